What follows belongs to an exercise in optimizing a design on an open flow for small area, a short achievable clock period and few clock cycles; a production flow would make more cautious choices. RTL that was checked went through simulation tests only; none was proved equivalent to the original. Order is by start time. A run may have started before the one above it ended, and the first run may already hold edits. Not every run is shown, and edits may drop behaviour that the tests do not exercise. Only the layout flow was run in runs 4 and 5; the RTL was not checked for function there. Power is estimated from default activity; no workload was simulated.

[design.v]
package ml_pkg;
  localparam int unsigned DefWidth    = 32;
  localparam int unsigned DefFracBits = 16;
  localparam int unsigned SatW        = 128;
  typedef enum logic [1:0] {StIdle, StRun, StDone} fsm_state_e;
  function automatic logic signed [SatW-1:0] sat_to_width(input logic signed [SatW-1:0] v,
                                                          input int unsigned w);
    logic signed [SatW-1:0] one;
    logic signed [SatW-1:0] hi;
    logic signed [SatW-1:0] lo;
    one = SatW'(1);
    hi  = (one <<< (w - 1)) - one;
    lo  = -(one <<< (w - 1));
    if (v > hi) begin
      sat_to_width = hi;
    end else if (v < lo) begin
      sat_to_width = lo;
    end else begin
      sat_to_width = v;
    end
  endfunction
endpackage
module mac_unit #(
  parameter int unsigned Width = 32,
  parameter int unsigned AccW  = 66
) (
  input  logic                   clk_i,
  input  logic                   rst_ni,
  input  logic                   en_i,
  input  logic                   clear_i,
  input  logic signed [Width-1:0] a_i,
  input  logic signed [Width-1:0] b_i,
  output logic signed [AccW-1:0]  acc_o
);
  localparam int unsigned ProdW = 2 * Width;
  logic signed [ProdW-1:0] prod;
  logic signed [AccW-1:0]  acc_d, acc_q;
  always_comb begin
    prod  = ProdW'(a_i) * ProdW'(b_i);
    acc_d = acc_q;
    if (en_i) begin
      acc_d = clear_i ? AccW'(prod) : acc_q + AccW'(prod);
    end
  end
  always_ff @(posedge clk_i or negedge rst_ni) begin
    if (!rst_ni) begin
      acc_q <= '0;
    end else begin
      acc_q <= acc_d;
    end
  end
  assign acc_o = acc_q;
endmodule
module fc_layer_seq #(
  parameter int unsigned WIDTH      = ml_pkg::DefWidth,
  parameter int unsigned FRAC_BITS  = ml_pkg::DefFracBits,
  parameter int unsigned IN_LENGTH  = 16,
  parameter int unsigned OUT_LENGTH = 16
) (
  input  logic                                   clk,
  input  logic                                   rst_n,
  input  logic                                   in_valid,
  output logic                                   in_ready,
  input  logic [IN_LENGTH*WIDTH-1:0]             inputs,
  input  logic [OUT_LENGTH*WIDTH-1:0]            biases,
  input  logic                                   relu_en,
  output logic                                   w_rd_en,
  output logic [$clog2(OUT_LENGTH*IN_LENGTH)-1:0] w_addr,
  input  logic [WIDTH-1:0]                       w_data,
  output logic                                   out_valid,
  input  logic                                   out_ready,
  output logic [OUT_LENGTH*WIDTH-1:0]            outputs,
  output logic                                   busy
);
  localparam int unsigned NTotal = OUT_LENGTH * IN_LENGTH;
  localparam int unsigned AW     = $clog2(NTotal);
  localparam int unsigned IW     = (IN_LENGTH > 1) ? $clog2(IN_LENGTH) : 1;
  localparam int unsigned OW     = (OUT_LENGTH > 1) ? $clog2(OUT_LENGTH) : 1;
  localparam int unsigned AccW   = 2 * WIDTH + $clog2(IN_LENGTH);
  ml_pkg::fsm_state_e state_d, state_q;
  logic [IN_LENGTH*WIDTH-1:0]  x_d, x_q;
  logic [OUT_LENGTH*WIDTH-1:0] b_d, b_q;
  logic [OUT_LENGTH*WIDTH-1:0] out_d, out_q;
  logic                        relu_d, relu_q;
  logic                        rd_en_d, rd_en_q;
  logic [AW-1:0]               addr_d, addr_q;
  logic [IW-1:0]               i_d, i_q;
  logic [OW-1:0]               o_d, o_q;
  logic                        dv_d, dv_q;
  logic [IW-1:0]               di_d, di_q;
  logic [OW-1:0]               do_d, do_q;
  logic                        fin_d, fin_q;
  logic [OW-1:0]               fo_d, fo_q;
  logic signed [AccW-1:0]  acc;
  logic signed [AccW-1:0]  acc_shift;
  logic signed [AccW:0]    biased;
  logic signed [WIDTH-1:0] bias_sel;
  logic signed [ml_pkg::SatW-1:0]  sat_v;
  logic [WIDTH-1:0]        fin_val;
  localparam logic signed [ml_pkg::SatW-1:0] SatOne = ml_pkg::SatW'(1);
  localparam logic signed [ml_pkg::SatW-1:0] SatHi  = (SatOne <<< (WIDTH - 1)) - SatOne;
  localparam logic signed [ml_pkg::SatW-1:0] SatLo  = -(SatOne <<< (WIDTH - 1));
  mac_unit #(
    .Width (WIDTH),
    .AccW  (AccW)
  ) u_mac (
    .clk_i   (clk),
    .rst_ni  (rst_n),
    .en_i    (dv_q),
    .clear_i (di_q == '0),
    .a_i     (w_data),
    .b_i     (x_q[di_q*WIDTH +: WIDTH]),
    .acc_o   (acc)
  );
  always_comb begin
    acc_shift = acc >>> FRAC_BITS;
    bias_sel  = $signed(b_q[fo_q*WIDTH +: WIDTH]);
    biased    = (AccW+1)'(acc_shift) + (AccW+1)'(bias_sel);
    sat_v     = ml_pkg::SatW'(biased);
    if (sat_v > SatHi) begin
      sat_v = SatHi;
    end else if (sat_v < SatLo) begin
      sat_v = SatLo;
    end
    if (relu_q && (sat_v < 0)) begin
      sat_v = '0;
    end
    fin_val = sat_v[WIDTH-1:0];
  end
  always_comb begin
    state_d = state_q;
    x_d     = x_q;
    b_d     = b_q;
    relu_d  = relu_q;
    rd_en_d = rd_en_q;
    addr_d  = addr_q;
    i_d     = i_q;
    o_d     = o_q;
    out_d   = out_q;
    dv_d    = rd_en_q;
    di_d    = i_q;
    do_d    = o_q;
    fin_d   = dv_q && (di_q == IW'(IN_LENGTH - 1));
    fo_d    = do_q;
    case (state_q)
      ml_pkg::StIdle: begin
        if (in_valid) begin
          state_d = ml_pkg::StRun;
          x_d     = inputs;
          b_d     = biases;
          relu_d  = relu_en;
          rd_en_d = 1'b1;
          addr_d  = '0;
          i_d     = '0;
          o_d     = '0;
        end
      end
      ml_pkg::StRun: begin
        if (rd_en_q) begin
          if (addr_q == AW'(NTotal - 1)) begin
            rd_en_d = 1'b0;
          end else begin
            addr_d = addr_q + AW'(1);
          end
          if (i_q == IW'(IN_LENGTH - 1)) begin
            i_d = '0;
            o_d = o_q + OW'(1);
          end else begin
            i_d = i_q + IW'(1);
          end
        end
        if (fin_q && (fo_q == OW'(OUT_LENGTH - 1))) begin
          state_d = ml_pkg::StDone;
        end
      end
      ml_pkg::StDone: begin
        if (out_ready) begin
          state_d = ml_pkg::StIdle;
        end
      end
      default: state_d = ml_pkg::StIdle;
    endcase
    if (fin_q) begin
      out_d[fo_q*WIDTH +: WIDTH] = fin_val;
    end
  end
  always_ff @(posedge clk or negedge rst_n) begin
    if (!rst_n) begin
      state_q <= ml_pkg::StIdle;
      x_q     <= '0;
      b_q     <= '0;
      relu_q  <= 1'b0;
      rd_en_q <= 1'b0;
      addr_q  <= '0;
      i_q     <= '0;
      o_q     <= '0;
      out_q   <= '0;
      dv_q    <= 1'b0;
      di_q    <= '0;
      do_q    <= '0;
      fin_q   <= 1'b0;
      fo_q    <= '0;
    end else begin
      state_q <= state_d;
      x_q     <= x_d;
      b_q     <= b_d;
      relu_q  <= relu_d;
      rd_en_q <= rd_en_d;
      addr_q  <= addr_d;
      i_q     <= i_d;
      o_q     <= o_d;
      out_q   <= out_d;
      dv_q    <= dv_d;
      di_q    <= di_d;
      do_q    <= do_d;
      fin_q   <= fin_d;
      fo_q    <= fo_d;
    end
  end
  assign in_ready  = (state_q == ml_pkg::StIdle);
  assign out_valid = (state_q == ml_pkg::StDone);
  assign busy      = (state_q != ml_pkg::StIdle);
  assign w_rd_en   = rd_en_q;
  assign w_addr    = addr_q;
  assign outputs   = out_q;
endmodule
[run.sh]
#!/bin/bash
# synth_recipe.tcl (not shown) runs the flow's synth.tcl, then flattens the netlist and writes it again
# the make line also repeats each setting of config.mk as NAME=value (left out here)
make -C /OpenROAD-flow-scripts/flow DESIGN_CONFIG=/design/flow/config.mk WORK_HOME=/design/flow/orfs CLKGATE_MAP_FILE= SYNTH_SCRIPT=/design/flow/synth_recipe.tcl finish
[config.mk]
export PLATFORM = sky130hd
export DESIGN_NAME = fc_layer_seq
export DESIGN_NICKNAME = fc_layer_seq
export VERILOG_FILES = /design/flow/design.v
export SDC_FILE = /design/flow/constraint.sdc
export NUM_CORES = 4
export LEC_CHECK = 0
export CAP_MARGIN = 20
export CORE_MARGIN = 2
export CORE_UTILIZATION = 40
export SLEW_MARGIN = 20
[constraint.sdc]
create_clock -name core_clock -period 13.0 [get_ports {clk}]
set_input_delay 2.6000 -clock core_clock [delete_from_list [all_inputs] [get_ports {clk}]]
set_output_delay 2.6000 -clock core_clock [all_outputs]
set_load 0.01 [all_outputs]
==> impl_metrics.json, run 1 <==
{
  "cp-end-kind": "register",
  "rr_startpoint": "di_q[0]",
  "vias": 96500,
  "final_common_cell": "dfrtp_1",
  "use_met1_pct": 40.7,
  "grt-ovfl-total": 0,
  "syn_area_mm2": 0.120,
  "fmax_mhz": 79.5,
  "grt_pass1_vias": 98200,
  "synth_mux_area_share_pct": 15.9,
  "grt_max_degree": 219,
  "syn_inst": 10900,
  "synth_xor_area_share_pct": 1.20,
  "syn2layout_area_growth_pct": 24.9,
  "stdcell_area_mm2": 0.150,
  "yosysTopAreaCellShare_pct": 34.2,
  "synth_edf_count": 0,
  "period_minus_slack_ns": 12.57,
  "cts_buffers": 194,
  "grt_pass1_wl_um": 711000,
  "grt_use_total_pct": 32.3,
  "io_buffers": 1584,
  "synthDistinctLibCells": 78,
  "yosys.area.top_type": "dfrtp_1",
  "synth_fp_nets": 13400,
  "crit_fanout": 24,
  "finalHoldViolations": 0,
  "gp_congestion": 0.975,
  "busiest_layer": "met2",
  "final_cell_mix": "dfrtp_1 (1629), clkdlybuf4s50_1 (1583), fa_1 (1084), mux2_2 (1044), inv_1 (994)",
  "cts.sinks": 1638,
  "worstPathRequired_ns": 13.67,
  "die_h_um": 552,
  "synth_adder_area_share_pct": 21.4,
  "worst_path_most_repeated_cell": "fa_1",
  "antenna_left": 0,
  "num_rows": 201,
  "viasPerCell": 5.81,
  "yosys.area_share.simple_pct": 12.8,
  "ys_warn_count": 2,
  "drcViolationCount": 0,
  "cp_slowest_stage_delay_ns": 0.63,
  "r2r_cells": 41,
  "use_met3_pct": 7.94,
  "fp.dieW_um": 552,
  "startpoint_type": "primary input",
  "grtUsageMet2_pct": 50.5,
  "slew_headroom_pct": 12.3,
  "yosysSeqAreaShare_pct": 34.2,
  "fillers": 26700,
  "setup_viol": 0,
  "synth_comb_area_leader": "adder cells",
  "critPathSlowestCell": "fa_1",
  "pre_cts_ws_ns": -0.799,
  "hold_path_startpoint": "do_q[0]",
  "clock_path_buffers": 4,
  "ys_async_sr_fraction_pct": 100,
  "postSynthAreaPerCell_um2": 11.0,
  "rsz0062_at_grt": "no",
  "tightest_slew_ns": 1.32,
  "dpl.hpwl_um": 385000,
  "timing.max_cap.violations": 0,
  "synthFlopType": "dfrtp_1",
  "antenna_found_initial": 218,
  "r2r_setup_slack_ns": 0.48,
  "setup_ws_ns": 0.427,
  "cts_tree": "built",
  "drive_above_1_share_pct": 19.6,
  "htreeDepth": 4,
  "clk_pin_slew_ns": 0.06,
  "fin_nets": 14700,
  "ios": 1585,
  "ys_ff_latch": 1638,
  "first_iter_violations": 9603,
  "hold_end": "fo_q[0]",
  "post_drt_wl_per_cell_um": 30.1,
  "synthTopCellsByArea": "dfrtp_1 (34%), fa_1 (18%), mux2_2 (9.8%), mux4_2 (6.0%), ha_1 (3.3%)",
  "r2r-end": "u_mac.acc_q[66]",
  "wirelength_um": 500000,
  "place_area_mm2": 0.142,
  "slew_viol_final": 0,
  "hold_path.class": "register to register",
  "first_pass_iters": 6,
  "crit_type": "primary input to register",
  "status": "timing/DRC/antenna clean",
  "hold_path_depth": 0,
  "coreArea_mm2": 0.299,
  "skew_ns": 0.0897,
  "dieArea_mm2": 0.304,
  "fin_crit_sh_pct": 96.7,
  "clock_latency_ns": 0.88,
  "cts_root_buffer": "clkbuf_16",
  "arrival_ns": 13.24,
  "synth_compound_area_share_pct": 8.25,
  "start_util_pct": 40.1
}
==> registers in the layout, summed over array words and instances, names as in the netlist <==
signal       flops
b_q            512
out_q          512
x_q            512
u_mac.acc_q     68
addr_q           8
di_q             4
do_q             4
fo_q             4
i_q              4
o_q              4
state_q          2
dv_q             1
fin_q            1
rd_en_q          1
relu_q           1
==> how the worst max path moves through the flow <==
stage	startpoint	endpoint	slack, ns	depth (start not counted)
after floorplan	w_data[31]	u_mac.acc_q[65]	1.09	34
after global placement	w_data[15]	u_mac.acc_q[66]	-0.68	39
after detailed placement	w_data[15]	u_mac.acc_q[66]	-0.80	39
after CTS	w_data[15]	u_mac.acc_q[66]	0.06	39
after global routing	di_q[0]	u_mac.acc_q[66]	0.0007	42
final	w_data[15]	u_mac.acc_q[66]	0.43	40
==> metal layers <==
metal,wire (um),vias up
met3,42100,1059
met1,192000,50200
met4,33100,86
met2,233000,4150
met5,563,-
li1,-,41000
==> what timing repair did <==
item | in CTS | in global routing
setup buffers | 9 | 7
endpoints found under the hold margin | 0 | 0
pin swaps | 0 | 3
gates cloned | 0 | 2
hold buffers | 0 | 0
endpoints found under the setup margin | 1 | 10
gates resized for setup | 0 | 16
==> kinds of logic (layout without fill, tap and decap cells) <==
family / after synthesis / count (layout)
simple gates: 3060 / 3060
compound gates: 1286 / 1286
other cells: 0 / 214
flops: 1638 / 1638
mux: 1373 / 1373
buf+inv: 1973 / 3523
xor+xnor: 165 / 165
fa+ha+maj: 1400 / 1400
==> cells in the mapped netlist (32+ instances only) <==
master,instances
ha_1,316
a21oi_1,284
and2_1,543
nand4_1,483
xor2_1,66
dfrtp_1,1638
and3_1,32
xnor2_1,99
o221a_1,161
buf_1,51
mux4_2,319
nor3_1,296
a21o_1,88
nor2_1,491
fa_1,1084
nand3_1,372
clkbuf_1,906
o21ai_0,155
o221a_2,74
mux2_2,1044
nand2_1,701
inv_1,994
a311oi_1,250
==> through the flow <==
stage | hold WS [ns] | setup TNS [ns] | util, % | instances
after floorplan | 0.331 | 0 | - | 10900
after global placement | 0.340 | -4.76 | 47.5 | 16000
after detailed placement | 0.343 | -5.75 | 47.5 | 16000
after CTS | 0.352 | 0 | 49.8 | 16400
after global routing | 0.365 | 0 | 50.1 | 16600
final | 0.349 | 0 | 50.1 | 16600
==> area by class of cell <==
class,count,area (um^2),area share (%)
Timing Repair Buffer,2172,21100,14.1
Multi-Input combinational cell,7284,71700,47.9
Tap cell,3958,4950,3.31
Clock buffer,282,5650,3.77
Inverter,994,3730,2.49
Sequential cell,1638,41000,27.4
Clock inverter,75,1100,0.733
Antenna cell,214,536,0.357
==> critical path, delay by kind of cell <==
kind | cells | cell delay, ns
buffers and inverters | 8 | 1.62
xor gates and xnor gates | 1 | 0.19
adders and majority gates | 10 | 4.60
and+or+nand+nor | 3 | 0.50
AOI/OAI and AO/OA | 18 | 3.69
Testbench counts, summed over its fixed seeds: cycles 20,800.
Power of run 1 is not shown: default switching activity piles up to over one toggle a cycle in this logic, so the estimate is an artifact.
==> run 2, diff against run 1 <==
==> design.v (replaced) <==
package ml_pkg;
  localparam int unsigned DefWidth    = 32;
  localparam int unsigned DefFracBits = 16;
  localparam int unsigned SatW        = 128;
  typedef enum logic [1:0] {StIdle, StRun, StDone} fsm_state_e;
  function automatic logic signed [SatW-1:0] sat_to_width(input logic signed [SatW-1:0] v,
                                                          input int unsigned w);
    logic signed [SatW-1:0] one;
    logic signed [SatW-1:0] hi;
    logic signed [SatW-1:0] lo;
    one = SatW'(1);
    hi  = (one <<< (w - 1)) - one;
    lo  = -(one <<< (w - 1));
    if (v > hi) begin
      sat_to_width = hi;
    end else if (v < lo) begin
      sat_to_width = lo;
    end else begin
      sat_to_width = v;
    end
  endfunction
endpackage
module mac_unit (
  input  logic signed [17:0] a_i,
  input  logic signed [18:0] b_i,
  output logic signed [36:0] p_o
);
  assign p_o = 37'(a_i) * 37'(b_i);
endmodule
module fc_layer_seq #(
  parameter int unsigned WIDTH      = ml_pkg::DefWidth,
  parameter int unsigned FRAC_BITS  = ml_pkg::DefFracBits,
  parameter int unsigned IN_LENGTH  = 16,
  parameter int unsigned OUT_LENGTH = 16
) (
  input  logic                                   clk,
  input  logic                                   rst_n,
  input  logic                                   in_valid,
  output logic                                   in_ready,
  input  logic [IN_LENGTH*WIDTH-1:0]             inputs,
  input  logic [OUT_LENGTH*WIDTH-1:0]            biases,
  input  logic                                   relu_en,
  output logic                                   w_rd_en,
  output logic [$clog2(OUT_LENGTH*IN_LENGTH)-1:0] w_addr,
  input  logic [WIDTH-1:0]                       w_data,
  output logic                                   out_valid,
  input  logic                                   out_ready,
  output logic [OUT_LENGTH*WIDTH-1:0]            outputs,
  output logic                                   busy
);
  localparam int unsigned W    = 32;
  localparam int unsigned N    = 16;
  localparam int unsigned AccW = 68;
  logic            idle_q;      
  logic            done_q;      
  logic            start_q;     
  logic            slow_q;      
  logic            relu_q;
  logic [N*W-1:0]  x_q;
  logic [N-1:0]    nz_q;        
  logic [N-1:0]    xsm_q;       
  logic [N*W-1:0]  out_q;       
  logic [3:0]      fcnt_q;      
  logic accept;
  assign accept = idle_q & in_valid;
  logic [N-1:0] nzm;
  assign nzm = nz_q | {{(N-1){1'b0}}, (nz_q == '0)};
  logic [7:0]   addr_q;         
  logic [1:0]   c_q;            
  logic [N-1:0] pm_q;           
  logic         iss_q;          
  logic         rd_en_q;
  logic         d_live_q, d_last_q;
  logic [3:0]   d_i_q, d_o_q;
  logic [1:0]   d_c_q;
  logic         m_valid_q, m_last_q;
  logic [3:0]   m_o_q;
  logic [1:0]   m_c_q;
  logic signed [17:0] m_w_q;
  logic signed [18:0] m_x_q;
  logic         m_wbig_q;
  logic         a_valid_q, a_last_q;
  logic [1:0]   a_sh_q;
  logic signed [36:0] a_p_q;
  logic signed [AccW-1:0] acc_q;
  logic         init_q;         
  logic [N-1:0] pm_c;
  logic         adv_i;
  logic         last_c;
  logic         restart;
  logic [3:0]   restart_o;
  logic [N-1:0] pm_low, nzm_low;
  logic [3:0]   pm_low_idx, nzm_low_idx;
  function automatic logic [3:0] enc16(input logic [N-1:0] oh);
    logic [3:0] r;
    r = '0;
    for (int k = 0; k < N; k++) begin
      if (oh[k]) r = r | 4'(k);
    end
    enc16 = r;
  endfunction
  always_comb begin
    pm_c        = start_q ? (nzm & ~16'h0003) : pm_q;
    adv_i       = !slow_q || (c_q == 2'd3);
    last_c      = (pm_c == '0) && adv_i;
    pm_low      = pm_c & (~pm_c + 16'd1);
    nzm_low     = nzm & (~nzm + 16'd1);
    pm_low_idx  = enc16(pm_low);
    nzm_low_idx = enc16(nzm_low);
  end
  assign restart   = (start_q && (xsm_q != '1)) || (m_valid_q && !slow_q && m_wbig_q);
  assign restart_o = start_q ? 4'd0 : m_o_q;
  always_ff @(posedge clk or negedge rst_n) begin
    if (!rst_n) begin
      idle_q    <= 1'b1;
      done_q    <= 1'b0;
      start_q   <= 1'b0;
      slow_q    <= 1'b0;
      iss_q     <= 1'b0;
      rd_en_q   <= 1'b0;
      addr_q    <= '0;
      d_live_q  <= 1'b0;
      d_last_q  <= 1'b0;
      m_valid_q <= 1'b0;
      m_last_q  <= 1'b0;
      a_valid_q <= 1'b0;
      a_last_q  <= 1'b0;
      init_q    <= 1'b1;
      fcnt_q    <= '0;
    end else begin
      start_q <= accept;
      if (idle_q) begin
        if (in_valid) idle_q <= 1'b0;
      end else if (done_q) begin
        if (out_ready) begin
          done_q <= 1'b0;
          idle_q <= 1'b1;
        end
      end else if (a_last_q && fcnt_q == 4'd15) begin
        done_q <= 1'b1;
      end
      d_live_q <= 1'b0;
      d_last_q <= 1'b0;
      if (idle_q) begin
        slow_q  <= 1'b0;
        rd_en_q <= 1'b1;
        addr_q  <= accept ? 8'd1 : 8'd0;
        iss_q   <= accept;
        d_live_q <= accept;
      end else if (restart) begin
        slow_q  <= 1'b1;
        iss_q   <= 1'b1;
        rd_en_q <= 1'b1;
        addr_q  <= {restart_o, nzm_low_idx};
      end else begin
        d_live_q <= iss_q;
        d_last_q <= iss_q && last_c;
        if (iss_q && adv_i) begin
          if (pm_c != '0) begin
            addr_q[3:0] <= pm_low_idx;
          end else if (addr_q[7:4] != 4'd15) begin
            addr_q <= {addr_q[7:4] + 4'd1, nzm_low_idx};
          end else begin
            iss_q  <= 1'b0;
            addr_q <= '0;
          end
        end
      end
      m_valid_q <= d_live_q && nzm[d_i_q] && !restart;
      m_last_q  <= d_last_q && !restart;
      a_valid_q <= m_valid_q && !restart;
      a_last_q  <= m_last_q && !restart;
      if (accept || restart) begin
        init_q <= 1'b1;
      end else if (a_valid_q || a_last_q) begin
        init_q <= a_last_q;
      end
      if (accept) begin
        fcnt_q <= '0;
      end else if (a_last_q) begin
        fcnt_q <= fcnt_q + 4'd1;
      end
    end
  end
  logic [W-1:0]       x_sel;
  logic signed [17:0] w_op;
  logic signed [18:0] x_op;
  logic signed [36:0] prod;
  logic signed [AccW-1:0] p_ext, base, acc_d;
  logic [W-1:0]       fin;
  logic               in_range;
  always_comb begin
    x_sel = x_q[d_i_q*W +: W];
    if (!slow_q) begin
      w_op = w_data[17:0];
      x_op = x_sel[18:0];
    end else begin
      w_op = d_c_q[1] ? {{2{w_data[31]}}, w_data[31:16]} : {2'b00, w_data[15:0]};
      x_op = d_c_q[0] ? {{3{x_sel[31]}}, x_sel[31:16]} : {3'b000, x_sel[15:0]};
    end
  end
  mac_unit u_mul (
    .a_i (m_w_q),
    .b_i (m_x_q),
    .p_o (prod)
  );
  always_comb begin
    p_ext = AccW'(a_p_q);
    case (a_sh_q)
      2'd1:    p_ext = p_ext <<< 16;
      2'd2:    p_ext = p_ext <<< 32;
      default: p_ext = p_ext;
    endcase
    base  = init_q ? AccW'($signed({out_q[W-1:0], 16'h0000})) : acc_q;
    acc_d = base + (a_valid_q ? p_ext : '0);
    in_range = (acc_d[AccW-1:47] == '0) || (acc_d[AccW-1:47] == '1);
    if (relu_q && acc_d[AccW-1]) begin
      fin = '0;
    end else if (in_range) begin
      fin = acc_d[47:16];
    end else begin
      fin = acc_d[AccW-1] ? 32'h8000_0000 : 32'h7FFF_FFFF;
    end
  end
  always_ff @(posedge clk) begin
    if (idle_q) begin
      x_q    <= inputs;
      out_q  <= biases;
      relu_q <= relu_en;
      for (int k = 0; k < N; k++) begin
        nz_q[k]  <= (inputs[k*W +: W] != '0);
        xsm_q[k] <= (inputs[k*W+18 +: 14] == '0) || (inputs[k*W+18 +: 14] == '1);
      end
    end else if (a_last_q) begin
      out_q <= {fin, out_q[N*W-1:W]};
    end
    if (idle_q || restart) begin
      c_q <= '0;
    end else if (iss_q) begin
      c_q <= adv_i ? 2'd0 : c_q + 2'd1;
    end
    if (restart) begin
      pm_q <= nzm & ~nzm_low;
    end else if (iss_q && adv_i) begin
      pm_q <= (pm_c != '0) ? (pm_c & ~pm_low) : (nzm & ~nzm_low);
    end
    if (idle_q) begin
      d_i_q <= '0;
      d_o_q <= '0;
      d_c_q <= '0;
    end else begin
      d_i_q <= addr_q[3:0];
      d_o_q <= addr_q[7:4];
      d_c_q <= c_q;
    end
    m_w_q    <= w_op;
    m_x_q    <= x_op;
    m_wbig_q <= !((w_data[31:17] == '0) || (w_data[31:17] == '1));
    m_o_q    <= d_o_q;
    m_c_q    <= d_c_q;
    a_p_q  <= prod;
    a_sh_q <= {1'b0, m_c_q[1]} + {1'b0, m_c_q[0]};
    if (a_valid_q || a_last_q) begin
      acc_q <= acc_d;
    end
  end
  assign in_ready  = idle_q;
  assign busy      = !idle_q;
  assign out_valid = done_q;
  assign w_rd_en   = rd_en_q;
  assign w_addr    = addr_q;
  assign outputs   = out_q;
endmodule
==> impl_metrics.json, run 2 <==
{
  "synth_fp_nets": 6587,
  "synthTopCellsByArea": "edfxtp_1 (49%), fa_1 (10%), mux2_2 (8.8%), mux4_2 (5.3%), ha_1 (3.0%)",
  "yosysTopAreaCellShare_pct": 49.4,
  "synthDistinctLibCells": 98,
  "start_util_pct": 40.3,
  "haltStage": "I/O pin placement",
  "status": "did not finish",
  "syn_area_mm2": 0.0693,
  "error_line": "[ERROR PPL-0024] Number of IO pins (1585) exceeds maximum number of available positions (1520). Increase the die perimeter from 1680.74um to 2155.60um.",
  "num_rows": 152,
  "ys_warn_count": 1,
  "syn_inst": 5012,
  "synth_edf_count": 1140,
  "postSynthAreaPerCell_um2": 13.8,
  "fp.dieW_um": 420,
  "yosys.area.top_type": "edfxtp_1",
  "die_h_um": 420,
  "yosysMostFrequentCell": "edfxtp_1",
  "ys_ff_latch": 1260,
  "synth_common_cells": "edfxtp_1 (1140), mux2_2 (541), inv_1 (478)",
  "synthFlopType": "edfxtp_1",
  "ys_async_sr_fraction_pct": 1.98,
  "yosysSeqAreaShare_pct": 53.1
}
run 2: cell types whose count changed after synthesis, moves of 257 or more:
| cell | before | now |
|---|---|---|
| inv_1 | 994 | 478 |
| nor2_1 | 491 | 162 |
| nand4_1 | 483 | 106 |
| and2_1 | 543 | 185 |
| mux2_2 | 1044 | 541 |
| clkbuf_1 | 906 | 175 |
| nor3_1 | 296 | 39 |
| fa_1 | 1084 | 346 |
| edfxtp_1 | 0 | 1140 |
| nand2_1 | 701 | 330 |
| dfrtp_1 | 1638 | 23 |
| nand3_1 | 372 | 42 |
run 2: cells by family after synthesis:
kind of cell	Yosys count	share of synthesized area [%]
buf+inv	700	4.02
flops	1260	53.1
fa+ha+maj	514	13.0
mux	719	14.3
compound gates	530	5.26
simple gates	1190	9.05
xor+xnor	99	1.25
Testbench counts for the RTL of run 2, summed over its fixed seeds: cycles 12,039.
==> run 3, diff against run 2 <==
--- a/config.mk
+++ b/config.mk
@@ -6,6 +6,6 @@
 export NUM_CORES = 4
 export LEC_CHECK = 0
 export CAP_MARGIN = 20
-export CORE_MARGIN = 2
-export CORE_UTILIZATION = 40
+export CORE_AREA = 10 10 550 550
+export DIE_AREA = 0 0 560 560
 export SLEW_MARGIN = 20
==> impl_metrics.json, run 3 <==
{
  "cp_slowest_stage_delay_ns": 0.91,
  "startpoint_type": "register",
  "postCtsHoldBufs": 0,
  "cts_buffers": 160,
  "syn2layout_area_growth_pct": 36.8,
  "r2r_cells": 26,
  "cts.sinks": 1260,
  "postCtsSetupRepairBufs": 0,
  "rsz0062_at_grt": "no",
  "gp_congestion": 1.02,
  "ios": 1585,
  "first_pass_iters": 6,
  "ys_ff_latch": 1260,
  "timing.max_cap.violations": 0,
  "fin_nets": 8155,
  "crit_fanout": 18,
  "yosysTopAreaCellShare_pct": 49.4,
  "synth_edf_count": 1140,
  "cts_root_buffer": "clkbuf_16",
  "skew_ns": 0.0603,
  "cp-end-kind": "register",
  "antenna_left": 0,
  "crit_type": "register to register",
  "fmax_mhz": 135,
  "synthTopCellsByArea": "edfxtp_1 (49%), fa_1 (10%), mux2_2 (8.8%), mux4_2 (5.3%), ha_1 (3.0%)",
  "synthFlopType": "edfxtp_1",
  "clock_latency_ns": 0.86,
  "largest_registers": "out_q x512, x_q x512, acc_q x68",
  "dieArea_mm2": 0.314,
  "clock_path_buffers": 4,
  "hold_path_depth": 0,
  "die_h_um": 560,
  "fin_crit_sh_pct": 57.0,
  "grt_pass1_vias": 53300,
  "yosysMostFrequentCell": "edfxtp_1",
  "syn_inst": 5012,
  "finalHoldViolations": 0,
  "wirelength_um": 438000,
  "ys_async_sr_fraction_pct": 1.98,
  "slew_headroom_pct": 21.5,
  "synth_fp_nets": 6587,
  "synth_common_cells": "edfxtp_1 (1140), mux2_2 (541), inv_1 (478)",
  "ff_latch_area_mm2": 0.0368,
  "coreArea_mm2": 0.291,
  "place_area_mm2": 0.0894,
  "htreeDepth": 4,
  "yosys.area.top_type": "edfxtp_1",
  "yosysSeqAreaShare_pct": 53.1,
  "multi_input_area_mm2": 0.0297,
  "postSynthAreaPerCell_um2": 13.8,
  "worstPathRequired_ns": 13.70,
  "viasPerCell": 4.90,
  "hold_path.class": "register to register",
  "fin_util_pct": 32.6,
  "clk_pin_slew_ns": 0.06,
  "io_buffers": 1584,
  "drive_above_1_share_pct": 15.4,
  "tightest_slew_ns": 1.18,
  "final.setup.tns_ns": 0,
  "grt_pass1_wl_um": 558000,
  "post_drt_wl_per_cell_um": 41.0,
  "critPathSlowestCell": "dfxtp_1",
  "final_cell_mix": "clkdlybuf4s50_1 (1583), edfxtp_1 (1140), mux2_2 (541), inv_1 (478), fa_1 (346)",
  "dpl.hpwl_um": 376000,
  "fp.dieW_um": 560,
  "grt_use_total_pct": 26.8,
  "final_common_cell": "clkdlybuf4s50_1",
  "ys_warn_count": 1,
  "grt_max_degree": 160,
  "setup_viol": 0,
  "grt-ovfl-total": 0,
  "arrival_ns": 8.11,
  "stdcell_count": 10700,
  "r2r_setup_slack_ns": 5.60,
  "stdcell_area_mm2": 0.0948,
  "status": "timing/DRC/antenna clean",
  "cts_resized": 0,
  "first_iter_violations": 5088,
  "slew_viol_final": 0,
  "start_util_pct": 23.8,
  "vias": 52300,
  "drcViolationCount": 0,
  "antenna_found_initial": 248,
  "cts_tree": "built",
  "period_minus_slack_ns": 7.40,
  "num_rows": 198,
  "synthDistinctLibCells": 98,
  "fillers": 28800,
  "syn_area_mm2": 0.0693,
  "place_inst": 10300
}
-- run 3: area by class of cell --
type / count / share of cell area [%]
clock buffer: 202 / 4.51
timing repair buffer: 1627 / 17.1
multi-input combinational: 3052 / 31.4
clock inverter: 82 / 0.961
antenna: 83 / 0.219
tap: 3900 / 5.15
inverter: 479 / 1.90
sequential: 1260 / 38.8
-- run 3: final timing paths --
kind | startpoint | end
setup / recovery | m_x_q[5] | a_p_q[35]
hold / removal | d_o_q[1] | m_o_q[1]
setup reg to reg | m_x_q[5] | a_p_q[35]
hold reg to reg | d_o_q[1] | m_o_q[1]
max in group asynchronous | rst_n | addr_q[5]
min in group asynchronous | rst_n | a_valid_q
-- run 3: cell families (layout without fill, tap and decap cells) --
logic type	after synthesis	after routing	synth area share, %
DFF	1260	1260	53.1
xor gates and xnor gates	99	99	1.25
AOI/OAI and AO/OA	530	530	5.26
other	0	83	0
adders and majority gates	514	514	13.0
and+or+nand+nor	1190	1190	9.05
buffers and inverters	700	2390	4.02
muxes	719	719	14.3
-- run 3: per-layer routing --
metal / track usage, % / up-vias / wire length (um)
met5: 0 / - / 462
met4: 13.5 / 72 / 27700
met3: 6.72 / 742 / 30100
met2: 50.3 / 2768 / 233000
met1: 27.4 / 27000 / 147000
li1: - / 21700 / -
-- run 3: worst max-delay path, delay by kind of cell, from the launching register on --
family,cells,cell delay [ns]
adders and majority gates,8,2.92
AOI/OAI and AO/OA,10,2.24
buffers and inverters,4,0.21
and+or+nand+nor,4,0.98
DFF,1,0.91
-- run 3: metrics by stage --
step / hold slack, ns / setup WS, ns
after CTS: 0.324 / 5.54
final: 0.324 / 5.60
after detailed placement: 0.312 / 5.54
after global placement: 0.311 / 5.74
after global routing: 0.336 / 5.06
after floorplan: 0.310 / 1.58
Power of run 3 is left out for the same reason.
==> run 4, diff against run 3 <==
--- a/design.v
+++ b/design.v
@@ -21,11 +21,379 @@
   endfunction
 endpackage
 module mac_unit (
-  input  logic signed [17:0] a_i,
-  input  logic signed [18:0] b_i,
-  output logic signed [36:0] p_o
+  input  logic [17:0] a_i,
+  input  logic [9:0]  one_i,
+  input  logic [9:0]  two_i,
+  input  logic [9:0]  neg_i,
+  output logic [67:0] s_o,
+  output logic [67:0] c_o
 );
-  assign p_o = 37'(a_i) * 37'(b_i);
+  logic [19:0] pp [10];
+  logic [19:0] ax;   
+  assign ax = {{2{a_i[17]}}, a_i};
+  always_comb begin
+    for (int j = 0; j < 10; j++) begin
+      pp[j][0] = (one_i[j] & ax[0]) ^ neg_i[j];
+      for (int b = 1; b < 20; b++) begin
+        pp[j][b] = ((one_i[j] & ax[b]) | (two_i[j] & ax[b-1])) ^ neg_i[j];
+      end
+    end
+  end
+  logic fs0, fc0, fs1, fc1, fs2, fc2, fs3, fc3, fs4, fc4, fs5, fc5, fs6, fc6, fs7, fc7;
+  logic fs8, fc8, fs9, fc9, fs10, fc10, fs11, fc11, fs12, fc12, fs13, fc13, fs14, fc14, fs15, fc15;
+  logic fs16, fc16, fs17, fc17, fs18, fc18, fs19, fc19, fs20, fc20, fs21, fc21, fs22, fc22, fs23, fc23;
+  logic fs24, fc24, fs25, fc25, fs26, fc26, fs27, fc27, fs28, fc28, fs29, fc29, fs30, fc30, fs31, fc31;
+  logic fs32, fc32, fs33, fc33, fs34, fc34, fs35, fc35, fs36, fc36, fs37, fc37, fs38, fc38, fs39, fc39;
+  logic fs40, fc40, fs41, fc41, fs42, fc42, fs43, fc43, fs44, fc44, fs45, fc45, fs46, fc46, fs47, fc47;
+  logic fs48, fc48, fs49, fc49, fs50, fc50, fs51, fc51, fs52, fc52, fs53, fc53, fs54, fc54, fs55, fc55;
+  logic fs56, fc56, fs57, fc57, fs58, fc58, fs59, fc59, fs60, fc60, fs61, fc61, fs62, fc62, fs63, fc63;
+  logic fs64, fc64, fs65, fc65, fs66, fc66, fs67, fc67, fs68, fc68, fs69, fc69, fs70, fc70, fs71, fc71;
+  logic fs72, fc72, fs73, fc73, fs74, fc74, fs75, fc75, fs76, fc76, fs77, fc77, fs78, fc78, fs79, fc79;
+  logic fs80, fc80, fs81, fc81, fs82, fc82, fs83, fc83, fs84, fc84, fs85, fc85, fs86, fc86, fs87, fc87;
+  logic fs88, fc88, fs89, fc89, fs90, fc90, fs91, fc91, fs92, fc92, fs93, fc93, fs94, fc94, fs95, fc95;
+  logic fs96, fc96, fs97, fc97, fs98, fc98, fs99, fc99, fs100, fc100, fs101, fc101, fs102, fc102, fs103, fc103;
+  logic fs104, fc104, fs105, fc105, fs106, fc106, fs107, fc107, fs108, fc108, fs109, fc109, fs110, fc110, fs111, fc111;
+  logic fs112, fc112, fs113, fc113, fs114, fc114, fs115, fc115, fs116, fc116, fs117, fc117, fs118, fc118, fs119, fc119;
+  logic fs120, fc120, fs121, fc121, fs122, fc122, fs123, fc123, fs124, fc124, fs125, fc125, fs126, fc126, fs127, fc127;
+  logic fs128, fc128, fs129, fc129, fs130, fc130, fs131, fc131, fs132, fc132, fs133, fc133, fs134, fc134, fs135, fc135;
+  logic fs136, fc136, fs137, fc137, fs138, fc138, fs139, fc139, fs140, fc140, fs141, fc141, fs142, fc142, fs143, fc143;
+  logic fs144, fc144, hs0, hc0, hs1, hc1, hs2, hc2, hs3, hc3, hs4, hc4, hs5, hc5, hs6, hc6;
+  logic hs7, hc7, hs8, hc8, hs9, hc9, hs10, hc10, hs11, hc11, hs12, hc12, hs13, hc13, hs14, hc14;
+  logic hs15, hc15, hs16, hc16, hs17, hc17, hs18, hc18, hs19, hc19, hs20, hc20, hs21, hc21, hs22, hc22;
+  logic hs23, hc23, hs24, hc24, hs25, hc25;
+  assign hs0 = pp[0][16] ^ pp[1][14];
+  assign hc0 = pp[0][16] & pp[1][14];
+  assign hs1 = pp[0][17] ^ pp[1][15];
+  assign hc1 = pp[0][17] & pp[1][15];
+  assign {fc0, fs0} = {1'b0, pp[0][18]} + {1'b0, pp[1][16]} + {1'b0, pp[2][14]};
+  assign hs2 = pp[3][12] ^ pp[4][10];
+  assign hc2 = pp[3][12] & pp[4][10];
+  assign {fc1, fs1} = {1'b0, ~pp[0][19]} + {1'b0, pp[1][17]} + {1'b0, pp[2][15]};
+  assign {fc2, fs2} = {1'b0, pp[3][13]} + {1'b0, pp[4][11]} + {1'b0, pp[5][9]};
+  assign {fc3, fs3} = {1'b0, pp[1][18]} + {1'b0, pp[2][16]} + {1'b0, pp[3][14]};
+  assign hs3 = pp[4][12] ^ pp[5][10];
+  assign hc3 = pp[4][12] & pp[5][10];
+  assign {fc4, fs4} = {1'b0, ~pp[1][19]} + {1'b0, pp[2][17]} + {1'b0, pp[3][15]};
+  assign hs4 = pp[2][18] ^ pp[3][16];
+  assign hc4 = pp[2][18] & pp[3][16];
+  assign hs5 = pp[0][10] ^ pp[1][8];
+  assign hc5 = pp[0][10] & pp[1][8];
+  assign hs6 = pp[0][11] ^ pp[1][9];
+  assign hc6 = pp[0][11] & pp[1][9];
+  assign {fc5, fs5} = {1'b0, pp[0][12]} + {1'b0, pp[1][10]} + {1'b0, pp[2][8]};
+  assign hs7 = pp[3][6] ^ pp[4][4];
+  assign hc7 = pp[3][6] & pp[4][4];
+  assign {fc6, fs6} = {1'b0, pp[0][13]} + {1'b0, pp[1][11]} + {1'b0, pp[2][9]};
+  assign hs8 = pp[3][7] ^ pp[4][5];
+  assign hc8 = pp[3][7] & pp[4][5];
+  assign {fc7, fs7} = {1'b0, pp[0][14]} + {1'b0, pp[1][12]} + {1'b0, pp[2][10]};
+  assign {fc8, fs8} = {1'b0, pp[3][8]} + {1'b0, pp[4][6]} + {1'b0, pp[5][4]};
+  assign hs9 = pp[6][2] ^ pp[7][0];
+  assign hc9 = pp[6][2] & pp[7][0];
+  assign {fc9, fs9} = {1'b0, pp[0][15]} + {1'b0, pp[1][13]} + {1'b0, pp[2][11]};
+  assign {fc10, fs10} = {1'b0, pp[3][9]} + {1'b0, pp[4][7]} + {1'b0, pp[5][5]};
+  assign hs10 = pp[6][3] ^ pp[7][1];
+  assign hc10 = pp[6][3] & pp[7][1];
+  assign {fc11, fs11} = {1'b0, hs0} + {1'b0, pp[2][12]} + {1'b0, pp[3][10]};
+  assign {fc12, fs12} = {1'b0, pp[4][8]} + {1'b0, pp[5][6]} + {1'b0, pp[6][4]};
+  assign {fc13, fs13} = {1'b0, pp[7][2]} + {1'b0, pp[8][0]} + {1'b0, neg_i[8]};
+  assign {fc14, fs14} = {1'b0, hc0} + {1'b0, hs1} + {1'b0, pp[2][13]};
+  assign {fc15, fs15} = {1'b0, pp[3][11]} + {1'b0, pp[4][9]} + {1'b0, pp[5][7]};
+  assign {fc16, fs16} = {1'b0, pp[6][5]} + {1'b0, pp[7][3]} + {1'b0, pp[8][1]};
+  assign {fc17, fs17} = {1'b0, hc1} + {1'b0, fs0} + {1'b0, hs2};
+  assign {fc18, fs18} = {1'b0, pp[5][8]} + {1'b0, pp[6][6]} + {1'b0, pp[7][4]};
+  assign {fc19, fs19} = {1'b0, pp[8][2]} + {1'b0, pp[9][0]} + {1'b0, neg_i[9]};
+  assign {fc20, fs20} = {1'b0, fc0} + {1'b0, hc2} + {1'b0, fs1};
+  assign {fc21, fs21} = {1'b0, fs2} + {1'b0, pp[6][7]} + {1'b0, pp[7][5]};
+  assign {fc22, fs22} = {1'b0, pp[8][3]} + {1'b0, pp[9][1]} + {1'b0, 1'b1};
+  assign {fc23, fs23} = {1'b0, fc1} + {1'b0, fc2} + {1'b0, fs3};
+  assign {fc24, fs24} = {1'b0, hs3} + {1'b0, pp[6][8]} + {1'b0, pp[7][6]};
+  assign {fc25, fs25} = {1'b0, pp[8][4]} + {1'b0, pp[9][2]} + {1'b0, 1'b1};
+  assign {fc26, fs26} = {1'b0, fc3} + {1'b0, hc3} + {1'b0, fs4};
+  assign {fc27, fs27} = {1'b0, pp[4][13]} + {1'b0, pp[5][11]} + {1'b0, pp[6][9]};
+  assign {fc28, fs28} = {1'b0, pp[7][7]} + {1'b0, pp[8][5]} + {1'b0, pp[9][3]};
+  assign {fc29, fs29} = {1'b0, fc4} + {1'b0, hs4} + {1'b0, pp[4][14]};
+  assign {fc30, fs30} = {1'b0, pp[5][12]} + {1'b0, pp[6][10]} + {1'b0, pp[7][8]};
+  assign {fc31, fs31} = {1'b0, pp[8][6]} + {1'b0, pp[9][4]} + {1'b0, 1'b1};
+  assign {fc32, fs32} = {1'b0, hc4} + {1'b0, ~pp[2][19]} + {1'b0, pp[3][17]};
+  assign {fc33, fs33} = {1'b0, pp[4][15]} + {1'b0, pp[5][13]} + {1'b0, pp[6][11]};
+  assign {fc34, fs34} = {1'b0, pp[7][9]} + {1'b0, pp[8][7]} + {1'b0, pp[9][5]};
+  assign {fc35, fs35} = {1'b0, pp[3][18]} + {1'b0, pp[4][16]} + {1'b0, pp[5][14]};
+  assign {fc36, fs36} = {1'b0, pp[6][12]} + {1'b0, pp[7][10]} + {1'b0, pp[8][8]};
+  assign hs11 = pp[9][6] ^ 1'b1;
+  assign hc11 = pp[9][6] & 1'b1;
+  assign {fc37, fs37} = {1'b0, ~pp[3][19]} + {1'b0, pp[4][17]} + {1'b0, pp[5][15]};
+  assign {fc38, fs38} = {1'b0, pp[6][13]} + {1'b0, pp[7][11]} + {1'b0, pp[8][9]};
+  assign {fc39, fs39} = {1'b0, pp[4][18]} + {1'b0, pp[5][16]} + {1'b0, pp[6][14]};
+  assign hs12 = pp[7][12] ^ pp[8][10];
+  assign hc12 = pp[7][12] & pp[8][10];
+  assign {fc40, fs40} = {1'b0, ~pp[4][19]} + {1'b0, pp[5][17]} + {1'b0, pp[6][15]};
+  assign hs13 = pp[5][18] ^ pp[6][16];
+  assign hc13 = pp[5][18] & pp[6][16];
+  assign hs14 = pp[0][6] ^ pp[1][4];
+  assign hc14 = pp[0][6] & pp[1][4];
+  assign hs15 = pp[0][7] ^ pp[1][5];
+  assign hc15 = pp[0][7] & pp[1][5];
+  assign {fc41, fs41} = {1'b0, pp[0][8]} + {1'b0, pp[1][6]} + {1'b0, pp[2][4]};
+  assign hs16 = pp[3][2] ^ pp[4][0];
+  assign hc16 = pp[3][2] & pp[4][0];
+  assign {fc42, fs42} = {1'b0, pp[0][9]} + {1'b0, pp[1][7]} + {1'b0, pp[2][5]};
+  assign hs17 = pp[3][3] ^ pp[4][1];
+  assign hc17 = pp[3][3] & pp[4][1];
+  assign {fc43, fs43} = {1'b0, hs5} + {1'b0, pp[2][6]} + {1'b0, pp[3][4]};
+  assign {fc44, fs44} = {1'b0, pp[4][2]} + {1'b0, pp[5][0]} + {1'b0, neg_i[5]};
+  assign {fc45, fs45} = {1'b0, hc5} + {1'b0, hs6} + {1'b0, pp[2][7]};
+  assign {fc46, fs46} = {1'b0, pp[3][5]} + {1'b0, pp[4][3]} + {1'b0, pp[5][1]};
+  assign {fc47, fs47} = {1'b0, hc6} + {1'b0, fs5} + {1'b0, hs7};
+  assign {fc48, fs48} = {1'b0, pp[5][2]} + {1'b0, pp[6][0]} + {1'b0, neg_i[6]};
+  assign {fc49, fs49} = {1'b0, fc5} + {1'b0, hc7} + {1'b0, fs6};
+  assign {fc50, fs50} = {1'b0, hs8} + {1'b0, pp[5][3]} + {1'b0, pp[6][1]};
+  assign {fc51, fs51} = {1'b0, fc6} + {1'b0, hc8} + {1'b0, fs7};
+  assign {fc52, fs52} = {1'b0, fs8} + {1'b0, hs9} + {1'b0, neg_i[7]};
+  assign {fc53, fs53} = {1'b0, fc7} + {1'b0, fc8} + {1'b0, hc9};
+  assign {fc54, fs54} = {1'b0, fs9} + {1'b0, fs10} + {1'b0, hs10};
+  assign {fc55, fs55} = {1'b0, fc9} + {1'b0, fc10} + {1'b0, hc10};
+  assign {fc56, fs56} = {1'b0, fs11} + {1'b0, fs12} + {1'b0, fs13};
+  assign {fc57, fs57} = {1'b0, fc11} + {1'b0, fc12} + {1'b0, fc13};
+  assign {fc58, fs58} = {1'b0, fs14} + {1'b0, fs15} + {1'b0, fs16};
+  assign {fc59, fs59} = {1'b0, fc14} + {1'b0, fc15} + {1'b0, fc16};
+  assign {fc60, fs60} = {1'b0, fs17} + {1'b0, fs18} + {1'b0, fs19};
+  assign {fc61, fs61} = {1'b0, fc17} + {1'b0, fc18} + {1'b0, fc19};
+  assign {fc62, fs62} = {1'b0, fs20} + {1'b0, fs21} + {1'b0, fs22};
+  assign {fc63, fs63} = {1'b0, fc20} + {1'b0, fc21} + {1'b0, fc22};
+  assign {fc64, fs64} = {1'b0, fs23} + {1'b0, fs24} + {1'b0, fs25};
+  assign {fc65, fs65} = {1'b0, fc23} + {1'b0, fc24} + {1'b0, fc25};
+  assign {fc66, fs66} = {1'b0, fs26} + {1'b0, fs27} + {1'b0, fs28};
+  assign {fc67, fs67} = {1'b0, fc26} + {1'b0, fc27} + {1'b0, fc28};
+  assign {fc68, fs68} = {1'b0, fs29} + {1'b0, fs30} + {1'b0, fs31};
+  assign {fc69, fs69} = {1'b0, fc29} + {1'b0, fc30} + {1'b0, fc31};
+  assign {fc70, fs70} = {1'b0, fs32} + {1'b0, fs33} + {1'b0, fs34};
+  assign {fc71, fs71} = {1'b0, fc32} + {1'b0, fc33} + {1'b0, fc34};
+  assign {fc72, fs72} = {1'b0, fs35} + {1'b0, fs36} + {1'b0, hs11};
+  assign {fc73, fs73} = {1'b0, fc35} + {1'b0, fc36} + {1'b0, hc11};
+  assign {fc74, fs74} = {1'b0, fs37} + {1'b0, fs38} + {1'b0, pp[9][7]};
+  assign {fc75, fs75} = {1'b0, fc37} + {1'b0, fc38} + {1'b0, fs39};
+  assign {fc76, fs76} = {1'b0, hs12} + {1'b0, pp[9][8]} + {1'b0, 1'b1};
+  assign {fc77, fs77} = {1'b0, fc39} + {1'b0, hc12} + {1'b0, fs40};
+  assign {fc78, fs78} = {1'b0, pp[7][13]} + {1'b0, pp[8][11]} + {1'b0, pp[9][9]};
+  assign {fc79, fs79} = {1'b0, fc40} + {1'b0, hs13} + {1'b0, pp[7][14]};
+  assign {fc80, fs80} = {1'b0, pp[8][12]} + {1'b0, pp[9][10]} + {1'b0, 1'b1};
+  assign {fc81, fs81} = {1'b0, hc13} + {1'b0, ~pp[5][19]} + {1'b0, pp[6][17]};
+  assign {fc82, fs82} = {1'b0, pp[7][15]} + {1'b0, pp[8][13]} + {1'b0, pp[9][11]};
+  assign {fc83, fs83} = {1'b0, pp[6][18]} + {1'b0, pp[7][16]} + {1'b0, pp[8][14]};
+  assign hs18 = pp[9][12] ^ 1'b1;
+  assign hc18 = pp[9][12] & 1'b1;
+  assign {fc84, fs84} = {1'b0, ~pp[6][19]} + {1'b0, pp[7][17]} + {1'b0, pp[8][15]};
+  assign hs19 = pp[7][18] ^ pp[8][16];
+  assign hc19 = pp[7][18] & pp[8][16];
+  assign hs20 = pp[0][4] ^ pp[1][2];
+  assign hc20 = pp[0][4] & pp[1][2];
+  assign hs21 = pp[0][5] ^ pp[1][3];
+  assign hc21 = pp[0][5] & pp[1][3];
+  assign {fc85, fs85} = {1'b0, hs14} + {1'b0, pp[2][2]} + {1'b0, pp[3][0]};
+  assign {fc86, fs86} = {1'b0, hc14} + {1'b0, hs15} + {1'b0, pp[2][3]};
+  assign {fc87, fs87} = {1'b0, hc15} + {1'b0, fs41} + {1'b0, hs16};
+  assign {fc88, fs88} = {1'b0, fc41} + {1'b0, hc16} + {1'b0, fs42};
+  assign {fc89, fs89} = {1'b0, fc42} + {1'b0, hc17} + {1'b0, fs43};
+  assign {fc90, fs90} = {1'b0, fc43} + {1'b0, fc44} + {1'b0, fs45};
+  assign {fc91, fs91} = {1'b0, fc45} + {1'b0, fc46} + {1'b0, fs47};
+  assign {fc92, fs92} = {1'b0, fc47} + {1'b0, fc48} + {1'b0, fs49};
+  assign {fc93, fs93} = {1'b0, fc49} + {1'b0, fc50} + {1'b0, fs51};
+  assign {fc94, fs94} = {1'b0, fc51} + {1'b0, fc52} + {1'b0, fs53};
+  assign {fc95, fs95} = {1'b0, fc53} + {1'b0, fc54} + {1'b0, fs55};
+  assign {fc96, fs96} = {1'b0, fc55} + {1'b0, fc56} + {1'b0, fs57};
+  assign {fc97, fs97} = {1'b0, fc57} + {1'b0, fc58} + {1'b0, fs59};
+  assign {fc98, fs98} = {1'b0, fc59} + {1'b0, fc60} + {1'b0, fs61};
+  assign {fc99, fs99} = {1'b0, fc61} + {1'b0, fc62} + {1'b0, fs63};
+  assign {fc100, fs100} = {1'b0, fc63} + {1'b0, fc64} + {1'b0, fs65};
+  assign {fc101, fs101} = {1'b0, fc65} + {1'b0, fc66} + {1'b0, fs67};
+  assign {fc102, fs102} = {1'b0, fc67} + {1'b0, fc68} + {1'b0, fs69};
+  assign {fc103, fs103} = {1'b0, fc69} + {1'b0, fc70} + {1'b0, fs71};
+  assign {fc104, fs104} = {1'b0, fc71} + {1'b0, fc72} + {1'b0, fs73};
+  assign {fc105, fs105} = {1'b0, fc73} + {1'b0, fc74} + {1'b0, fs75};
+  assign {fc106, fs106} = {1'b0, fc75} + {1'b0, fc76} + {1'b0, fs77};
+  assign {fc107, fs107} = {1'b0, fc77} + {1'b0, fc78} + {1'b0, fs79};
+  assign {fc108, fs108} = {1'b0, fc79} + {1'b0, fc80} + {1'b0, fs81};
+  assign {fc109, fs109} = {1'b0, fc81} + {1'b0, fc82} + {1'b0, fs83};
+  assign {fc110, fs110} = {1'b0, fc83} + {1'b0, hc18} + {1'b0, fs84};
+  assign {fc111, fs111} = {1'b0, fc84} + {1'b0, hs19} + {1'b0, pp[9][14]};
+  assign {fc112, fs112} = {1'b0, hc19} + {1'b0, ~pp[7][19]} + {1'b0, pp[8][17]};
+  assign hs22 = pp[8][18] ^ pp[9][16];
+  assign hc22 = pp[8][18] & pp[9][16];
+  assign hs23 = pp[0][2] ^ pp[1][0];
+  assign hc23 = pp[0][2] & pp[1][0];
+  assign hs24 = pp[0][3] ^ pp[1][1];
+  assign hc24 = pp[0][3] & pp[1][1];
+  assign {fc113, fs113} = {1'b0, hs20} + {1'b0, pp[2][0]} + {1'b0, neg_i[2]};
+  assign {fc114, fs114} = {1'b0, hc20} + {1'b0, hs21} + {1'b0, pp[2][1]};
+  assign {fc115, fs115} = {1'b0, hc21} + {1'b0, fs85} + {1'b0, neg_i[3]};
+  assign {fc116, fs116} = {1'b0, fc85} + {1'b0, fs86} + {1'b0, pp[3][1]};
+  assign {fc117, fs117} = {1'b0, fc86} + {1'b0, fs87} + {1'b0, neg_i[4]};
+  assign {fc118, fs118} = {1'b0, fc87} + {1'b0, fs88} + {1'b0, hs17};
+  assign {fc119, fs119} = {1'b0, fc88} + {1'b0, fs89} + {1'b0, fs44};
+  assign {fc120, fs120} = {1'b0, fc89} + {1'b0, fs90} + {1'b0, fs46};
+  assign {fc121, fs121} = {1'b0, fc90} + {1'b0, fs91} + {1'b0, fs48};
+  assign {fc122, fs122} = {1'b0, fc91} + {1'b0, fs92} + {1'b0, fs50};
+  assign {fc123, fs123} = {1'b0, fc92} + {1'b0, fs93} + {1'b0, fs52};
+  assign {fc124, fs124} = {1'b0, fc93} + {1'b0, fs94} + {1'b0, fs54};
+  assign {fc125, fs125} = {1'b0, fc94} + {1'b0, fs95} + {1'b0, fs56};
+  assign {fc126, fs126} = {1'b0, fc95} + {1'b0, fs96} + {1'b0, fs58};
+  assign {fc127, fs127} = {1'b0, fc96} + {1'b0, fs97} + {1'b0, fs60};
+  assign {fc128, fs128} = {1'b0, fc97} + {1'b0, fs98} + {1'b0, fs62};
+  assign {fc129, fs129} = {1'b0, fc98} + {1'b0, fs99} + {1'b0, fs64};
+  assign {fc130, fs130} = {1'b0, fc99} + {1'b0, fs100} + {1'b0, fs66};
+  assign {fc131, fs131} = {1'b0, fc100} + {1'b0, fs101} + {1'b0, fs68};
+  assign {fc132, fs132} = {1'b0, fc101} + {1'b0, fs102} + {1'b0, fs70};
+  assign {fc133, fs133} = {1'b0, fc102} + {1'b0, fs103} + {1'b0, fs72};
+  assign {fc134, fs134} = {1'b0, fc103} + {1'b0, fs104} + {1'b0, fs74};
+  assign {fc135, fs135} = {1'b0, fc104} + {1'b0, fs105} + {1'b0, fs76};
+  assign {fc136, fs136} = {1'b0, fc105} + {1'b0, fs106} + {1'b0, fs78};
+  assign {fc137, fs137} = {1'b0, fc106} + {1'b0, fs107} + {1'b0, fs80};
+  assign {fc138, fs138} = {1'b0, fc107} + {1'b0, fs108} + {1'b0, fs82};
+  assign {fc139, fs139} = {1'b0, fc108} + {1'b0, fs109} + {1'b0, hs18};
+  assign {fc140, fs140} = {1'b0, fc109} + {1'b0, fs110} + {1'b0, pp[9][13]};
+  assign {fc141, fs141} = {1'b0, fc110} + {1'b0, fs111} + {1'b0, 1'b1};
+  assign {fc142, fs142} = {1'b0, fc111} + {1'b0, fs112} + {1'b0, pp[9][15]};
+  assign {fc143, fs143} = {1'b0, fc112} + {1'b0, hs22} + {1'b0, 1'b1};
+  assign {fc144, fs144} = {1'b0, hc22} + {1'b0, ~pp[8][19]} + {1'b0, pp[9][17]};
+  assign hs25 = pp[9][18] ^ 1'b1;
+  assign hc25 = pp[9][18] & 1'b1;
+  assign s_o[0] = pp[0][0];
+  assign c_o[0] = neg_i[0];
+  assign s_o[1] = pp[0][1];
+  assign c_o[1] = 1'b0;
+  assign s_o[2] = hs23;
+  assign c_o[2] = neg_i[1];
+  assign s_o[3] = hc23;
+  assign c_o[3] = hs24;
+  assign s_o[4] = hc24;
+  assign c_o[4] = fs113;
+  assign s_o[5] = fc113;
+  assign c_o[5] = fs114;
+  assign s_o[6] = fc114;
+  assign c_o[6] = fs115;
+  assign s_o[7] = fc115;
+  assign c_o[7] = fs116;
+  assign s_o[8] = fc116;
+  assign c_o[8] = fs117;
+  assign s_o[9] = fc117;
+  assign c_o[9] = fs118;
+  assign s_o[10] = fc118;
+  assign c_o[10] = fs119;
+  assign s_o[11] = fc119;
+  assign c_o[11] = fs120;
+  assign s_o[12] = fc120;
+  assign c_o[12] = fs121;
+  assign s_o[13] = fc121;
+  assign c_o[13] = fs122;
+  assign s_o[14] = fc122;
+  assign c_o[14] = fs123;
+  assign s_o[15] = fc123;
+  assign c_o[15] = fs124;
+  assign s_o[16] = fc124;
+  assign c_o[16] = fs125;
+  assign s_o[17] = fc125;
+  assign c_o[17] = fs126;
+  assign s_o[18] = fc126;
+  assign c_o[18] = fs127;
+  assign s_o[19] = fc127;
+  assign c_o[19] = fs128;
+  assign s_o[20] = fc128;
+  assign c_o[20] = fs129;
+  assign s_o[21] = fc129;
+  assign c_o[21] = fs130;
+  assign s_o[22] = fc130;
+  assign c_o[22] = fs131;
+  assign s_o[23] = fc131;
+  assign c_o[23] = fs132;
+  assign s_o[24] = fc132;
+  assign c_o[24] = fs133;
+  assign s_o[25] = fc133;
+  assign c_o[25] = fs134;
+  assign s_o[26] = fc134;
+  assign c_o[26] = fs135;
+  assign s_o[27] = fc135;
+  assign c_o[27] = fs136;
+  assign s_o[28] = fc136;
+  assign c_o[28] = fs137;
+  assign s_o[29] = fc137;
+  assign c_o[29] = fs138;
+  assign s_o[30] = fc138;
+  assign c_o[30] = fs139;
+  assign s_o[31] = fc139;
+  assign c_o[31] = fs140;
+  assign s_o[32] = fc140;
+  assign c_o[32] = fs141;
+  assign s_o[33] = fc141;
+  assign c_o[33] = fs142;
+  assign s_o[34] = fc142;
+  assign c_o[34] = fs143;
+  assign s_o[35] = fc143;
+  assign c_o[35] = fs144;
+  assign s_o[36] = fc144;
+  assign c_o[36] = hs25;
+  assign s_o[37] = hc25;
+  assign c_o[37] = ~pp[9][19];
+  assign s_o[38] = 1'b1;
+  assign c_o[38] = 1'b0;
+  assign s_o[39] = 1'b1;
+  assign c_o[39] = 1'b0;
+  assign s_o[40] = 1'b1;
+  assign c_o[40] = 1'b0;
+  assign s_o[41] = 1'b1;
+  assign c_o[41] = 1'b0;
+  assign s_o[42] = 1'b1;
+  assign c_o[42] = 1'b0;
+  assign s_o[43] = 1'b1;
+  assign c_o[43] = 1'b0;
+  assign s_o[44] = 1'b1;
+  assign c_o[44] = 1'b0;
+  assign s_o[45] = 1'b1;
+  assign c_o[45] = 1'b0;
+  assign s_o[46] = 1'b1;
+  assign c_o[46] = 1'b0;
+  assign s_o[47] = 1'b1;
+  assign c_o[47] = 1'b0;
+  assign s_o[48] = 1'b1;
+  assign c_o[48] = 1'b0;
+  assign s_o[49] = 1'b1;
+  assign c_o[49] = 1'b0;
+  assign s_o[50] = 1'b1;
+  assign c_o[50] = 1'b0;
+  assign s_o[51] = 1'b1;
+  assign c_o[51] = 1'b0;
+  assign s_o[52] = 1'b1;
+  assign c_o[52] = 1'b0;
+  assign s_o[53] = 1'b1;
+  assign c_o[53] = 1'b0;
+  assign s_o[54] = 1'b1;
+  assign c_o[54] = 1'b0;
+  assign s_o[55] = 1'b1;
+  assign c_o[55] = 1'b0;
+  assign s_o[56] = 1'b1;
+  assign c_o[56] = 1'b0;
+  assign s_o[57] = 1'b1;
+  assign c_o[57] = 1'b0;
+  assign s_o[58] = 1'b1;
+  assign c_o[58] = 1'b0;
+  assign s_o[59] = 1'b1;
+  assign c_o[59] = 1'b0;
+  assign s_o[60] = 1'b1;
+  assign c_o[60] = 1'b0;
+  assign s_o[61] = 1'b1;
+  assign c_o[61] = 1'b0;
+  assign s_o[62] = 1'b1;
+  assign c_o[62] = 1'b0;
+  assign s_o[63] = 1'b1;
+  assign c_o[63] = 1'b0;
+  assign s_o[64] = 1'b1;
+  assign c_o[64] = 1'b0;
+  assign s_o[65] = 1'b1;
+  assign c_o[65] = 1'b0;
+  assign s_o[66] = 1'b1;
+  assign c_o[66] = 1'b0;
+  assign s_o[67] = 1'b1;
+  assign c_o[67] = 1'b0;
 endmodule
 module fc_layer_seq #(
   parameter int unsigned WIDTH      = ml_pkg::DefWidth,
@@ -76,12 +444,12 @@
   logic         m_valid_q, m_last_q;
   logic [3:0]   m_o_q;
   logic [1:0]   m_c_q;
-  logic signed [17:0] m_w_q;
-  logic signed [18:0] m_x_q;
+  logic [17:0] m_w_q;
+  logic [9:0]  m_one_q, m_two_q, m_neg_q;    
   logic         m_wbig_q;
   logic         a_valid_q, a_last_q;
   logic [1:0]   a_sh_q;
-  logic signed [36:0] a_p_q;
+  logic [AccW-1:0] a_s_q, a_c_q;           
   logic signed [AccW-1:0] acc_q;
   logic         init_q;         
   logic [N-1:0] pm_c;
@@ -185,8 +553,11 @@
   logic [W-1:0]       x_sel;
   logic signed [17:0] w_op;
   logic signed [18:0] x_op;
-  logic signed [36:0] prod;
-  logic signed [AccW-1:0] p_ext, base, acc_d;
+  logic [AccW-1:0]    prod_s, prod_c;
+  logic [20:0]        xe;
+  logic [9:0]         one_d, two_d, neg_d;
+  logic [AccW-1:0]    ps, pc;
+  logic signed [AccW-1:0] base, acc_d;
   logic [W-1:0]       fin;
   logic               in_range;
   always_comb begin
@@ -198,21 +569,33 @@
       w_op = d_c_q[1] ? {{2{w_data[31]}}, w_data[31:16]} : {2'b00, w_data[15:0]};
       x_op = d_c_q[0] ? {{3{x_sel[31]}}, x_sel[31:16]} : {3'b000, x_sel[15:0]};
     end
+    xe = {x_op[18], x_op, 1'b0};
+    for (int j = 0; j < 10; j++) begin
+      one_d[j] = xe[2*j+1] ^ xe[2*j];
+      two_d[j] = (xe[2*j+2] & ~xe[2*j+1] & ~xe[2*j]) | (~xe[2*j+2] & xe[2*j+1] & xe[2*j]);
+      neg_d[j] = xe[2*j+2];
+    end
   end
   mac_unit u_mul (
-    .a_i (m_w_q),
-    .b_i (m_x_q),
-    .p_o (prod)
+    .a_i   (m_w_q),
+    .one_i (m_one_q),
+    .two_i (m_two_q),
+    .neg_i (m_neg_q),
+    .s_o   (prod_s),
+    .c_o   (prod_c)
   );
   always_comb begin
-    p_ext = AccW'(a_p_q);
     case (a_sh_q)
-      2'd1:    p_ext = p_ext <<< 16;
-      2'd2:    p_ext = p_ext <<< 32;
-      default: p_ext = p_ext;
+      2'd1:    begin ps = a_s_q << 16; pc = a_c_q << 16; end
+      2'd2:    begin ps = a_s_q << 32; pc = a_c_q << 32; end
+      default: begin ps = a_s_q;       pc = a_c_q;       end
     endcase
+    if (!a_valid_q) begin
+      ps = '0;
+      pc = '0;
+    end
     base  = init_q ? AccW'($signed({out_q[W-1:0], 16'h0000})) : acc_q;
-    acc_d = base + (a_valid_q ? p_ext : '0);
+    acc_d = base + $signed(ps) + $signed(pc);
     in_range = (acc_d[AccW-1:47] == '0) || (acc_d[AccW-1:47] == '1);
     if (relu_q && acc_d[AccW-1]) begin
       fin = '0;
@@ -254,11 +637,14 @@
       d_c_q <= c_q;
     end
     m_w_q    <= w_op;
-    m_x_q    <= x_op;
+    m_one_q  <= one_d;
+    m_two_q  <= two_d;
+    m_neg_q  <= neg_d;
     m_wbig_q <= !((w_data[31:17] == '0) || (w_data[31:17] == '1));
     m_o_q    <= d_o_q;
     m_c_q    <= d_c_q;
-    a_p_q  <= prod;
+    a_s_q  <= prod_s;
+    a_c_q  <= prod_c;
     a_sh_q <= {1'b0, m_c_q[1]} + {1'b0, m_c_q[0]};
     if (a_valid_q || a_last_q) begin
       acc_q <= acc_d;
==> flow/run.sh (new file) <==
#!/bin/bash
# Standard layout, with each tool's output in its own log.
bash standard.sh > standard.log 2>&1
==> standard.sh (new file) <==
#!/bin/bash
# synth_recipe.tcl (not shown) runs the flow's synth.tcl, then flattens the netlist and writes it again
# the make line also repeats each setting of config.mk as NAME=value (left out here)
make -C /OpenROAD-flow-scripts/flow DESIGN_CONFIG=/design/flow/config.mk WORK_HOME=/design/flow/orfs CLKGATE_MAP_FILE= SYNTH_SCRIPT=/design/flow/synth_recipe.tcl "${@:-finish}"
removed: run.sh
==> impl_metrics.json, run 4 <==
{
  "yosysTopAreaCellShare_pct": 50.8,
  "startpoint_type": "register",
  "grt_max_degree": 171,
  "cts_tree": "built",
  "grt-ovfl-total": 0,
  "viasPerCell": 5.05,
  "grt_pass1_wl_um": 555000,
  "vias": 53100,
  "syn_area_mm2": 0.0673,
  "finalHoldViolations": 0,
  "cts_resized": 0,
  "yosysSeqAreaShare_pct": 56.0,
  "fin_nets": 7771,
  "hold_path.class": "register to register",
  "dieArea_mm2": 0.314,
  "status": "timing/DRC/antenna clean",
  "worstPathRequired_ns": 13.58,
  "setup_viol": 0,
  "synthDistinctLibCells": 85,
  "ys_async_sr_fraction_pct": 1.91,
  "rr_startpoint": "a_sh_q[0]",
  "drcViolationCount": 0,
  "crit_type": "register to register",
  "hold_end": "m_o_q[3]",
  "place_inst": 10100,
  "postSynthAreaPerCell_um2": 13.7,
  "clk_pin_slew_ns": 0.06,
  "internal_power_mw": 14.5,
  "timing.max_cap.violations": 0,
  "fmax_mhz": 120,
  "p_per_area_mw_per_mm2": 301,
  "antenna_found_initial": 233,
  "power_frac_clock_pct": 16.8,
  "yosys.area.top_type": "edfxtp_1",
  "postCtsHoldBufs": 0,
  "postCtsSetupRepairBufs": 0,
  "cts.sinks": 1307,
  "wirelength_um": 437000,
  "rsz0062_at_grt": "no",
  "synth_fp_nets": 6275,
  "clock_path_buffers": 4,
  "synthTopCellsByArea": "edfxtp_1 (51%), mux2_2 (8.4%), fa_1 (5.9%), mux4_2 (5.5%), dfxtp_1 (4.2%)",
  "fin_util_pct": 32.0,
  "final_common_cell": "clkdlybuf4s50_1",
  "tightest_slew_ns": 1.26,
  "leakage_nw": 31.8,
  "dpl.hpwl_um": 370000,
  "final.setup.tns_ns": 0,
  "hold_path_depth": 0,
  "fin_crit_sh_pct": 64.1,
  "synth_common_cells": "edfxtp_1 (1140), mux2_2 (504), nand2_1 (310)",
  "grt_use_total_pct": 26.5,
  "skew_ns": 0.124,
  "clock_latency_ns": 0.88,
  "power.switching_mw": 13.5,
  "hold_path_startpoint": "d_o_q[3]",
  "slew_viol_final": 0,
  "synthFlopType": "edfxtp_1",
  "arrival_ns": 8.91,
  "slew_headroom_pct": 15.9,
  "period_minus_slack_ns": 8.33,
  "p_seq_share_pct": 23.4,
  "ios": 1585,
  "combPwrFrac_pct": 59.8,
  "final_cell_mix": "clkdlybuf4s50_1 (1584), edfxtp_1 (1140), mux2_2 (504), nand2_1 (310), inv_1 (304)",
  "cp-end-kind": "register",
  "start_util_pct": 23.2,
  "first_pass_iters": 7,
  "ys_warn_count": 3,
  "first_iter_violations": 6795,
  "stdcell_count": 10500,
  "num_rows": 198,
  "die_h_um": 560,
  "r2r-end": "out_q[505]",
  "synth_edf_count": 1140,
  "post_drt_wl_per_cell_um": 41.6,
  "cts_buffers": 164,
  "switching_share_pct": 48.3,
  "coreArea_mm2": 0.291,
  "syn_inst": 4911,
  "r2r_cells": 21,
  "gp_congestion": 1.04,
  "htreeDepth": 4,
  "r2r_setup_slack_ns": 4.67,
  "fp.dieW_um": 560,
  "fillers": 29000,
  "antenna_left": 0,
  "drive_above_1_share_pct": 15.8,
  "grt_pass1_vias": 52500,
  "io_buffers": 1584,
  "largest_registers": "out_q x512, x_q x512, acc_q x68",
  "cts_root_buffer": "clkbuf_16",
  "yosysMostFrequentCell": "edfxtp_1",
  "crit_fanout": 73,
  "ys_ff_latch": 1307,
  "syn2layout_area_growth_pct": 38.0,
  "peakVddDrop_uv": 484
}
run 4: worst max-delay path by stage:
| stage | startpoint | slack [ns] | to |
|---|---|---|---|
| 2_1_floorplan | idle_q | 1.87 | out_q[0] |
| 3_3_place_gp | a_sh_q[0] | 4.77 | out_q[502] |
| 3_5_place_dp | a_sh_q[0] | 4.57 | out_q[505] |
| 4_1_cts | a_sh_q[0] | 4.58 | out_q[505] |
| 5_1_grt | a_sh_q[0] | 4.33 | out_q[508] |
| 6_report | a_sh_q[0] | 4.67 | out_q[505] |
run 4: layout make-up:
class	instances	area (um^2)	share of cell area [%]
timing repair buffer	1642	16400	17.6
tap	3900	4880	5.25
clock inverter	97	947	1.02
sequential	1307	37700	40.6
inverter	307	1150	1.24
antenna	73	183	0.197
multi-input combinational	2985	27300	29.4
clock buffer	202	4420	4.76
run 4: power groups by stage:
stage / registers [mW] / clock network (mW) / logic [mW]
2_1_floorplan: 5.89 / 0 / 11.0
3_3_place_gp: 6.62 / 0 / 16.5
3_5_place_dp: 6.61 / 0 / 16.7
4_1_cts: 6.53 / 4.79 / 16.8
5_1_grt: 6.57 / 4.94 / 18.6
6_report: 6.55 / 4.71 / 16.7
run 4: metrics by stage:
stage	cell area [um^2]	power (mW)	setup slack [ns]	hold WS (ns)
global route	92800	30.1	4.33	0.334
finish	93000	28.0	4.67	0.326
CTS	92800	28.1	4.58	0.325
detailed placement	87400	23.3	4.57	0.312
global placement	87400	23.2	4.77	0.311
floorplan	67400	16.8	1.87	0.310
run 4: per-layer routing:
metal | up-vias | wire [um] | part of all wire [%] | GRT usage, %
met5 | - | 353 | 0.081 | 0
met1 | 27400 | 182000 | 42 | 34.7
li1 | 21700 | - | - | -
met2 | 3237 | 197000 | 45 | 41.5
met3 | 648 | 34900 | 8.0 | 6.48
met4 | 56 | 23400 | 5.4 | 11.8
run 4: cell families after synthesis:
logic type,share of synthesized area [%]
AND/OR/NAND/NOR,7.76
XOR/XNOR,3.41
AO/OA/AOI/OAI,6.75
buffers and inverters,3.56
flip-flops,56.0
adder cells (fa/ha/maj),7.86
multiplexers,14.7
run 4: worst max-delay path, cell delays in order (launching register included):
cell and delay (ns):
dfxtp_1 0.34, inv_1 0.05, ha_1 0.29, buf_4 0.33, nor2b_1 0.28, and2_2 0.75
a22oi_1 0.23, fa_1 0.59, inv_1 0.05, ha_1 0.48, nand4_1 0.29, nor4_2 0.53
o21ai_1 0.14, a31oi_1 0.63, o31ai_1 0.29, xor2_1 0.28, nor4_2 0.20, nand4_1 0.18
or4_1 0.55, or3_2 0.77, o221a_4 0.51, nor4_1 0.33
==> run 5, diff against run 4 <==
--- a/design.v
+++ b/design.v
@@ -419,6 +419,9 @@
   localparam int unsigned W    = 32;
   localparam int unsigned N    = 16;
   localparam int unsigned AccW = 68;
+  localparam logic [1:0] PHH = 2'd0;    
+  localparam logic [1:0] PM  = 2'd1;    
+  localparam logic [1:0] PLL = 2'd2;    
   logic            idle_q;      
   logic            done_q;      
   logic            start_q;     
@@ -435,25 +438,26 @@
   assign nzm = nz_q | {{(N-1){1'b0}}, (nz_q == '0)};
   logic [7:0]   addr_q;         
   logic [1:0]   c_q;            
+  logic [1:0]   pass_q;         
+  logic         first_q;        
   logic [N-1:0] pm_q;           
   logic         iss_q;          
   logic         rd_en_q;
-  logic         d_live_q, d_last_q;
+  logic         d_live_q, d_last_q, d_pf_q, d_pk_q;
   logic [3:0]   d_i_q, d_o_q;
   logic [1:0]   d_c_q;
-  logic         m_valid_q, m_last_q;
+  logic         m_valid_q, m_last_q, m_pf_q, m_pk_q;
   logic [3:0]   m_o_q;
-  logic [1:0]   m_c_q;
-  logic [17:0] m_w_q;
-  logic [9:0]  m_one_q, m_two_q, m_neg_q;    
+  logic [17:0]  m_w_q;
+  logic [9:0]   m_one_q, m_two_q, m_neg_q;    
   logic         m_wbig_q;
-  logic         a_valid_q, a_last_q;
-  logic [1:0]   a_sh_q;
-  logic [AccW-1:0] a_s_q, a_c_q;           
-  logic signed [AccW-1:0] acc_q;
+  logic         a_valid_q, a_last_q, a_pf_q, a_pk_q;
+  logic [AccW-1:0] a_s_q, a_c_q;            
+  logic [AccW-1:0] acc_q;
   logic         init_q;         
+  logic         f_q;            
   logic [N-1:0] pm_c;
-  logic         adv_i;
+  logic         sub;
   logic         last_c;
   logic         restart;
   logic [3:0]   restart_o;
@@ -467,10 +471,13 @@
     end
     enc16 = r;
   endfunction
+  function automatic logic [1:0] pass_chunks(input logic [1:0] p);
+    pass_chunks = (p == PHH) ? 2'b11 : (p == PM) ? 2'b01 : 2'b00;
+  endfunction
   always_comb begin
     pm_c        = start_q ? (nzm & ~16'h0003) : pm_q;
-    adv_i       = !slow_q || (c_q == 2'd3);
-    last_c      = (pm_c == '0) && adv_i;
+    sub         = slow_q && (pass_q == PM) && (c_q == 2'b01);
+    last_c      = (pm_c == '0) && (pass_q == PLL);
     pm_low      = pm_c & (~pm_c + 16'd1);
     nzm_low     = nzm & (~nzm + 16'd1);
     pm_low_idx  = enc16(pm_low);
@@ -494,9 +501,11 @@
       a_valid_q <= 1'b0;
       a_last_q  <= 1'b0;
       init_q    <= 1'b1;
+      f_q       <= 1'b0;
       fcnt_q    <= '0;
     end else begin
       start_q <= accept;
+      rd_en_q <= 1'b1;
       if (idle_q) begin
         if (in_valid) idle_q <= 1'b0;
       end else if (done_q) begin
@@ -504,28 +513,28 @@
           done_q <= 1'b0;
           idle_q <= 1'b1;
         end
-      end else if (a_last_q && fcnt_q == 4'd15) begin
+      end else if (f_q && fcnt_q == 4'd15) begin
         done_q <= 1'b1;
       end
       d_live_q <= 1'b0;
       d_last_q <= 1'b0;
       if (idle_q) begin
-        slow_q  <= 1'b0;
-        rd_en_q <= 1'b1;
-        addr_q  <= accept ? 8'd1 : 8'd0;
-        iss_q   <= accept;
+        slow_q   <= 1'b0;
+        addr_q   <= accept ? 8'd1 : 8'd0;
+        iss_q    <= accept;
         d_live_q <= accept;
       end else if (restart) begin
-        slow_q  <= 1'b1;
-        iss_q   <= 1'b1;
-        rd_en_q <= 1'b1;
-        addr_q  <= {restart_o, nzm_low_idx};
+        slow_q <= 1'b1;
+        iss_q  <= 1'b1;
+        addr_q <= {restart_o, nzm_low_idx};
       end else begin
         d_live_q <= iss_q;
         d_last_q <= iss_q && last_c;
-        if (iss_q && adv_i) begin
+        if (iss_q && !sub) begin
           if (pm_c != '0) begin
             addr_q[3:0] <= pm_low_idx;
+          end else if (slow_q && pass_q != PLL) begin
+            addr_q[3:0] <= nzm_low_idx;
           end else if (addr_q[7:4] != 4'd15) begin
             addr_q <= {addr_q[7:4] + 4'd1, nzm_low_idx};
           end else begin
@@ -543,21 +552,23 @@
       end else if (a_valid_q || a_last_q) begin
         init_q <= a_last_q;
       end
+      f_q <= a_last_q;
       if (accept) begin
         fcnt_q <= '0;
-      end else if (a_last_q) begin
+      end else if (f_q) begin
         fcnt_q <= fcnt_q + 4'd1;
       end
     end
   end
   logic [W-1:0]       x_sel;
-  logic signed [17:0] w_op;
-  logic signed [18:0] x_op;
-  logic [AccW-1:0]    prod_s, prod_c;
+  logic [17:0]        w_op;
+  logic [18:0]        x_op;
   logic [20:0]        xe;
+  logic               d_valid;
   logic [9:0]         one_d, two_d, neg_d;
-  logic [AccW-1:0]    ps, pc;
-  logic signed [AccW-1:0] base, acc_d;
+  logic [AccW-1:0]    prod_s, prod_c;
+  logic [W-1:0]       b_cur;
+  logic [AccW-1:0]    base, acc_d;
   logic [W-1:0]       fin;
   logic               in_range;
   always_comb begin
@@ -569,11 +580,12 @@
       w_op = d_c_q[1] ? {{2{w_data[31]}}, w_data[31:16]} : {2'b00, w_data[15:0]};
       x_op = d_c_q[0] ? {{3{x_sel[31]}}, x_sel[31:16]} : {3'b000, x_sel[15:0]};
     end
+    d_valid = d_live_q && nzm[d_i_q];
     xe = {x_op[18], x_op, 1'b0};
     for (int j = 0; j < 10; j++) begin
-      one_d[j] = xe[2*j+1] ^ xe[2*j];
-      two_d[j] = (xe[2*j+2] & ~xe[2*j+1] & ~xe[2*j]) | (~xe[2*j+2] & xe[2*j+1] & xe[2*j]);
-      neg_d[j] = xe[2*j+2];
+      one_d[j] = d_valid && (xe[2*j+1] ^ xe[2*j]);
+      two_d[j] = d_valid && ((xe[2*j+2] & ~xe[2*j+1] & ~xe[2*j]) | (~xe[2*j+2] & xe[2*j+1] & xe[2*j]));
+      neg_d[j] = d_valid && xe[2*j+2];
     end
   end
   mac_unit u_mul (
@@ -585,24 +597,22 @@
     .c_o   (prod_c)
   );
   always_comb begin
-    case (a_sh_q)
-      2'd1:    begin ps = a_s_q << 16; pc = a_c_q << 16; end
-      2'd2:    begin ps = a_s_q << 32; pc = a_c_q << 32; end
-      default: begin ps = a_s_q;       pc = a_c_q;       end
-    endcase
-    if (!a_valid_q) begin
-      ps = '0;
-      pc = '0;
-    end
-    base  = init_q ? AccW'($signed({out_q[W-1:0], 16'h0000})) : acc_q;
-    acc_d = base + $signed(ps) + $signed(pc);
-    in_range = (acc_d[AccW-1:47] == '0) || (acc_d[AccW-1:47] == '1);
-    if (relu_q && acc_d[AccW-1]) begin
+    b_cur = f_q ? out_q[2*W-1:W] : out_q[W-1:0];
+    if (init_q) begin
+      base = slow_q ? AccW'($signed(b_cur[W-1:16])) : AccW'($signed({b_cur, 16'h0000}));
+    end else if (a_pf_q) begin
+      base = {acc_q[AccW-17:0], a_pk_q ? b_cur[15:0] : 16'h0000};
+    end else begin
+      base = acc_q;
+    end
+    acc_d = base + a_s_q + a_c_q;
+    in_range = (acc_q[AccW-1:47] == '0) || (acc_q[AccW-1:47] == '1);
+    if (relu_q && acc_q[AccW-1]) begin
       fin = '0;
     end else if (in_range) begin
-      fin = acc_d[47:16];
+      fin = acc_q[47:16];
     end else begin
-      fin = acc_d[AccW-1] ? 32'h8000_0000 : 32'h7FFF_FFFF;
+      fin = acc_q[AccW-1] ? 32'h8000_0000 : 32'h7FFF_FFFF;
     end
   end
   always_ff @(posedge clk) begin
@@ -614,27 +624,50 @@
         nz_q[k]  <= (inputs[k*W +: W] != '0);
         xsm_q[k] <= (inputs[k*W+18 +: 14] == '0) || (inputs[k*W+18 +: 14] == '1);
       end
-    end else if (a_last_q) begin
+    end else if (f_q) begin
       out_q <= {fin, out_q[N*W-1:W]};
     end
-    if (idle_q || restart) begin
-      c_q <= '0;
+    if (idle_q) begin
+      c_q     <= 2'b00;
+      pass_q  <= PLL;
+      first_q <= 1'b0;
+    end else if (restart) begin
+      c_q     <= pass_chunks(PHH);
+      pass_q  <= PHH;
+      first_q <= 1'b0;
+      pm_q    <= nzm & ~nzm_low;
     end else if (iss_q) begin
-      c_q <= adv_i ? 2'd0 : c_q + 2'd1;
-    end
-    if (restart) begin
-      pm_q <= nzm & ~nzm_low;
-    end else if (iss_q && adv_i) begin
-      pm_q <= (pm_c != '0) ? (pm_c & ~pm_low) : (nzm & ~nzm_low);
+      if (sub) begin
+        c_q     <= 2'b10;
+        first_q <= 1'b0;
+      end else if (pm_c != '0) begin
+        c_q     <= pass_chunks(pass_q);
+        first_q <= 1'b0;
+        pm_q    <= pm_c & ~pm_low;
+      end else if (slow_q && pass_q != PLL) begin
+        c_q     <= pass_chunks(pass_q + 2'd1);
+        pass_q  <= pass_q + 2'd1;
+        first_q <= 1'b1;
+        pm_q    <= nzm & ~nzm_low;
+      end else begin
+        c_q     <= slow_q ? pass_chunks(PHH) : 2'b00;
+        pass_q  <= slow_q ? PHH : PLL;
+        first_q <= 1'b0;
+        pm_q    <= nzm & ~nzm_low;
+      end
     end
     if (idle_q) begin
-      d_i_q <= '0;
-      d_o_q <= '0;
-      d_c_q <= '0;
+      d_i_q  <= '0;
+      d_o_q  <= '0;
+      d_c_q  <= '0;
+      d_pf_q <= 1'b0;
+      d_pk_q <= 1'b0;
     end else begin
-      d_i_q <= addr_q[3:0];
-      d_o_q <= addr_q[7:4];
-      d_c_q <= c_q;
+      d_i_q  <= addr_q[3:0];
+      d_o_q  <= addr_q[7:4];
+      d_c_q  <= c_q;
+      d_pf_q <= first_q;
+      d_pk_q <= (pass_q == PM);
     end
     m_w_q    <= w_op;
     m_one_q  <= one_d;
@@ -642,10 +675,12 @@
     m_neg_q  <= neg_d;
     m_wbig_q <= !((w_data[31:17] == '0) || (w_data[31:17] == '1));
     m_o_q    <= d_o_q;
-    m_c_q    <= d_c_q;
+    m_pf_q   <= d_pf_q;
+    m_pk_q   <= d_pk_q;
     a_s_q  <= prod_s;
     a_c_q  <= prod_c;
-    a_sh_q <= {1'b0, m_c_q[1]} + {1'b0, m_c_q[0]};
+    a_pf_q <= m_pf_q;
+    a_pk_q <= m_pk_q;
     if (a_valid_q || a_last_q) begin
       acc_q <= acc_d;
     end
==> flow/run.sh (replaced) <==
#!/bin/bash
# Standard layout (standard.sh, unchanged synthesis), with repair_timing aiming at a
# tighter setup target than the clock period so the datapath gets sized for speed.
# ORFS writes each step's full log under orfs/logs/.
bash standard.sh SETUP_SLACK_MARGIN=8.6 finish > standard.log 2>&1
--- a/config.mk
+++ b/config.mk
@@ -5,6 +5,7 @@
 export SDC_FILE = /design/flow/constraint.sdc
 export NUM_CORES = 4
 export LEC_CHECK = 0
+export ABC_CLOCK_PERIOD_IN_PS = 4000
 export CAP_MARGIN = 20
 export CORE_AREA = 10 10 550 550
 export DIE_AREA = 0 0 560 560
==> impl_metrics.json, run 5 <==
{
  "period_minus_slack_ns": 4.75,
  "switching_share_pct": 43.6,
  "synthDistinctLibCells": 92,
  "start_util_pct": 22.6,
  "synth_common_cells": "edfxtp_1 (1140), mux2_2 (500), inv_1 (289)",
  "slew_headroom_pct": 20.2,
  "final_cell_mix": "edfxtp_1 (1140), clkdlybuf4s50_1 (1061), mux2_2 (497), dlygate4sd2_1 (327), inv_1 (284)",
  "arrival_ns": 5.30,
  "postCtsHoldBufs": 0,
  "ys_warn_count": 3,
  "worst_path_most_repeated_cell": "o21ai_2",
  "cts_tree": "built",
  "finalHoldViolations": 0,
  "dr.max_layer_used": "met5",
  "yosysTopAreaCellShare_pct": 52.0,
  "dieArea_mm2": 0.314,
  "fmax_mhz": 211,
  "antenna_found_initial": 188,
  "skew_ns": 0.0703,
  "power.total_mw": 26.5,
  "slew_viol_final": 0,
  "clock_latency_ns": 0.87,
  "grt-ovfl-total": 0,
  "rr_startpoint": "f_q",
  "post_drt_wl_per_cell_um": 39.2,
  "stdcell_area_mm2": 0.0947,
  "grt_use_total_pct": 25.1,
  "hold_path.class": "register to register",
  "ys_ff_latch": 1313,
  "first_iter_violations": 4952,
  "antenna_left": 0,
  "synthTopCellsByArea": "edfxtp_1 (52%), mux2_2 (8.6%), mux4_2 (5.6%), fa_1 (5.2%), dfxtp_1 (4.5%)",
  "fp.dieW_um": 560,
  "grt_pass1_vias": 51300,
  "place_area_mm2": 0.0859,
  "gp_congestion": 0.999,
  "crit_path_end": "acc_q[64]",
  "p_seq_share_pct": 24.3,
  "leakage_nw": 33.1,
  "tightest_slew_ns": 1.18,
  "ios": 1585,
  "coreArea_mm2": 0.291,
  "num_rows": 198,
  "crit_fanout": 15,
  "yosysMostFrequentCell": "edfxtp_1",
  "peakVddDrop_uv": 399,
  "crit_type": "register to register",
  "synth_fp_nets": 5960,
  "cts.sinks": 1313,
  "place_inst": 9876,
  "stdcell_count": 10600,
  "final.setup.tns_ns": 0,
  "fillers": 28900,
  "r2r_setup_slack_ns": 8.25,
  "cts_buffers": 166,
  "wl_met2_um": 213000,
  "dpl.hpwl_um": 344000,
  "pre_cts_ws_ns": 6.74,
  "io_buffers": 1584,
  "startpoint_type": "register",
  "p_per_area_mw_per_mm2": 280,
  "power.switching_mw": 11.6,
  "crit_chain": "buf_4, buf_16, mux2i_4, o22a_1, fa_1, inv_1, ha_2, a211o_1, a21oi_2, o21ai_2, a221oi_4, o21ai_2, a41oi_4, o211ai_2, a311o_2, nor2b_4, o41ai_4, xnor2_1",
  "synthFlopType": "edfxtp_1",
  "clock_path_buffers": 4,
  "r2r_cells": 18,
  "route.met3.wl_um": 27700,
  "hold_slack_ns": 0.327,
  "syn_area_mm2": 0.0658,
  "grt_pass1_wl_um": 528000,
  "fin_util_pct": 32.6,
  "wirelength_um": 414000,
  "worstPathRequired_ns": 13.56,
  "viasPerCell": 4.85,
  "met1_length_um": 146000,
  "cts_root_buffer": "clkbuf_16",
  "first_pass_iters": 5,
  "htreeDepth": 4,
  "syn_inst": 4625,
  "critPathSlowestCell": "fa_1",
  "drive_above_1_share_pct": 23.7,
  "status": "timing/DRC/antenna clean",
  "final_common_cell": "edfxtp_1",
  "power_frac_clock_pct": 17.5,
  "setup.worst_path.start": "f_q",
  "yosys.area.top_type": "edfxtp_1",
  "cp-end-kind": "register",
  "syn2layout_area_growth_pct": 44.0,
  "setup_viol": 0,
  "largest_registers": "out_q x512, x_q x512, acc_q x68",
  "combPwrFrac_pct": 58.2,
  "fin_crit_sh_pct": 36.5,
  "ys_async_sr_fraction_pct": 1.98,
  "vias": 51100,
  "die_h_um": 560,
  "grt_max_degree": 193,
  "r2r-end": "acc_q[64]",
  "clk_pin_slew_ns": 0.06,
  "synth_edf_count": 1140,
  "drcViolationCount": 0,
  "fin_nets": 7765,
  "hold_path_startpoint": "d_o_q[1]",
  "timing.max_cap.violations": 0,
  "cp_slowest_stage_delay_ns": 0.48,
  "setup_ws_ns": 8.25,
  "rsz0062_at_grt": "yes",
  "internal_power_mw": 15.0,
  "postSynthAreaPerCell_um2": 14.2,
  "yosysSeqAreaShare_pct": 57.5
}
run 5: cell types whose count changed after synthesis, sizes merged, moves of 22 or more:
cell / delta
buf: -22
nor3: -27
a22oi: -34
nor4: -42
a21oi: -53
nand2: -123
mux2i: +53
fa: -29
o21ai: +39
run 5: final cells by class:
cell class,instances,area [um^2],share of cell area [%]
Timing Repair inverter,1,5.00,0.00528
Timing Repair Buffer,1914,18500,19.5
Antenna cell,96,240,0.254
Clock buffer,200,4330,4.58
Clock inverter,96,966,1.02
Sequential cell,1313,37900,40.0
Tap cell,3900,4880,5.15
Inverter,292,1110,1.17
Multi-Input combinational cell,2742,26800,28.4
run 5: worst min path at each step:
stage / to / slack (ns) / cells past startpoint
after floorplan: a_pf_q / 0.31 / 0
after global placement: m_o_q[2] / 0.31 / 0
after detailed placement: m_o_q[0] / 0.31 / 0
after CTS: m_o_q[0] / 0.33 / 0
after global routing: m_o_q[2] / 0.33 / 0
final: m_o_q[1] / 0.33 / 0
run 5: logic make-up after synthesis:
family	synth area share [%]
and+or+nand+nor	6.15
adders and majority gates	7.16
buffers and inverters	3.29
AOI/OAI and AO/OA	6.52
DFF	57.5
xor gates and xnor gates	3.56
muxes	15.8
other	0.00570
run 5: what timing repair did:
item / CTS / global route
endpoints found under the setup margin: 794 / 50
endpoints found under the hold margin: 0 / 0
gates cloned: 7 / 1
setup buffers: 250 / 27
pin swaps: 29 / 23
gates resized for setup: 1106 / 87
run 5: routing by layer:
layer	GRT usage (%)	vias to the layer above
li1	-	21300
met1	27.2	26300
met2	45.8	2802
met3	5.59	697
met4	12.8	70
met5	0	-
run 5: power groups by stage:
stage          clock network, mW  registers, mW  logic, mW
5_1_grt                     4.91           6.49       17.1
4_1_cts                     4.76           6.45       15.0
3_5_place_dp                   0           6.55       14.0
2_1_floorplan                  0           5.85       9.59
3_3_place_gp                   0           6.54       13.9
6_report                    4.65           6.44       15.4
run 5: critical path, delay by kind of cell (launching register included):
kind,cells,cell delay (ns)
simple gates,1,0.16
xor+xnor,1,0.09
flops,1,0.44
buf+inv,3,0.37
compound gates,10,2.42
mux,1,0.23
fa+ha+maj,2,0.70

==> port drivers added, routing unchanged <==
The results above use ideal ports. As a check the final layouts listed here were re-extracted and re-timed, cells and wires unchanged.
Step 1 sets driving cells, clkbuf_16 on the clock port and buf_2 on the other inputs (assumed; they add their load-dependent delay and slew).
Step 2 moves the port delays by t, midway between the first and last clock arrival at a register: inputs arrive t later, outputs are due t later. That takes back most of the time a late clock gives input paths.
Three values: ideal ports, drivers, drivers and shift; two values: the first two.
run	t (ns)	slack for setup (ns)	worst setup path after step 2	worst slew at a driven data input, ns
run 1	0.932	0.427 / 0.477 / -0.451	input to register	0.43
run 3	0.944	5.595 / 5.595 / 5.595	register to register	0.39
run 4	0.928	4.668 / 4.668 / 4.668	register to register	0.54
run 5	0.937	8.254 / 8.254 / 7.805	input to register	0.48
Met with ideal ports but missed after step 2: setup timing in run 1. For run 1, which loses most, drivers alone change the setup slack by +0.050 ns; drivers and shift together by -0.878 ns.
